Context: an optimization exercise on an open-source flow, tuned for small area. The choices shown serve that exercise and are no tape-out recipe. Function was checked by simulation only, so behaviour that the tests miss may differ from the original. The runs stand in the order in which they began. Some may have run side by side, so a run need not build on the results above it, and the first need not be the original design. The series may have gaps, and a smaller design here may also do less where the tests do not look. No activity file was given, so power comes from the tool's default toggle rates.

===== design/flow/design.v =====
package rv_exec_pkg;
    typedef logic [32-1:0] word_t;
    typedef logic [5-1:0] reg_addr_t;
    typedef logic [3:0] alu_op_t;
    localparam alu_op_t ALU_ADD   = 4'd0;
    localparam alu_op_t ALU_SUB   = 4'd1;
    localparam alu_op_t ALU_SLL   = 4'd2;
    localparam alu_op_t ALU_SLT   = 4'd3;
    localparam alu_op_t ALU_SLTU  = 4'd4;
    localparam alu_op_t ALU_XOR   = 4'd5;
    localparam alu_op_t ALU_SRL   = 4'd6;
    localparam alu_op_t ALU_SRA   = 4'd7;
    localparam alu_op_t ALU_OR    = 4'd8;
    localparam alu_op_t ALU_AND   = 4'd9;
    localparam alu_op_t ALU_PASSB = 4'd10;
    localparam logic [6:0] OPC_OP    = 7'b0110011;
    localparam logic [6:0] OPC_OPIMM = 7'b0010011;
    localparam logic [6:0] OPC_LUI   = 7'b0110111;
    localparam logic [2:0] F3_ADD_SUB = 3'b000;
    localparam logic [2:0] F3_SLL     = 3'b001;
    localparam logic [2:0] F3_SLT     = 3'b010;
    localparam logic [2:0] F3_SLTU    = 3'b011;
    localparam logic [2:0] F3_XOR     = 3'b100;
    localparam logic [2:0] F3_SRL_SRA = 3'b101;
    localparam logic [2:0] F3_OR      = 3'b110;
    localparam logic [2:0] F3_AND     = 3'b111;
    localparam logic [6:0] F7_BASE = 7'b0000000;
    localparam logic [6:0] F7_ALT  = 7'b0100000;
endpackage
`timescale 1ns/1ns
module rv_regfile
(
    input  logic        i_clk,
    input  logic [31:1] i_we,         
    input  logic [31:0] i_wdata,
    input  logic [31:1] i_rs1_sel,
    input  logic [31:1] i_rs2_sel,
    output logic [31:0] o_rs1_data,
    output logic [31:0] o_rs2_data
);
    logic [31:0] regs_q [1:31];
    for (genvar r = 1; r < 32; r++)
    begin : g_row
        always_ff @(posedge i_clk)
        begin
            if (i_we[r])
                regs_q[r] <= i_wdata;
        end
    end
    always_comb
    begin
        o_rs1_data = '0;
        o_rs2_data = '0;
        for (int r = 1; r < 32; r++)
        begin
            o_rs1_data = o_rs1_data | ({32{i_rs1_sel[r]}} & regs_q[r]);
            o_rs2_data = o_rs2_data | ({32{i_rs2_sel[r]}} & regs_q[r]);
        end
    end
endmodule
`timescale 1ns/1ns
module rv_decoder
(
    input  logic [31:0] i_instr,
    output logic [31:1] o_rs1_sel,    
    output logic [31:1] o_rs2_sel,    
    output logic [31:0] o_imm,        
    output logic        o_legal,
    output logic [2:0]  o_f3,         
    output logic        o_sub,        
    output logic        o_sra
);
    logic [6:0] opcode;
    logic [2:0] f3;
    logic [6:0] f7;
    logic       is_op, is_opimm, is_lui;
    logic       f7_base, f7_alt;
    assign opcode   = i_instr[6:0];
    assign f3       = i_instr[14:12];
    assign f7       = i_instr[31:25];
    assign is_op    = (opcode == 7'b0110011);
    assign is_opimm = (opcode == 7'b0010011);
    assign is_lui   = (opcode == 7'b0110111);
    assign f7_base  = (f7 == 7'b0000000);
    assign f7_alt   = (f7 == 7'b0100000);
    always_comb
    begin
        o_legal = is_lui;
        if (is_op)
            o_legal = f7_base || (f7_alt && ((f3 == 3'b000) || (f3 == 3'b101)));
        if (is_opimm)
            o_legal = (f3 == 3'b001) ? f7_base :
                      (f3 == 3'b101) ? (f7_base || f7_alt) : 1'b1;
    end
    for (genvar i = 1; i < 32; i++)
    begin : g_sel
        assign o_rs1_sel[i] = !is_lui && (i_instr[19:15] == i);
        assign o_rs2_sel[i] = is_op && (i_instr[24:20] == i);
    end
    always_comb
    begin
        if (is_op)
            o_imm = '0;
        else if (is_lui)
            o_imm = {i_instr[31:12], 12'b0};
        else
            o_imm = {{20{i_instr[31]}}, i_instr[31:20]};
    end
    assign o_f3  = is_lui ? 3'b000 : f3;
    assign o_sub = (is_op && (f3 == 3'b000) && i_instr[30]) || (!is_lui && (f3[2:1] == 2'b01));
    assign o_sra = i_instr[30];
endmodule
`timescale 1ns/1ns
module rv_alu
(
    input  logic [31:0] i_a,
    input  logic [31:0] i_b,
    input  logic [2:0]  i_f3,
    input  logic        i_sub,
    input  logic        i_sra,
    input  logic        i_en,
    output logic [31:0] o_result
);
    logic        sel_add, sel_sll, sel_srx, sel_slt, sel_sltu, sel_xor, sel_or, sel_and;
    logic [31:0] bx;
    logic [31:0] p, g;
    logic [31:0] gp, pp;
    logic [31:0] carry;
    logic [31:0] sum;
    logic        lt, ltu;
    logic [31:0] sh_in, sh_out;
    logic [4:0]  shamt;
    logic        fill;
    assign sel_add  = i_en && (i_f3 == 3'b000);
    assign sel_sll  = i_en && (i_f3 == 3'b001);
    assign sel_slt  = i_en && (i_f3 == 3'b010);
    assign sel_sltu = i_en && (i_f3 == 3'b011);
    assign sel_xor  = i_en && (i_f3 == 3'b100);
    assign sel_srx  = i_en && (i_f3 == 3'b101);
    assign sel_or   = i_en && (i_f3 == 3'b110);
    assign sel_and  = i_en && (i_f3 == 3'b111);
    assign bx  = i_b ^ {32{i_sub}};
    assign p   = i_a ^ bx;
    assign g   = i_a & bx;
    always_comb
    begin
        gp = g;
        pp = p;
        gp[0] = g[0] | (p[0] & i_sub);
        for (int d = 1; d < 32; d = d * 2)
            for (int i = 2 * d - 1; i < 32; i = i + 2 * d)
            begin
                gp[i] = gp[i] | (pp[i] & gp[i - d]);
                pp[i] = pp[i] & pp[i - d];
            end
        for (int d = 8; d >= 1; d = d / 2)
            for (int i = 3 * d - 1; i < 32; i = i + 2 * d)
            begin
                gp[i] = gp[i] | (pp[i] & gp[i - d]);
                pp[i] = pp[i] & pp[i - d];
            end
    end
    assign carry = {gp[30:0], i_sub};
    assign sum   = p ^ carry;
    assign ltu   = !gp[31];
    assign lt    = p[31] ^ gp[31];
    assign shamt = i_b[4:0];
    assign fill  = i_sra && i_a[31] && (i_f3 == 3'b101);
    always_comb
    begin
        for (int i = 0; i < 32; i++)
            sh_in[i] = (i_f3 == 3'b001) ? i_a[31-i] : i_a[i];
    end
    assign sh_out = 32'($signed({fill, sh_in}) >>> shamt);
    always_comb
    begin
        for (int i = 0; i < 32; i++)
            o_result[i] = (sel_add & sum[i])
                        | (sel_srx & sh_out[i])
                        | (sel_sll & sh_out[31-i])
                        | ((sel_xor | sel_or) & p[i])
                        | ((sel_or | sel_and) & g[i]);
        o_result[0] = o_result[0] | (sel_slt & lt) | (sel_sltu & ltu);
    end
endmodule
`timescale 1ns/1ns
module rv_pipe_ctrl
(
    input  logic        i_clk,
    input  logic        i_rst_n,
    input  logic        i_instr_valid,
    output logic        o_instr_ready,
    input  logic [4:0]  i_rd,
    input  logic [31:0] i_a,
    input  logic [31:0] i_b,
    input  logic [2:0]  i_f3,
    input  logic        i_sub,
    input  logic        i_sra,
    input  logic        i_legal,
    output logic [31:0] o_a,
    output logic [31:0] o_b,
    output logic [2:0]  o_f3,
    output logic        o_sub,
    output logic        o_sra,
    output logic        o_en,         
    output logic        o_wb_valid,
    output logic [4:0]  o_wb_rd,
    output logic        o_wb_illegal,
    input  logic        i_wb_ready,
    output logic        o_wr          
);
    logic        valid_q;
    logic [4:0]  rd_q;
    logic        legal_q;
    assign o_instr_ready = !valid_q || i_wb_ready;
    always_ff @(posedge i_clk)
    begin
        if (!i_rst_n)
            valid_q <= 1'b0;
        else if (o_instr_ready)
            valid_q <= i_instr_valid;
    end
    always_ff @(posedge i_clk)
    begin
        if (o_instr_ready)
        begin
            rd_q    <= i_legal ? i_rd : 5'd0;
            legal_q <= i_legal;
            o_a     <= i_a;
            o_b     <= i_b;
            o_f3    <= i_f3;
            o_sub   <= i_sub;
            o_sra   <= i_sra;
        end
    end
    assign o_en         = legal_q && i_rst_n;
    assign o_wb_valid   = valid_q;
    assign o_wb_rd      = rd_q;
    assign o_wb_illegal = !legal_q;
    assign o_wr         = valid_q && i_wb_ready && legal_q;
endmodule
`timescale 1ns/1ns
module rv_exec_top
(
    input  logic                   i_clk,
    input  logic                   i_rst_n,
    input  logic                   i_instr_valid,
    output logic                   o_instr_ready,
    input  rv_exec_pkg::word_t     i_instr,
    output logic                   o_wb_valid,
    output rv_exec_pkg::reg_addr_t o_wb_rd,
    output rv_exec_pkg::word_t     o_wb_data,
    output logic                   o_wb_illegal,
    input  logic                   i_wb_ready
);
    logic [31:1] rs1_sel, rs2_sel;
    logic [31:0] imm;
    logic        legal, sub, sra;
    logic [2:0]  f3;
    logic [31:0] rs1_data, rs2_data;
    logic [31:0] a_d, b_d;
    logic [31:0] ex_a, ex_b;
    logic [2:0]  ex_f3;
    logic        ex_sub, ex_sra, ex_en;
    logic [31:0] result;
    logic        wr;
    logic [31:1] we;
    logic        fwd1, fwd2;
    rv_decoder rv_decoder_i
    (
        .i_instr    (i_instr),
        .o_rs1_sel  (rs1_sel),
        .o_rs2_sel  (rs2_sel),
        .o_imm      (imm),
        .o_legal    (legal),
        .o_f3       (f3),
        .o_sub      (sub),
        .o_sra      (sra)
    );
    for (genvar r = 1; r < 32; r++)
    begin : g_we
        assign we[r] = !i_rst_n || (wr && (o_wb_rd == r));
    end
    rv_regfile rv_regfile_i
    (
        .i_clk      (i_clk),
        .i_we       (we),
        .i_wdata    (result),
        .i_rs1_sel  (rs1_sel),
        .i_rs2_sel  (rs2_sel),
        .o_rs1_data (rs1_data),
        .o_rs2_data (rs2_data)
    );
    assign fwd1 = |(we & rs1_sel);
    assign fwd2 = |(we & rs2_sel);
    assign a_d  = fwd1 ? result : rs1_data;
    assign b_d  = fwd2 ? result : (rs2_data | imm);
    rv_pipe_ctrl rv_pipe_ctrl_i
    (
        .i_clk         (i_clk),
        .i_rst_n       (i_rst_n),
        .i_instr_valid (i_instr_valid),
        .o_instr_ready (o_instr_ready),
        .i_rd          (i_instr[11:7]),
        .i_a           (a_d),
        .i_b           (b_d),
        .i_f3          (f3),
        .i_sub         (sub),
        .i_sra         (sra),
        .i_legal       (legal),
        .o_a           (ex_a),
        .o_b           (ex_b),
        .o_f3          (ex_f3),
        .o_sub         (ex_sub),
        .o_sra         (ex_sra),
        .o_en          (ex_en),
        .o_wb_valid    (o_wb_valid),
        .o_wb_rd       (o_wb_rd),
        .o_wb_illegal  (o_wb_illegal),
        .i_wb_ready    (i_wb_ready),
        .o_wr          (wr)
    );
    rv_alu rv_alu_i
    (
        .i_a      (ex_a),
        .i_b      (ex_b),
        .i_f3     (ex_f3),
        .i_sub    (ex_sub),
        .i_sra    (ex_sra),
        .i_en     (ex_en),
        .o_result (result)
    );
    assign o_wb_data = result;
endmodule

===== design/flow/flow/run.sh =====
#!/bin/bash
# The standard layout (standard.sh) with these changes:
#  - synthesis: the final ABC mapping uses an area-oriented script
#    (flow/abc_area_map.script) in place of ORFS's speed script. Everything
#    else, register mapping and names included, is the standard synthesis.
#  - placement: ports are buffered with buf_2 instead of the default cell.
#  - clock tree: clkbuf_8 leaf clusters of up to 20 sinks, 45 um across,
#    and no dummy loads.
# Each tool's output goes to a log of its own here (synth.log, layout.log);
# ORFS's per-step logs are under orfs/logs.
set -euo pipefail
W=$(pwd)
rm -rf "$W/scripts_abc"
cp -r "$FLOW_HOME/scripts" "$W/scripts_abc"
cp "$W/flow/abc_area_map.script" "$W/scripts_abc/abc_speed.script"
SCRIPTS_DIR="$W/scripts_abc" bash standard.sh synth > "$W/synth.log" 2>&1
export BUFFER_PORTS_ARGS="-buffer_cell sky130_fd_sc_hd__buf_2"
export CTS_ARGS="-sink_clustering_enable -repair_clock_nets -dont_use_dummy_load -buf_list sky130_fd_sc_hd__clkbuf_8 -sink_clustering_size 20 -sink_clustering_max_diameter 45"
bash standard.sh finish > "$W/layout.log" 2>&1

===== design/flow/flow/abc_area_map.script =====
strash
&get -n
&st
&dch -f
&nf -R 1000
&put
buffer -c
topo
stime -c
upsize -c
dnsize -c

===== design/flow/standard.sh =====
#!/bin/bash
# synth_recipe.tcl (not shown) runs the flow's synth.tcl, then flattens the netlist and writes it again
# the make line also repeats each setting of config.mk as NAME=value (left out here)
make -C /OpenROAD-flow-scripts/flow DESIGN_CONFIG=/design/flow/config.mk WORK_HOME=/design/flow/orfs CLKGATE_MAP_FILE= SYNTH_SCRIPT=/design/flow/synth_recipe.tcl "${@:-finish}"

===== design/flow/config.mk =====
export PLATFORM = sky130hd
export DESIGN_NAME = rv_exec_top
export DESIGN_NICKNAME = rv_exec_top
export VERILOG_FILES = /design/flow/design.v
export SDC_FILE = /design/flow/constraint.sdc
export NUM_CORES = 4
export LEC_CHECK = 0
export CAP_MARGIN = 10
export CORE_MARGIN = 2
export CORE_UTILIZATION = 52
export GPL_TIMING_DRIVEN = 0
export SETUP_SLACK_MARGIN = 0.05
export SLEW_MARGIN = 10

===== design/flow/constraint.sdc =====
create_clock -name core_clock -period 8.0 [get_ports {i_clk}]
set_input_delay 1.6000 -clock core_clock [delete_from_list [all_inputs] [get_ports {i_clk}]]
set_output_delay 1.6000 -clock core_clock [all_outputs]
set_load 0.01 [all_outputs]

==> flow_summary_export.csv, run 1 <==
group,metric,value,unit
yosys,syn-num-nets,3557,
power_and_ir_drop,switching_share,27.2,%
cells_and_area,nNetsFinal,3846,
power_and_ir_drop,p_sw,0.00311,W
global_route,first_global_vias,37100,
clocking,clk_latency,0.83,ns
setup_path,r2r_start,"rv_pipe_ctrl_i.o_b[1]",
cells_and_area,drive_above_1_share,11.5,%
setup_path,critical_path.max_stage_delay,0.48,ns
flow_run,maxCapViolations,0,
placement,dp_slack,-0.565,ns
power_and_ir_drop,clkPwrFrac,27.2,%
setup_path,cpMaxStageDelayCell,"clkbuf_1",
power_and_ir_drop,seq_power_share,59.3,%
routing,route.detailed.drc,0,
power_and_ir_drop,pwr-share-comb,13.5,%
floorplanning,initial_utilization,52.5,%
clocking,cts_buffer_depth,3,
hold_path,hold-path-cell-count,2,
setup_path,cp-end-kind,"register",
setup_path,cpMostUsedCell,"a221o_1",
floorplanning,die_x,311,µm
yosys,synth_async_sr_flop_share,0,%
setup_path,cp_cell_sequence,"buf_2 > nor2b_4 > nand2_4 > nor4_4 > buf_2 > nor3_2 > clkbuf_1 > clkbuf_1 > a222oi_1 > nand3_1 > a221o_1 > a221o_1 > a221o_1 > a221o_1 > a221o_1 > a221o_1 > a221o_1 > a221o_1 > a221o_1 > a221oi_1 > nand4_1 > a211oi_1 > a21oi_1",
clocking,postCtsHoldBufs,0,
outcome,status,"complete, but fails checks",
yosys,ys_seq_area_share,65.6,%
cells_and_area,multi_input_area,0.0164,mm²
setup_path,crit_buf_inv,4,
sta,hold_viol_final,0,
sta,worst_pin_slew,1.36,ns
placement,globalplace.congestion,0.970,
setup_path,reg2reg_slack,1.54,ns
setup_path,path_delay_family,"compound AO/OA/AOI/OAI gates",
setup_path,critPathArrivalTime,8.50,ns
global_route,antenna_found_initial,8,
routing,avgRoutedWirePerCell,39.8,µm
floorplanning,fp.dieArea,0.0965,mm²
yosys,yosys_most_used_dff,"edfxtp_1",
yosys,synth-edff-count,1067,
yosys,synth.distinct_cells,57,
clocking,numCtsBuffers,118,
sta,slew_violations,0,
power_and_ir_drop,power_density,209,mW/mm²
clocking,path_clk_slew,0.07,ns
setup_path,ff2ff_path_depth,21,
routing,num_vias,38800,
sta,fin_ws,-0.0459,ns
routing,drtIter0Drc,7466,
global_route,grt_max_degree,63,
setup_path,cp_max_fo,10,
floorplanning,pin_count,76,
global_route,grt_pass1_wl,276000,µm
hold_path,hold_start,"rv_regfile_i.regs_q[31][11]",
setup_path,r2r_end,"rv_regfile_i.regs_q[26][15]",
yosys,syn-cell-area,0.0489,mm²
sta,relSlewSlack,9.53,%
global_route,track_usage,40.0,%
power_and_ir_drop,p_leak,19.1,nW
hold_path,hold_end,"rv_pipe_ctrl_i.o_a[11]",
sta,fin_skew,0.132,ns
cells_and_area,n_fill_cell,7422,
clocking,cts_root_buffer,"clkbuf_8",
sta,rsz0062_at_grt,"true",
clocking,tritoncts,"done",
setup_path,critPathLaunchType,"primary input",
routing,drt.antenna.violating_nets,0,
routing,vias_per_cell,7.74,
outcome,checkFailReasons,"setup timing",
placement,io_buffers,69,
power_and_ir_drop,p_total,0.0114,W
sta,fmax,0.124,GHz
cells_and_area,syn_to_final_growth,11.9,%
yosys,yosys_register_bits,1068,
sta,setup_violations,1,
routing,drt-pass1-iter-count,10,
yosys,syn_avg_cell_area,14.1,µm²
placement,dpl.hpwl,143000,µm
setup_path,crit_required,8.45,ns
sta,finalCritPeriodShare,101,%
clocking,cts.sinks,1068,
yosys,yosysWarnings,5,
power_and_ir_drop,ir_drop,0.147,mV
clocking,htree_levels,3,
floorplanning,rows,112,
floorplanning,core,0.0932,mm²
sta,fin_crit,8.05,ns
yosys,synthCells,3473,
floorplanning,die_h,311,µm
cells_and_area,seqCellArea,0.0321,mm²
power_and_ir_drop,p_int,0.00833,W
sta,holdWs,0.616,ns
global_route,grt_overflow_total,0,
hold_path,worstHoldPathType,"reg2reg",
routing,routed_wl,200000,µm
setup_path,critPathKind,"in2reg",
-- worst max path at each step --
| stage | end | slack (ns) | start | cells past startpoint |
|---|---|---|---|---|
| 4_1_cts | o_wb_data[31] | 0.08 | rv_pipe_ctrl_i.o_b[0] | 22 |
| 6_report | rv_pipe_ctrl_i.o_a[9] | -0.05 | i_instr[6] | 23 |
| 2_1_floorplan | o_wb_data[30] | 1.08 | rv_pipe_ctrl_i.o_b[1] | 23 |
| 3_5_place_dp | rv_pipe_ctrl_i.o_a[9] | -0.56 | i_instr[6] | 23 |
| 5_1_grt | o_wb_data[13] | 0.02 | i_rst_n | 8 |
| 3_3_place_gp | rv_pipe_ctrl_i.o_b[3] | -2.59 | i_wb_ready | 8 |
-- cell usage after synthesis, drive strengths merged (48+ instances only) --
library cell  count  share of area [%]
a21oi           135                1.4
a221o           589                 12
a221oi           51               0.91
a222oi          146                3.0
a22oi           117                1.8
clkbuf          220                1.7
edfxtp         1067                 66
mux2i            48               0.98
nand2           308                2.4
nand3           104                1.1
nand4            51               0.65
nor2            143                1.1
nor3             51               0.54
o21ai           131                1.3
xor2             48               0.86
-- power by group through the flow --
| stage | sequential (W) | clock [W] | combinational [W] |
|---|---|---|---|
| global route | 0.00680 | 0.00328 | 0.00162 |
| CTS | 0.00676 | 0.00311 | 0.00148 |
| floorplan | 0.00680 | 0 | 0.000838 |
| finish | 0.00678 | 0.00312 | 0.00154 |
| global placement | 0.00691 | 0 | 0.00136 |
| detailed placement | 0.00688 | 0 | 0.00146 |
-- registers in the layout, summed over array words and instances (netlist names) --
signal,count
rv_pipe_ctrl_i.legal_q,1
rv_pipe_ctrl_i.o_a,32
rv_pipe_ctrl_i.o_b,32
rv_pipe_ctrl_i.o_f3,3
rv_pipe_ctrl_i.o_sra,1
rv_pipe_ctrl_i.o_sub,1
rv_pipe_ctrl_i.rd_q,5
rv_pipe_ctrl_i.valid_q,1
rv_regfile_i.regs_q,992
-- layout by cell type (no fill, tap or decap), drive strengths merged, types with 7 or more instances in the layout --
cell type / netlist / routed
o21ai: 131 / 131
mux2i: 48 / 48
nor2b: 17 / 17
o211ai: 8 / 8
nand3: 104 / 105
buf: 27 / 194
a221oi: 51 / 51
and2: 7 / 7
a22o: 9 / 9
clkbuf: 220 / 335
a21o: 21 / 21
edfxtp: 1067 / 1067
xor2: 48 / 48
ha: 32 / 32
nor3: 51 / 51
a21oi: 135 / 135
a22oi: 117 / 117
fa: 16 / 16
mux2: 23 / 23
inv: 26 / 18
clkinvlp: 0 / 12
nor2: 143 / 143
a211oi: 23 / 23
nand4: 51 / 51
a222oi: 146 / 146
a221o: 589 / 589
nand2: 308 / 308
-- what timing repair did --
| item | CTS | global route |
|---|---|---|
| gates resized for setup | 23 | 17 |
| hold endpoints to repair | 0 | 0 |
| setup buffers | 12 | 14 |
| pin swaps | 2 | 5 |
| cloned | 2 | 3 |
| endpoints found under the setup margin | 24 | 16 |
-- kinds of logic after synthesis --
| kind of cell | Yosys count | share of synthesized area [%] |
|---|---|---|
| and+or+nand+nor | 704 | 6.45 |
| muxes | 71 | 1.51 |
| xor gates and xnor gates | 48 | 0.860 |
| DFF | 1068 | 65.6 |
| buffers and inverters | 273 | 2.15 |
| adders and majority gates | 48 | 1.47 |
| AOI/OAI and AO/OA | 1261 | 22.0 |
-- per-layer routing --
| metal | wire, µm | global-route usage, % | vias up |
|---|---|---|---|
| met2 | 93300 | 64.2 | 3124 |
| met4 | 12500 | 21.2 | 8 |
| met1 | 69500 | 49.7 | 19600 |
| met3 | 24600 | 11.0 | 574 |
| met5 | 43 | 0 | - |
| li1 | - | - | 15500 |
-- final cells by class --
cell class | count | share of cell area (%)
clock buffer | 118 | 2.97
antenna | 5 | 0.0229
sequential | 1068 | 58.6
timing repair buffer | 168 | 3.53
multi-input combinational | 2133 | 30.0
timing repair inverter | 4 | 0.0366
buffer | 243 | 1.75
inverter | 26 | 0.242
tap | 1254 | 2.87
-- metrics by stage --
stage	area (µm²)	TNS (ns)	instances	utilization (%)
2_1_floorplan	48900	0	3473	-
3_3_place_gp	50800	-217.68	4796	54.5
3_5_place_dp	52700	-4.51	4867	56.5
4_1_cts	54500	0	4995	58.4
5_1_grt	54700	0	5018	58.7
6_report	54700	-0.0459	5019	58.7
-- worst register-to-register path: cells and delay by family, from the launching register on --
kind / cells / cell delay, ns
adders and majority gates: 2 / 0.84
buffers and inverters: 3 / 1.66
xor gates and xnor gates: 2 / 0.39
AOI/OAI and AO/OA: 5 / 1.56
and+or+nand+nor: 9 / 0.99
DFF: 1 / 0.49
==> inputs of run 2 (changes only) <==
--- a/design/flow/design.v
+++ b/design/flow/design.v
@@ -114,34 +114,26 @@
 module rv_alu
 (
     input  logic [31:0] i_a,
-    input  logic [31:0] i_b,
-    input  logic [2:0]  i_f3,
+    input  logic [31:0] i_bx,
     input  logic        i_sub,
-    input  logic        i_sra,
-    input  logic        i_en,
+    input  logic        i_fill,       
+    input  logic        i_sel_add,
+    input  logic        i_sel_sll,
+    input  logic        i_sel_srx,
+    input  logic        i_sel_slt,
+    input  logic        i_sel_sltu,
+    input  logic        i_sel_p,      
+    input  logic        i_sel_g,      
     output logic [31:0] o_result
 );
-    logic        sel_add, sel_sll, sel_srx, sel_slt, sel_sltu, sel_xor, sel_or, sel_and;
-    logic [31:0] bx;
     logic [31:0] p, g;
     logic [31:0] gp, pp;
     logic [31:0] carry;
     logic [31:0] sum;
     logic        lt, ltu;
-    logic [31:0] sh_in, sh_out;
-    logic [4:0]  shamt;
-    logic        fill;
-    assign sel_add  = i_en && (i_f3 == 3'b000);
-    assign sel_sll  = i_en && (i_f3 == 3'b001);
-    assign sel_slt  = i_en && (i_f3 == 3'b010);
-    assign sel_sltu = i_en && (i_f3 == 3'b011);
-    assign sel_xor  = i_en && (i_f3 == 3'b100);
-    assign sel_srx  = i_en && (i_f3 == 3'b101);
-    assign sel_or   = i_en && (i_f3 == 3'b110);
-    assign sel_and  = i_en && (i_f3 == 3'b111);
-    assign bx  = i_b ^ {32{i_sub}};
-    assign p   = i_a ^ bx;
-    assign g   = i_a & bx;
+    logic [31:0] sh_out;
+    assign p = i_a ^ i_bx;
+    assign g = i_a & i_bx;
     always_comb
     begin
         gp = g;
@@ -164,23 +156,16 @@
     assign sum   = p ^ carry;
     assign ltu   = !gp[31];
     assign lt    = p[31] ^ gp[31];
-    assign shamt = i_b[4:0];
-    assign fill  = i_sra && i_a[31] && (i_f3 == 3'b101);
-    always_comb
-    begin
-        for (int i = 0; i < 32; i++)
-            sh_in[i] = (i_f3 == 3'b001) ? i_a[31-i] : i_a[i];
-    end
-    assign sh_out = 32'($signed({fill, sh_in}) >>> shamt);
+    assign sh_out = 32'($signed({i_fill, i_a}) >>> i_bx[4:0]);
     always_comb
     begin
         for (int i = 0; i < 32; i++)
-            o_result[i] = (sel_add & sum[i])
-                        | (sel_srx & sh_out[i])
-                        | (sel_sll & sh_out[31-i])
-                        | ((sel_xor | sel_or) & p[i])
-                        | ((sel_or | sel_and) & g[i]);
-        o_result[0] = o_result[0] | (sel_slt & lt) | (sel_sltu & ltu);
+            o_result[i] = (i_sel_add & sum[i])
+                        | (i_sel_srx & sh_out[i])
+                        | (i_sel_sll & sh_out[31-i])
+                        | (i_sel_p & p[i])
+                        | (i_sel_g & g[i]);
+        o_result[0] = o_result[0] | (i_sel_slt & lt) | (i_sel_sltu & ltu);
     end
 endmodule
 `timescale 1ns/1ns
@@ -197,12 +182,11 @@
     input  logic        i_sub,
     input  logic        i_sra,
     input  logic        i_legal,
-    output logic [31:0] o_a,
-    output logic [31:0] o_b,
-    output logic [2:0]  o_f3,
+    output logic [31:0] o_a,          
+    output logic [31:0] o_bx,         
     output logic        o_sub,
-    output logic        o_sra,
-    output logic        o_en,         
+    output logic        o_fill,
+    output logic [6:0]  o_sel,        
     output logic        o_wb_valid,
     output logic [4:0]  o_wb_rd,
     output logic        o_wb_illegal,
@@ -212,6 +196,9 @@
     logic        valid_q;
     logic [4:0]  rd_q;
     logic        legal_q;
+    logic [6:0]  sel_q;
+    logic [6:0]  sel_d;
+    logic [31:0] a_d;
     assign o_instr_ready = !valid_q || i_wb_ready;
     always_ff @(posedge i_clk)
     begin
@@ -220,20 +207,41 @@
         else if (o_instr_ready)
             valid_q <= i_instr_valid;
     end
+    always_comb
+    begin
+        sel_d = '0;
+        case (i_f3)
+            3'b000: sel_d[0] = 1'b1;
+            3'b001: sel_d[1] = 1'b1;
+            3'b101: sel_d[2] = 1'b1;
+            3'b010: sel_d[3] = 1'b1;
+            3'b011: sel_d[4] = 1'b1;
+            3'b100: sel_d[5] = 1'b1;
+            3'b110: sel_d[6:5] = 2'b11;
+            3'b111: sel_d[6] = 1'b1;
+        endcase
+        if (!i_legal)
+            sel_d = '0;
+    end
+    always_comb
+    begin
+        for (int i = 0; i < 32; i++)
+            a_d[i] = (i_f3 == 3'b001) ? i_a[31-i] : i_a[i];
+    end
     always_ff @(posedge i_clk)
     begin
         if (o_instr_ready)
         begin
             rd_q    <= i_legal ? i_rd : 5'd0;
             legal_q <= i_legal;
-            o_a     <= i_a;
-            o_b     <= i_b;
-            o_f3    <= i_f3;
+            sel_q   <= sel_d;
+            o_a     <= a_d;
+            o_bx    <= i_b ^ {32{i_sub}};
             o_sub   <= i_sub;
-            o_sra   <= i_sra;
+            o_fill  <= i_sra && i_a[31];
         end
     end
-    assign o_en         = legal_q && i_rst_n;
+    assign o_sel        = sel_q & {7{i_rst_n}};
     assign o_wb_valid   = valid_q;
     assign o_wb_rd      = rd_q;
     assign o_wb_illegal = !legal_q;
@@ -259,9 +267,9 @@
     logic [2:0]  f3;
     logic [31:0] rs1_data, rs2_data;
     logic [31:0] a_d, b_d;
-    logic [31:0] ex_a, ex_b;
-    logic [2:0]  ex_f3;
-    logic        ex_sub, ex_sra, ex_en;
+    logic [31:0] ex_a, ex_bx;
+    logic        ex_sub, ex_fill;
+    logic [6:0]  ex_sel;
     logic [31:0] result;
     logic        wr;
     logic [31:1] we;
@@ -309,11 +317,10 @@
         .i_sra         (sra),
         .i_legal       (legal),
         .o_a           (ex_a),
-        .o_b           (ex_b),
-        .o_f3          (ex_f3),
+        .o_bx          (ex_bx),
         .o_sub         (ex_sub),
-        .o_sra         (ex_sra),
-        .o_en          (ex_en),
+        .o_fill        (ex_fill),
+        .o_sel         (ex_sel),
         .o_wb_valid    (o_wb_valid),
         .o_wb_rd       (o_wb_rd),
         .o_wb_illegal  (o_wb_illegal),
@@ -322,13 +329,18 @@
     );
     rv_alu rv_alu_i
     (
-        .i_a      (ex_a),
-        .i_b      (ex_b),
-        .i_f3     (ex_f3),
-        .i_sub    (ex_sub),
-        .i_sra    (ex_sra),
-        .i_en     (ex_en),
-        .o_result (result)
+        .i_a        (ex_a),
+        .i_bx       (ex_bx),
+        .i_sub      (ex_sub),
+        .i_fill     (ex_fill),
+        .i_sel_add  (ex_sel[0]),
+        .i_sel_sll  (ex_sel[1]),
+        .i_sel_srx  (ex_sel[2]),
+        .i_sel_slt  (ex_sel[3]),
+        .i_sel_sltu (ex_sel[4]),
+        .i_sel_p    (ex_sel[5]),
+        .i_sel_g    (ex_sel[6]),
+        .o_result   (result)
     );
     assign o_wb_data = result;
 endmodule
==> design/flow/flow/abc_area_map.script (replaced) <==
strash
&get -n
&st
&dch -f
&nf -R 1000
&put
topo
stime -c
upsize -c
dnsize -c
==> flow_summary_export.csv, run 2 <==
group,metric,value,unit
global_route,grt_overflow_total,0,
routing,drt-met1-wl,65700,µm
cells_and_area,seqCellArea,0.0322,mm²
cells_and_area,multi_input_area,0.0166,mm²
sta,holdWs,0.825,ns
clocking,cts_buffer_depth,3,
yosys,yosys_most_used_dff,"edfxtp_1",
clocking,cts_root_buffer,"clkbuf_8",
yosys,synth-compound-area-share,23.2,%
sta,fin_crit,7.56,ns
hold_path,worstHoldPathType,"reg2reg",
sta,fin_skew,0.107,ns
sta,fmax,0.132,GHz
cells_and_area,n_fill_cell,6868,
yosys,synthTopCellsByCount,"edfxtp_1 (1071), a221o_1 (650), nand2_1 (295)",
hold_path,hold-path-cell-count,4,
global_route,grt_max_degree,58,
yosys,syn-cell-area,0.0479,mm²
sta,hold_viol_final,0,
placement,globalplace.congestion,0.951,
routing,dr_wl_met3,18800,µm
flow_run,maxCapViolations,0,
global_route,antenna_found_initial,3,
floorplanning,die_h,308,µm
yosys,syn-num-nets,3252,
setup_path,critPathKind,"reg2out",
sta,worst_pin_slew,1.37,ns
routing,num_vias,37200,
power_and_ir_drop,power_density,224,mW/mm²
cells_and_area,syn_to_final_growth,16.8,%
cells_and_area,nNetsFinal,3716,
power_and_ir_drop,ir_drop,0.150,mV
setup_path,ff2ff_path_depth,20,
floorplanning,die_x,308,µm
sta,relSlewSlack,7.45,%
setup_path,crit_required,6.40,ns
routing,dr_wl_met2,84600,µm
global_route,first_global_vias,36500,
routing,drt-pass1-iter-count,9,
yosys,synth_xor_area_share,0.676,%
yosys,synth_comb_area_leader,"compound AO/OA/AOI/OAI gates",
routing,highest_layer,"met5",
cells_and_area,final_cell_mix,"edfxtp_1 (1071), a221o_1 (650), nand2_1 (276), a222oi_1 (134), a21oi_1 (131)",
setup_path,critPathLaunchType,"register",
cells_and_area,largest_reg_flops,992,
floorplanning,initial_utilization,52.4,%
sta,finalCritPeriodShare,94.5,%
clocking,tritoncts,"done",
global_route,track_usage,37.4,%
cells_and_area,mostFrequentLayoutCell,"edfxtp_1",
setup_path,cpMaxStageDelayCell,"clkinv_2",
routing,route.detailed.drc,0,
yosys,ys_seq_area_share,67.1,%
yosys,yosysTopAreaCell,"edfxtp_1",
clocking,cts.sinks,1072,
setup_path,cp_max_fo,32,
global_route,grt_pass1_wl,257000,µm
setup_path,cp_cell_sequence,"fa_1 > clkinv_1 > fa_1 > o21ai_2 > a21o_1 > a21oi_2 > o21bai_1 > a21oi_2 > o21ai_1 > nand3_1 > nand2_1 > a41o_2 > a31oi_4 > buf_12 > nor3_1 > nor3_1 > xnor2_1 > a31oi_1 > clkinv_2 > buf_2",
yosys,yosysTopAreaCellShare,67.1,%
clocking,numCtsBuffers,117,
outcome,status,"complete, no violations",
cells_and_area,largest-register,"rv_regfile_i.regs_q",
yosys,synth_async_sr_flop_share,0,%
yosys,synth.distinct_cells,54,
sta,setup_violations,0,
routing,drtIter0Drc,6077,
sta,rsz0062_at_grt,"false",
yosys,yosys-top-cells-area,"edfxtp_1 (67%), a221o_1 (14%), a222oi_1 (2.8%)",
floorplanning,pin_count,76,
clocking,clk_latency,0.83,ns
clocking,path_clk_slew,0.07,ns
clocking,postCtsHoldBufs,0,
setup_path,cp_num_cells,20,
cells_and_area,drive_above_1_share,16.7,%
yosys,synth-edff-count,1071,
setup_path,path_delay_family,"compound AO/OA/AOI/OAI gates",
routing,vias_per_cell,7.72,
yosys,synthAdderAreaFrac,1.55,%
yosys,yosys_register_bits,1072,
placement,io_buffers,75,
yosys,syn_avg_cell_area,15.1,µm²
cells_and_area,finish.utilization,61.2,%
floorplanning,rows,111,
placement,dpl.hpwl,127000,µm
floorplanning,core,0.0915,mm²
sta,slew_violations,0,
setup_path,crit_buf_inv,4,
yosys,synth_most_common_cell,"edfxtp_1",
power_and_ir_drop,p_leak,19.7,nW
cells_and_area,top_regs,"rv_regfile_i.regs_q: 992 flops, rv_pipe_ctrl_i.o_a: 32 flops, rv_pipe_ctrl_i.o_bx: 32 flops",
routing,routed_wl,180000,µm
floorplanning,fp.dieArea,0.0946,mm²
routing,drt.antenna.violating_nets,0,
routing,avgRoutedWirePerCell,37.3,µm
setup_path,cp-end-kind,"output port",
clocking,htree_levels,3,
setup_path,critPathArrivalTime,5.96,ns
yosys,yosys.area_share.simple,5.87,%
yosys,synth.mux.area_fraction,1.38,%
yosys,synthCells,3167,
yosys,yosysWarnings,5,
setup_path,critical_path.max_stage_delay,0.53,ns
run 2: kinds of logic after synthesis:
kind of cell / after synthesis
flops: 1072
fa+ha+maj: 49
compound gates: 1299
simple gates: 625
buf+inv: 23
mux: 62
xor+xnor: 37
run 2: final timing paths:
kind	from	slack, ns	to
max reg2reg	rv_pipe_ctrl_i.o_a[0]	2.27	rv_pipe_ctrl_i.o_a[7]
min reg2reg	rv_regfile_i.regs_q[30][14]	0.83	rv_pipe_ctrl_i.o_a[17]
min	rv_regfile_i.regs_q[30][14]	0.83	rv_pipe_ctrl_i.o_a[17]
max	rv_pipe_ctrl_i.o_a[0]	0.44	o_wb_data[0]
run 2: metrics by stage:
step | power [W] | setup TNS, ns | instance area (µm²) | cells | setup slack, ns
floorplan | 0.00851 | 0 | 47900 | 3167 | 0.783
global placement | 0.00929 | -868.50 | 49800 | 4428 | -5.04
detailed placement | 0.00947 | -127.05 | 54100 | 4687 | -2.72
CTS | 0.0125 | 0 | 55900 | 4811 | 0.0638
global route | 0.0129 | 0 | 56000 | 4816 | 0.0669
finish | 0.0125 | 0 | 56000 | 4816 | 0.438
run 2: metal layers:
metal  vias up  track usage (%)
li1      15200                -
met4         4             20.4
met2      2673             60.3
met3       556             6.69
met5         -                0
met1     18800             48.1
run 2: area by class of cell:
cell class                 count  share of cell area (%)
tap                         1186                    2.65
sequential                  1072                    57.5
inverter                      23                   0.190
antenna                        1                 0.00447
multi-input combinational   2073                    29.6
timing repair buffer         344                    7.22
clock buffer                 117                    2.88
run 2: worst min-delay path: stages (launching register included):
cell and delay, ns:
edfxtp_1 0.35, a221oi_1 0.09, o21ai_1 0.16, nand2_1 0.06, o21ai_0 0.07
run 2: what timing repair did:
item / 4_1_cts / 5_1_grt
pin swaps: 1 / 2
endpoints found under the setup margin: 294 / 10
setup buffers: 7 / 2
cloned: 0 / 1
gates resized for setup: 18 / 9
run 2: report_power, final:
group / leakage, nW / internal (W) / switching (W) / total, W
Combinational: 7.79 / 0.000625 / 0.00134 / 0.00196
Sequential: 11.1 / 0.00708 / 0.000409 / 0.00749
Clock: 0.841 / 0.00129 / 0.00180 / 0.00309
==> inputs of run 3 (changes only) <==
==> design/flow/flow/abc_area_map.script (replaced) <==
strash
&get -n
&st
&dch -f
&nf -R 1000
&put
buffer -c
topo
stime -c
upsize -c
dnsize -c
--- a/design/flow/config.mk
+++ b/design/flow/config.mk
@@ -9,5 +9,5 @@
 export CORE_MARGIN = 2
 export CORE_UTILIZATION = 52
 export GPL_TIMING_DRIVEN = 0
-export SETUP_SLACK_MARGIN = 0.05
+export SETUP_SLACK_MARGIN = 0.25
 export SLEW_MARGIN = 10
==> flow_summary_export.csv, run 3 <==
group,metric,value,unit
outcome,status,"complete, no violations",
floorplanning,die_x,311,µm
clocking,tritoncts,"done",
global_route,antenna_found_initial,11,
setup_path,critPathLaunchType,"register",
routing,avgRoutedWirePerCell,39.7,µm
power_and_ir_drop,power_density,235,mW/mm²
sta,relSlewSlack,4.67,%
power_and_ir_drop,ir_drop,0.178,mV
cells_and_area,mostFrequentLayoutCell,"edfxtp_1",
sta,setup_violations,0,
yosys,yosys-top-cells-area,"edfxtp_1 (66%), a221o_1 (13%), a222oi_1 (2.7%)",
hold_path,hold_start,"rv_pipe_ctrl_i.valid_q",
routing,routed_wl,198000,µm
routing,route.detailed.drc,0,
clocking,numCtsBuffers,117,
placement,io_buffers,68,
clocking,postCtsHoldBufs,0,
global_route,grt_pass1_wl,272000,µm
cells_and_area,top_regs,"rv_regfile_i.regs_q: 992 flops, rv_pipe_ctrl_i.o_a: 32 flops, rv_pipe_ctrl_i.o_bx: 32 flops",
setup_path,cp-end-kind,"output port",
clocking,path_clk_slew,0.08,ns
floorplanning,pin_count,76,
global_route,grt_overflow_total,0,
yosys,syn-cell-area,0.0490,mm²
sta,rsz0062_at_grt,"true",
setup_path,critPathKind,"reg2out",
yosys,synth-edff-count,1071,
cells_and_area,syn_to_final_growth,11.9,%
clocking,clk_latency,0.88,ns
yosys,yosysTopAreaCellShare,65.7,%
floorplanning,core,0.0933,mm²
sta,worst_pin_slew,1.42,ns
routing,drtIter0Drc,7425,
routing,vias_per_cell,7.71,
cells_and_area,final_cell_mix,"edfxtp_1 (1071), a221o_1 (650), nand2_1 (272), clkbuf_1 (230), a21oi_1 (136)",
routing,drt-pass1-iter-count,10,
yosys,ys_seq_area_share,65.7,%
setup_path,r2r_start,"rv_pipe_ctrl_i.legal_q",
flow_run,maxCapViolations,0,
floorplanning,initial_utilization,52.5,%
global_route,track_usage,39.8,%
yosys,synthTopCellsByCount,"edfxtp_1 (1071), a221o_1 (650), nand2_1 (294)",
global_route,grt_max_degree,68,
setup_path,reg2reg_slack,1.48,ns
yosys,syn-num-nets,3530,
yosys,yosys_register_bits,1072,
clocking,cts_root_buffer,"clkbuf_8",
sta,hold_viol_final,0,
sta,tns,0,ns
hold_path,hold-path-cell-count,2,
floorplanning,rows,112,
setup_path,cp_max_fo,10,
clocking,cts_buffer_depth,3,
setup_path,crit_required,6.40,ns
clocking,cts.sinks,1072,
routing,drt.antenna.violating_nets,0,
yosys,yosysTopAreaCell,"edfxtp_1",
floorplanning,die_h,311,µm
placement,globalplace.congestion,1.02,
sta,fin_ws,0.227,ns
sta,fin_crit,7.77,ns
hold_path,worstHoldPathType,"reg2reg",
yosys,synthCells,3445,
setup_path,ff2ff_path_depth,13,
power_and_ir_drop,p_leak,18.9,nW
setup_path,critPathArrivalTime,6.17,ns
sta,slew_violations,0,
sta,fin_skew,0.131,ns
hold_path,hold_end,"rv_pipe_ctrl_i.valid_q",
cells_and_area,largest_reg_flops,992,
yosys,synth_most_common_cell,"edfxtp_1",
setup_path,r2r_end,"rv_pipe_ctrl_i.o_a[13]",
yosys,yosysWarnings,5,
placement,dp_slack,-0.551,ns
sta,finalCritPeriodShare,97.2,%
placement,dpl.hpwl,145000,µm
clocking,htree_levels,3,
power_and_ir_drop,p_total,0.0129,W
yosys,syn_avg_cell_area,14.2,µm²
cells_and_area,largest-register,"rv_regfile_i.regs_q",
cells_and_area,nNetsFinal,3795,
yosys,synth.distinct_cells,60,
cells_and_area,drive_above_1_share,11.2,%
global_route,first_global_vias,36700,
yosys,yosys_most_used_dff,"edfxtp_1",
sta,fmax,0.129,GHz
floorplanning,fp.dieArea,0.0967,mm²
routing,num_vias,38300,
yosys,synth_async_sr_flop_share,0,%
==> run 3: changes by cell type in the layout (fill, tap and decap cells not counted), moves of 28 or more <==
cell      previous run  this run
clkbuf_1             0       230
buf_4              107        13
buf_6               53         2
nor3_1               4        36
o21ai_1              7        38
o21ai_0            109        79
buf_8               28         0
==> run 3: worst max path at each step <==
stage / start / endpoint / slack [ns]
after floorplan: rv_pipe_ctrl_i.o_bx[1] / o_wb_data[30] / 1.62
after global placement: i_wb_ready / rv_pipe_ctrl_i.o_a[18] / -3.26
after detailed placement: rv_pipe_ctrl_i.o_bx[1] / o_wb_data[31] / -0.55
after CTS: rv_pipe_ctrl_i.o_bx[1] / o_wb_data[31] / 0.24
after global routing: rv_pipe_ctrl_i.o_bx[1] / o_wb_data[31] / 0.03
final: rv_pipe_ctrl_i.o_bx[1] / o_wb_data[31] / 0.23
==> run 3: logic make-up (layout without fill, tap and decap cells) <==
logic type,after synthesis,in the layout,synth area share (%)
flip-flops,1072,1072,65.7
buffers and inverters,301,564,2.39
multiplexers,62,62,1.35
AO/OA/AOI/OAI,1299,1299,22.7
AND/OR/NAND/NOR,625,625,5.66
XOR/XNOR,37,37,0.662
other,0,7,0
adder cells (fa/ha/maj),49,49,1.51
==> run 3: layout make-up <==
cell class              count  area [µm²]
diodes                      7        17.5
plain buffers             278        1100
clock buffers             117        1610
fillers                  7431       38500
inverters                  23        95.1
multi-input cells        2072       16300
flip-flops and latches   1072       32200
well taps                1254        1570
repair buffers            144        1930
repair inverters            2        10.0
==> run 3: worst max-delay path: stages, from the launching register on <==
cell and delay [ns]:
edfxtp_1 0.48, clkbuf_2 0.25, clkinv_2 0.21, clkbuf_4 0.28, fa_1 0.47, o21ai_2 0.22, a21o_1 0.14, a21oi_1 0.11
o21bai_1 0.18, a21oi_2 0.11, o21ai_1 0.25, nand3_1 0.11, nand2_1 0.14, a41o_2 0.31, a31oi_4 0.15, o21ai_1 0.25
a31oi_1 0.14, fa_1 0.40, xnor2_1 0.17, a22oi_1 0.16, o211ai_1 0.16, a21oi_4 0.23, clkinvlp_4 0.12, buf_4 0.16
buf_2 0.16
==> run 3: layer usage <==
| metal | GRT usage [%] | vias to the layer above | wire (µm) |
|---|---|---|---|
| met1 | 50.3 | 19300 | 69200 |
| met4 | 20.5 | 6 | 12300 |
| met3 | 10.3 | 594 | 24800 |
| met5 | 1.19 | - | 192 |
| li1 | - | 15400 | - |
| met2 | 63.3 | 3087 | 91000 |
==> run 3: report_power, final <==
group	switching (W)	total [W]	internal [W]	leakage, nW
logic	0.00153	0.00220	0.000677	7.04
clock network	0.00182	0.00311	0.00129	0.841
registers	0.000477	0.00756	0.00708	11.1
==> run 3: timing repair <==
item                                    in CTS  in global routing
setup buffers                                5                  4
endpoints found under the setup margin      20                 36
pin swaps                                    0                  1
gates cloned                                 2                  0
gates resized for setup                     18                 23
==> run 3: through the flow <==
stage | cell area, µm² | std cells | hold WS (ns) | utilization (%)
final | 54800 | 4969 | 0.782 | 58.7
after global routing | 54800 | 4967 | 0.840 | 58.7
after CTS | 54700 | 4958 | 0.800 | 58.6
after detailed placement | 52900 | 4834 | 0.779 | 56.7
after global placement | 50900 | 4767 | 0.831 | 54.5
after floorplan | 49000 | 3445 | 0.719 | -
==> inputs of run 4 (changes only) <==
--- a/design/flow/config.mk
+++ b/design/flow/config.mk
@@ -9,5 +9,5 @@
 export CORE_MARGIN = 2
 export CORE_UTILIZATION = 52
 export GPL_TIMING_DRIVEN = 0
-export SETUP_SLACK_MARGIN = 0.25
+export SETUP_SLACK_MARGIN = 0.4
 export SLEW_MARGIN = 10
==> flow_summary_export.csv, run 4 <==
group,metric,value,unit
floorplanning,initial_utilization,52.5,%
clocking,clk_latency,0.87,ns
global_route,track_usage,39.8,%
yosys,syn-num-nets,3530,
placement,place_inst,4834,
routing,drt-pass1-iter-count,10,
sta,setup_violations,0,
sta,fin_skew,0.132,ns
clocking,cts.sinks,1072,
cells_and_area,finalNonFillerCells,4970,
placement,dpl.hpwl,145000,µm
setup_path,critPathLaunchType,"primary input",
flow_run,maxCapViolations,0,
setup_path,cp_cell_sequence,"buf_2 > nand3b_2 > nor4_4 > nor3_1 > clkbuf_1 > clkbuf_1 > a222oi_1 > nand3_1 > a221o_1 > a221o_1 > a221o_1 > a221o_1 > a221o_1 > a221o_1 > a221o_1 > a221o_1 > a221oi_2 > a21oi_1 > a21oi_1 > mux2i_1",
yosys,yosys-top-cells-area,"edfxtp_1 (66%), a221o_1 (13%), a222oi_1 (2.7%)",
yosys,yosysWarnings,5,
yosys,synthCells,3445,
power_and_ir_drop,p_leak,19.0,nW
placement,io_buffers,68,
floorplanning,die_h,311,µm
cells_and_area,finish.utilization,58.8,%
global_route,grt_overflow_total,0,
floorplanning,die_x,311,µm
setup_path,cp-end-kind,"register",
cells_and_area,drive_above_1_share,11.4,%
sta,fmax,0.131,GHz
setup_path,cp_max_fo,10,
setup_path,critPathKind,"in2reg",
routing,drtIter0Drc,7380,
yosys,synth_async_sr_flop_share,0,%
yosys,yosys_most_used_dff,"edfxtp_1",
routing,vias_per_cell,7.73,
yosys,ys_seq_area_share,65.7,%
cells_and_area,top_regs,"rv_regfile_i.regs_q: 992 flops, rv_pipe_ctrl_i.o_a: 32 flops, rv_pipe_ctrl_i.o_bx: 32 flops",
placement,globalplace.congestion,1.02,
cells_and_area,syn_to_final_growth,12.1,%
yosys,yosysTopAreaCell,"edfxtp_1",
yosys,yosys_register_bits,1072,
sta,relSlewSlack,9.80,%
cells_and_area,n_fill_cell,7424,
cells_and_area,largest-register,"rv_regfile_i.regs_q",
clocking,tritoncts,"done",
clocking,cts_buffer_depth,3,
cells_and_area,final_cell_mix,"edfxtp_1 (1071), a221o_1 (650), nand2_1 (272), clkbuf_1 (228), a21oi_1 (135)",
yosys,synth.distinct_cells,60,
sta,rsz0062_at_grt,"true",
floorplanning,core,0.0933,mm²
clocking,postCtsHoldBufs,0,
cells_and_area,nNetsFinal,3795,
setup_path,critical_path.max_stage_delay,0.64,ns
yosys,synthTopCellsByCount,"edfxtp_1 (1071), a221o_1 (650), nand2_1 (294)",
sta,worst_pin_slew,1.34,ns
cells_and_area,mostFrequentLayoutCell,"edfxtp_1",
global_route,antenna_found_initial,10,
clocking,cts_root_buffer,"clkbuf_8",
cells_and_area,largest_reg_flops,992,
yosys,syn-cell-area,0.0490,mm²
yosys,yosysTopAreaCellShare,65.7,%
clocking,path_clk_slew,0.07,ns
power_and_ir_drop,power_density,235,mW/mm²
setup_path,crit_required,8.47,ns
clocking,numCtsBuffers,117,
routing,drt.antenna.violating_nets,0,
outcome,status,"complete, no violations",
routing,routed_wl,198000,µm
global_route,first_global_vias,36700,
setup_path,critPathArrivalTime,8.08,ns
routing,num_vias,38400,
clocking,htree_levels,3,
power_and_ir_drop,ir_drop,0.178,mV
global_route,grt_max_degree,68,
sta,hold_viol_final,0,
setup_path,cpMostUsedCell,"a221o_1",
routing,avgRoutedWirePerCell,39.7,µm
floorplanning,rows,112,
global_route,grt_pass1_wl,272000,µm
floorplanning,pin_count,76,
yosys,synth_most_common_cell,"edfxtp_1",
hold_path,worstHoldPathType,"reg2reg",
sta,finalCritPeriodShare,95.1,%
sta,fin_crit,7.61,ns
sta,slew_violations,0,
yosys,syn_avg_cell_area,14.2,µm²
yosys,synth-edff-count,1071,
floorplanning,fp.dieArea,0.0967,mm²
setup_path,cpMaxStageDelayCell,"a221oi_2",
routing,route.detailed.drc,0,
[run 4: cell types whose count changed in the layout (fill, tap and decap cells not counted), sizes merged]
cell and change:
diode +1, inv +1, clkinv -1
[run 4: final timing paths]
path                          startpoint                     end  slack [ns]  depth (start not counted)
setup / recovery              i_instr[6]   rv_pipe_ctrl_i.o_a[7]        0.39                         20
hold / removal    rv_pipe_ctrl_i.valid_q  rv_pipe_ctrl_i.valid_q        0.78                          2
setup reg to reg  rv_pipe_ctrl_i.legal_q  rv_pipe_ctrl_i.o_a[18]        1.45                         13
hold reg to reg   rv_pipe_ctrl_i.valid_q  rv_pipe_ctrl_i.valid_q        0.78                          2
[run 4: metal layers]
| metal | vias up | share of wire [%] | track usage [%] |
|---|---|---|---|
| met5 | - | 0.089 | 1.19 |
| met4 | 4 | 6.1 | 20.6 |
| met3 | 565 | 12 | 10.3 |
| met2 | 3027 | 46 | 63.2 |
| met1 | 19500 | 35 | 50.3 |
| li1 | 15400 | - | - |
[run 4: timing repair]
item,4_1_cts,5_1_grt
setup endpoints to repair,26,37
resized for setup,25,27
pin swaps,1,0
gates cloned,2,0
setup buffers,6,3
[run 4: worst max-delay path, delay by kind of cell]
| kind | cells | cell delay [ns] |
|---|---|---|
| AOI/OAI and AO/OA | 12 | 4.28 |
| buffers and inverters | 3 | 0.89 |
| muxes | 1 | 0.12 |
| and+or+nand+nor | 4 | 1.17 |
[run 4: area by class of cell]
class,count,area [µm²],area share [%]
diodes,8,20.0,0.0365
well taps,1254,1570,2.86
plain buffers,278,1100,2.01
flip-flops and latches,1072,32200,58.6
repair buffers,144,1930,3.51
multi-input cells,2072,16400,29.8
inverters,23,96.3,0.175
clock buffers,117,1610,2.93
repair inverters,2,10.0,0.0182
[run 4: through the flow]
stage	worst slack (ns)	instance area [µm²]	TNS, ns	power [W]	hold WS (ns)
2_1_floorplan	1.62	49000	0	0.00854	0.719
3_3_place_gp	-3.26	50900	-256.12	0.00955	0.831
3_5_place_dp	-0.551	52900	-7.93	0.00972	0.779
4_1_cts	0.318	54700	0	0.0127	0.800
5_1_grt	0.208	54900	0	0.0132	0.837
6_report	0.390	54900	0	0.0129	0.777
[run 4: logic make-up (layout without fill, tap and decap cells)]
family | after synthesis | after routing | synth area share [%]
buf+inv | 301 | 564 | 2.39
simple gates | 625 | 625 | 5.66
flops | 1072 | 1072 | 65.7
other cells | 0 | 8 | 0
xor+xnor | 37 | 37 | 0.662
compound gates | 1299 | 1299 | 22.7
mux | 62 | 62 | 1.35
fa+ha+maj | 49 | 49 | 1.51
[run 4: power by group]
part	internal [W]	leakage (nW)	switching [W]
registers	0.00708	11.1	0.000479
logic	0.000682	7.07	0.00153
clock network	0.00129	0.841	0.00182
total	0.00905	19.0	0.00383
==> inputs of run 5 (changes only) <==
==> design/flow/flow/abc_area_map.script (replaced) <==
strash
&get -n
&st
&dch -f
&nf -R 1000
&put
buffer -c -N 16
topo
stime -c
upsize -c
dnsize -c
==> flow_summary_export.csv, run 5 <==
group,metric,value,unit
placement,dp_slack,-0.599,ns
routing,num_vias,36100,
yosys,syn-num-nets,3435,
setup_path,critPathArrivalTime,8.08,ns
floorplanning,core,0.0930,mm²
hold_path,hold_end,"rv_pipe_ctrl_i.o_bx[9]",
clocking,cts.sinks,1072,
sta,fmax,0.133,GHz
setup_path,cpMaxStageDelayCell,"nor4_4",
sta,setup_violations,0,
setup_path,crit_buf_inv,2,
setup_path,cpMostUsedCell,"a221o_1",
power_and_ir_drop,pwr-share-comb,15.6,%
sta,slew_violations,0,
setup_path,cp_max_fo,16,
yosys,syn-cell-area,0.0486,mm²
setup_path,critPathKind,"in2reg",
clocking,numCtsBuffers,130,
routing,avgRoutedWirePerCell,35.2,µm
outcome,status,"complete, no violations",
global_route,track_usage,35.4,%
global_route,grt_overflow_total,0,
cells_and_area,syn_to_final_growth,11.2,%
power_and_ir_drop,p_leak,18.7,nW
power_and_ir_drop,p_int,0.00912,W
clocking,clk_latency,0.86,ns
global_route,grt_max_degree,49,
power_and_ir_drop,ir_drop,0.152,mV
cells_and_area,nNetsFinal,3702,
power_and_ir_drop,power_density,237,mW/mm²
hold_path,hold-path-cell-count,4,
setup_path,r2r_start,"rv_pipe_ctrl_i.o_bx[1]",
sta,relSlewSlack,7.85,%
sta,fin_ws,0.464,ns
clocking,cts_root_buffer,"clkbuf_8",
routing,vias_per_cell,7.41,
floorplanning,pin_count,76,
clocking,cts_buffer_depth,3,
routing,drt.antenna.violating_nets,0,
routing,routed_wl,172000,µm
sta,hold_viol_final,0,
sta,fin_crit,7.54,ns
power_and_ir_drop,seq_power_share,58.7,%
cells_and_area,final_cell_mix,"edfxtp_1 (1071), a221o_1 (650), nand2_1 (275), a21oi_1 (136), a222oi_1 (134)",
yosys,yosysTopAreaCell,"edfxtp_1",
yosys,synth_most_common_cell,"edfxtp_1",
power_and_ir_drop,p_sw,0.00368,W
sta,rsz0062_at_grt,"true",
sta,worst_pin_slew,1.38,ns
floorplanning,die_h,310,µm
setup_path,reg2reg_slack,2.10,ns
yosys,synth.distinct_cells,56,
floorplanning,initial_utilization,52.3,%
routing,drt-pass1-iter-count,9,
yosys,yosys_register_bits,1072,
global_route,antenna_found_initial,7,
setup_path,path_delay_family,"compound AO/OA/AOI/OAI gates",
floorplanning,rows,112,
routing,route.detailed.drc,0,
yosys,synth-edff-count,1071,
hold_path,hold_start,"rv_regfile_i.regs_q[31][9]",
power_and_ir_drop,switching_share,28.8,%
cells_and_area,mostFrequentLayoutCell,"edfxtp_1",
placement,dpl.hpwl,123000,µm
yosys,yosysWarnings,5,
setup_path,critPathLaunchType,"primary input",
yosys,synthCells,3350,
setup_path,cp-end-kind,"register",
clocking,htree_levels,4,
cells_and_area,drive_above_1_share,11.1,%
sta,fin_skew,0.117,ns
yosys,yosys-top-cells-area,"edfxtp_1 (66%), a221o_1 (13%), a222oi_1 (2.8%)",
yosys,synthTopCellsByCount,"edfxtp_1 (1071), a221o_1 (650), nand2_1 (295)",
power_and_ir_drop,clkPwrFrac,25.7,%
yosys,synth_async_sr_flop_share,0,%
clocking,path_clk_slew,0.07,ns
cells_and_area,top_regs,"rv_regfile_i.regs_q: 992 flops, rv_pipe_ctrl_i.o_a: 32 flops, rv_pipe_ctrl_i.o_bx: 32 flops",
cells_and_area,largest-register,"rv_regfile_i.regs_q",
setup_path,cp_cell_sequence,"buf_2 > nand3b_2 > nor4_4 > nor3_1 > clkbuf_1 > a222oi_1 > nand3_1 > a221o_1 > a221o_1 > a221o_1 > a221o_1 > a221o_1 > a221o_1 > a221o_1 > a221o_1 > a221o_1 > a221o_1 > a221o_1 > a221oi_1 > o21ai_1 > nor2_1 > a21oi_1",
clocking,tritoncts,"done",
cells_and_area,largest_reg_flops,992,
setup_path,ff2ff_path_depth,23,
placement,globalplace.congestion,0.994,
yosys,yosysTopAreaCellShare,66.1,%
placement,io_buffers,68,
power_and_ir_drop,p_total,0.0128,W
hold_path,worstHoldPathType,"reg2reg",
floorplanning,die_x,310,µm
yosys,yosys_most_used_dff,"edfxtp_1",
floorplanning,fp.dieArea,0.0960,mm²
setup_path,critical_path.max_stage_delay,0.55,ns
global_route,grt_pass1_wl,246000,µm
setup_path,r2r_end,"rv_regfile_i.regs_q[30][31]",
cells_and_area,finish.utilization,58.1,%
routing,drtIter0Drc,5587,
setup_path,crit_required,8.54,ns
yosys,ys_seq_area_share,66.2,%
yosys,syn_avg_cell_area,14.5,µm²
global_route,first_global_vias,35700,
sta,finalCritPeriodShare,94.2,%
flow_run,maxCapViolations,0,
run 5: cell count changes in the layout (fill, tap and decap cells not counted), sizes merged:
cell	previous run	this run
clkdlybuf4s15	1	0
buf	187	200
clkbuf	351	243
diode	8	4
nand2	295	298
run 5: worst max path at each step:
stage | from | to | slack, ns | depth (start not counted)
CTS | rv_pipe_ctrl_i.o_bx[1] | o_wb_data[31] | 0.23 | 24
finish | i_instr[6] | rv_pipe_ctrl_i.o_a[27] | 0.46 | 22
floorplan | i_wb_ready | rv_pipe_ctrl_i.o_a[24] | 1.39 | 11
global placement | i_wb_ready | rv_pipe_ctrl_i.o_a[3] | -3.59 | 12
detailed placement | i_rst_n | o_wb_data[23] | -0.60 | 8
global route | rv_pipe_ctrl_i.o_bx[1] | o_wb_data[31] | 0.31 | 24
run 5: stage by stage:
stage | setup TNS (ns) | instance area [µm²] | cells | hold slack (ns)
6_report | 0 | 54100 | 4873 | 0.797
3_5_place_dp | -11.43 | 52000 | 4722 | 0.787
2_1_floorplan | 0 | 48600 | 3350 | 0.722
5_1_grt | 0 | 54100 | 4872 | 0.851
3_3_place_gp | -176.86 | 50500 | 4672 | 0.772
4_1_cts | 0 | 54000 | 4865 | 0.801
run 5: cell families after synthesis:
kind of cell | share of synthesized area, %
AO/OA/AOI/OAI | 22.9
flip-flops | 66.2
AND/OR/NAND/NOR | 5.69
buffers and inverters | 1.66
multiplexers | 1.36
adder cells (fa/ha/maj) | 1.52
XOR/XNOR | 0.667
run 5: repair_timing:
item	in CTS	in global routing
hold buffers	0	0
pin swaps	4	4
endpoints found under the setup margin	28	22
gates resized for setup	39	15
setup buffers	9	2
cloned	4	1
run 5: power by group through the flow:
stage	sequential, W	clock, W	combinational (W)
after floorplan	0.00747	0	0.00106
after global placement	0.00764	0	0.00175
after detailed placement	0.00763	0	0.00188
after CTS	0.00750	0.00331	0.00194
after global routing	0.00757	0.00351	0.00211
final	0.00752	0.00329	0.00200
run 5: area by class of cell:
cell class	count	area, µm²
Timing Repair inverter	2	10.0
Multi-Input combinational cell	2075	16200
Fill cell	7502	39000
Clock buffer	130	1790
Antenna cell	4	10.0
Tap cell	1254	1570
Buffer	183	746
Sequential cell	1072	32200
Inverter	23	96.3
Timing Repair Buffer	130	1440
run 5: worst min-delay path, stage by stage (launching register included):
cell,delay [ns]
edfxtp_1,0.35
nand2_1,0.06
nand4_1,0.08
o21ai_1,0.07
xnor2_1,0.13
run 5: per-layer routing:
metal  GRT usage, %  wire length [µm]
met1           44.4             64300
met2           58.4             82500
met3           6.22             14700
met4           19.9             10100
met5              0                38
==> inputs of run 6 (changes only) <==
==> design/flow/flow/abc_area_map.script (replaced) <==
strash
&get -n
&st
&dch -f
&nf -R 1000
&put
buffer -c -N 24
topo
stime -c
upsize -c
dnsize -c
==> flow_summary_export.csv, run 6 <==
group,metric,value,unit
setup_path,cp-end-kind,"output port",
setup_path,cpMostUsedCell,"buf_2",
setup_path,critical_path.max_stage_delay,0.75,ns
yosys,yosys_most_used_dff,"edfxtp_1",
yosys,yosys.area_share.simple,5.72,%
yosys,yosysTopAreaCell,"edfxtp_1",
cells_and_area,finalNonFillerCells,4799,
routing,drt-pass1-iter-count,7,
routing,highest_layer,"met4",
floorplanning,die_h,309,µm
sta,slew_violations,0,
clocking,numCtsBuffers,117,
power_and_ir_drop,power_density,231,mW/mm²
placement,dpl.hpwl,113000,µm
cells_and_area,finish.utilization,58.8,%
routing,dr_wl_met3,13800,µm
yosys,syn-num-nets,3357,
clocking,postCtsHoldBufs,0,
cells_and_area,final_cell_mix,"edfxtp_1 (1071), a221o_1 (650), nand2_1 (271), a222oi_1 (134), a21oi_1 (132)",
global_route,first_global_vias,35100,
floorplanning,fp.dieArea,0.0957,mm²
placement,io_buffers,67,
hold_path,hold_end,"rv_pipe_ctrl_i.o_bx[19]",
yosys,synth-edff-count,1071,
cells_and_area,seqCellArea,0.0322,mm²
hold_path,hold_start,"rv_regfile_i.regs_q[30][19]",
routing,drt-met1-wl,62600,µm
routing,dr_wl_met2,77100,µm
yosys,synth_async_sr_flop_share,0,%
sta,fin_skew,0.0890,ns
yosys,synth_comb_area_leader,"compound AO/OA/AOI/OAI gates",
cells_and_area,multi_input_area,0.0166,mm²
global_route,antenna_found_initial,3,
routing,routed_wl,162000,µm
floorplanning,initial_utilization,52.6,%
setup_path,cpMaxStageDelayCell,"clkbuf_4",
setup_path,r2r_start,"rv_pipe_ctrl_i.o_bx[1]",
cells_and_area,fin_area,0.0542,mm²
yosys,yosys_register_bits,1072,
floorplanning,core,0.0921,mm²
clocking,htree_levels,3,
yosys,synthCells,3272,
power_and_ir_drop,ir_drop,0.185,mV
cells_and_area,syn_to_final_growth,11.8,%
cells_and_area,nNetsFinal,3640,
global_route,grt_pass1_wl,236000,µm
sta,hold_viol_final,0,
setup_path,ff2ff_path_depth,26,
clocking,cts_buffer_depth,3,
sta,worst_pin_slew,1.33,ns
floorplanning,rows,111,
yosys,synth_most_common_cell,"edfxtp_1",
yosys,yosysWarnings,5,
cells_and_area,largest-register,"rv_regfile_i.regs_q",
sta,relSlewSlack,11.0,%
cells_and_area,mostFrequentLayoutCell,"edfxtp_1",
power_and_ir_drop,p_total,0.0125,W
cells_and_area,n_fill_cell,7213,
setup_path,cp_max_fo,34,
sta,finalCritPeriodShare,93.0,%
setup_path,crit_required,6.40,ns
setup_path,r2r_end,"rv_pipe_ctrl_i.o_bx[31]",
placement,place_inst,4656,
global_route,track_usage,33.3,%
setup_path,reg2reg_slack,2.24,ns
sta,fin_crit,7.44,ns
routing,route.detailed.drc,0,
routing,avgRoutedWirePerCell,33.7,µm
flow_run,maxCapViolations,0,
yosys,synth.distinct_cells,59,
routing,num_vias,35500,
clocking,path_clk_slew,0.07,ns
floorplanning,pin_count,76,
routing,vias_per_cell,7.39,
sta,fmax,0.134,GHz
yosys,yosysTopAreaCellShare,66.3,%
placement,globalplace.congestion,0.927,
setup_path,critPathKind,"in2out",
global_route,grt_max_degree,62,
sta,fin_ws,0.559,ns
yosys,synth-compound-area-share,23.2,%
yosys,synth.mux.area_fraction,1.37,%
cells_and_area,largest_reg_flops,992,
cells_and_area,drive_above_1_share,15.1,%
clocking,cts.sinks,1072,
floorplanning,die_x,309,µm
sta,rsz0062_at_grt,"true",
yosys,yosys-top-cells-area,"edfxtp_1 (66%), a221o_1 (13%), a222oi_1 (2.8%)",
placement,placed_area,0.0521,mm²
yosys,synthAdderAreaFrac,1.53,%
yosys,syn_avg_cell_area,14.8,µm²
setup_path,critPathArrivalTime,5.84,ns
cells_and_area,top_regs,"rv_regfile_i.regs_q: 992 flops, rv_pipe_ctrl_i.o_a: 32 flops, rv_pipe_ctrl_i.o_bx: 32 flops",
power_and_ir_drop,p_leak,19.0,nW
clocking,clk_latency,0.82,ns
routing,drtIter0Drc,5416,
yosys,synth_xor_area_share,0.668,%
setup_path,critPathLaunchType,"primary input",
yosys,ys_seq_area_share,66.4,%
clocking,cts_root_buffer,"clkbuf_8",
clocking,tritoncts,"done",
placement,dp_slack,-1.78,ns
hold_path,hold-path-cell-count,4,
hold_path,worstHoldPathType,"reg2reg",
outcome,status,"complete, no violations",
yosys,syn-cell-area,0.0485,mm²
setup_path,cp_cell_sequence,"buf_2 > clkbuf_4 > and2_1 > clkbuf_1 > buf_2 > a222oi_1 > nand2_2 > buf_2",
yosys,synthTopCellsByCount,"edfxtp_1 (1071), a221o_1 (650), nand2_1 (294)",
global_route,grt_overflow_total,0,
routing,drt.antenna.violating_nets,0,
sta,setup_violations,0,
-- run 6: changes by cell type after synthesis, sizes merged --
cell,previous run,this run
clkbuf,110,52
buf,73,53
-- run 6: worst max path at each step --
| stage | end | cells past startpoint | start | slack, ns |
|---|---|---|---|---|
| 2_1_floorplan | o_wb_data[30] | 19 | rv_pipe_ctrl_i.o_bx[1] | 1.45 |
| 3_3_place_gp | rv_pipe_ctrl_i.o_a[2] | 10 | i_wb_ready | -2.95 |
| 3_5_place_dp | o_wb_data[31] | 23 | rv_pipe_ctrl_i.o_bx[1] | -1.78 |
| 4_1_cts | o_wb_data[31] | 23 | rv_pipe_ctrl_i.o_bx[1] | 0.34 |
| 5_1_grt | o_wb_data[31] | 23 | rv_pipe_ctrl_i.o_bx[1] | 0.39 |
| 6_report | o_wb_data[21] | 8 | i_rst_n | 0.56 |
-- run 6: stage by stage --
| step | hold slack [ns] | TNS [ns] |
|---|---|---|
| 5_1_grt | 0.855 | 0 |
| 6_report | 0.800 | 0 |
| 3_5_place_dp | 0.785 | -49.13 |
| 2_1_floorplan | 0.719 | 0 |
| 4_1_cts | 0.810 | 0 |
| 3_3_place_gp | 0.762 | -308.66 |
-- run 6: power by group --
part	leakage [nW]	total [W]	internal [W]	switching [W]
clock	0.841	0.00306	0.00128	0.00178
combinational	7.06	0.00196	0.000606	0.00135
sequential	11.1	0.00749	0.00708	0.000407
total	19.0	0.0125	0.00897	0.00354
-- run 6: worst max-delay path: cells and delay by family --
kind	cells	cell delay [ns]
buffers and inverters	5	3.03
AO/OA/AOI/OAI	1	0.26
AND/OR/NAND/NOR	2	0.81
-- run 6: area by class of cell --
class / instances / share of cell area (%)
multi-input cells: 2076 / 30.6
clock buffers: 117 / 2.97
flip-flops and latches: 1072 / 59.4
inverters: 23 / 0.173
plain buffers: 105 / 1.03
diodes: 3 / 0.0139
repair buffers: 158 / 2.97
well taps: 1243 / 2.87
repair inverters: 2 / 0.0185
-- run 6: layer usage --
metal  vias up  global-route usage, %
li1      15000                      -
met1     18000                   43.2
met2      2056                   55.4
met3       380                   5.09
met4         0                   15.9
met5         -                      0
-- run 6: kinds of logic (layout without fill, tap and decap cells) --
family          count (synthesis)  after routing
compound gates               1299           1299
flops                        1072           1072
simple gates                  625            629
buf+inv                       128            405
mux                            62             62
fa+ha+maj                      49             49
xor+xnor                       37             37
other cells                     0              3
-- run 6: repair_timing --
| action | CTS | global route |
|---|---|---|
| gates cloned | 5 | 1 |
| setup buffers | 10 | 3 |
| endpoints found under the setup margin | 302 | 12 |
| hold endpoints to repair | 0 | 0 |
| pin swaps | 8 | 5 |
| resized for setup | 56 | 13 |
==> inputs of run 7 (changes only) <==
==> design/flow/flow/abc_area_map.script (replaced) <==
strash
&get -n
&st
&dch -f
&nf -R 1000
&put
buffer -c -N 16
topo
stime -c
upsize -c
dnsize -c
--- a/design/flow/config.mk
+++ b/design/flow/config.mk
@@ -9,5 +9,5 @@
 export CORE_MARGIN = 2
 export CORE_UTILIZATION = 52
 export GPL_TIMING_DRIVEN = 0
-export SETUP_SLACK_MARGIN = 0.4
+export SETUP_SLACK_MARGIN = 0.15
 export SLEW_MARGIN = 10
==> flow_summary_export.csv, run 7 <==
group,metric,value,unit
cells_and_area,final_cell_mix,"edfxtp_1 (1071), a221o_1 (650), nand2_1 (276), a21oi_1 (137), a222oi_1 (134)",
global_route,antenna_found_initial,6,
cells_and_area,finish.utilization,58.1,%
global_route,grt_pass1_wl,247000,µm
setup_path,r2r_start,"rv_pipe_ctrl_i.o_bx[1]",
sta,rsz0062_at_grt,"false",
yosys,yosys_register_bits,1072,
cells_and_area,top_regs,"rv_regfile_i.regs_q: 992 flops, rv_pipe_ctrl_i.o_a: 32 flops, rv_pipe_ctrl_i.o_bx: 32 flops",
setup_path,cp_max_fo,16,
yosys,yosys_most_used_dff,"edfxtp_1",
clocking,tritoncts,"done",
setup_path,crit_buf_inv,6,
placement,globalplace.congestion,0.994,
floorplanning,die_x,310,µm
placement,io_buffers,68,
clocking,clk_latency,0.87,ns
routing,avgRoutedWirePerCell,35.2,µm
power_and_ir_drop,p_total,0.0128,W
yosys,yosysTopAreaCell,"edfxtp_1",
clocking,cts_root_buffer,"clkbuf_8",
cells_and_area,finalNonFillerCells,4872,
routing,routed_wl,172000,µm
yosys,syn_avg_cell_area,14.5,µm²
floorplanning,rows,112,
sta,relSlewSlack,8.80,%
routing,num_vias,36200,
routing,route.detailed.drc,0,
power_and_ir_drop,p_leak,18.7,nW
setup_path,ff2ff_path_depth,22,
setup_path,endpoint,"o_wb_data[31]",
sta,holdWs,0.791,ns
setup_path,critPathKind,"reg2out",
cells_and_area,syn_to_final_growth,11.2,%
cells_and_area,n_fill_cell,7500,
yosys,synth-edff-count,1071,
hold_path,worstHoldPathType,"reg2reg",
yosys,yosysWarnings,5,
yosys,ys_seq_area_share,66.2,%
global_route,first_global_vias,35800,
routing,drtIter0Drc,5648,
floorplanning,core,0.0930,mm²
clocking,postCtsHoldBufs,0,
clocking,path_clk_slew,0.06,ns
setup_path,cp_cell_sequence,"clkbuf_2 > inv_2 > buf_6 > fa_1 > o21ai_2 > a21o_1 > a21oi_1 > o21bai_1 > a21oi_1 > o21ai_1 > nand3_1 > nand2_1 > a41o_4 > a31oi_2 > o21ai_2 > a31oi_1 > fa_1 > xnor2_1 > a22oi_1 > o211ai_1 > a21oi_4 > clkinvlp_4 > buf_4 > buf_2",
yosys,syn-cell-area,0.0486,mm²
setup_path,path_delay_family,"compound AO/OA/AOI/OAI gates",
sta,fmax,0.130,GHz
sta,setup_violations,0,
clocking,htree_levels,4,
power_and_ir_drop,power_density,237,mW/mm²
routing,drt-pass1-iter-count,10,
routing,drt.antenna.violating_nets,0,
placement,placed_area,0.0520,mm²
floorplanning,pin_count,76,
setup_path,reg2reg_slack,1.84,ns
cells_and_area,nNetsFinal,3702,
yosys,synth_most_common_cell,"edfxtp_1",
floorplanning,initial_utilization,52.3,%
setup_path,cpMaxStageDelayCell,"fa_1",
setup_path,critPathLaunchType,"register",
yosys,synthCells,3350,
placement,place_inst,4722,
yosys,yosys-top-cells-area,"edfxtp_1 (66%), a221o_1 (13%), a222oi_1 (2.8%)",
floorplanning,fp.dieArea,0.0960,mm²
setup_path,startpoint,"rv_pipe_ctrl_i.o_bx[1]",
cells_and_area,largest_reg_flops,992,
yosys,synth_async_sr_flop_share,0,%
global_route,track_usage,35.6,%
yosys,yosysTopAreaCellShare,66.1,%
cells_and_area,largest-register,"rv_regfile_i.regs_q",
routing,vias_per_cell,7.44,
sta,slew_violations,0,
power_and_ir_drop,ir_drop,0.152,mV
global_route,grt_max_degree,49,
yosys,syn-num-nets,3435,
yosys,synthTopCellsByCount,"edfxtp_1 (1071), a221o_1 (650), nand2_1 (295)",
setup_path,critPathArrivalTime,6.08,ns
setup_path,cp-end-kind,"output port",
setup_path,cp_num_cells,24,
sta,hold_viol_final,0,
sta,worst_pin_slew,1.37,ns
global_route,grt_overflow_total,0,
setup_path,r2r_end,"rv_pipe_ctrl_i.o_a[29]",
yosys,synth.distinct_cells,56,
placement,dpl.hpwl,123000,µm
clocking,cts_buffer_depth,3,
sta,finalCritPeriodShare,96.0,%
flow_run,maxCapViolations,0,
cells_and_area,drive_above_1_share,11.0,%
cells_and_area,fin_area,0.0540,mm²
clocking,cts.sinks,1072,
sta,fin_skew,0.114,ns
floorplanning,die_h,310,µm
setup_path,critical_path.max_stage_delay,0.47,ns
setup_path,crit_required,6.40,ns
cells_and_area,mostFrequentLayoutCell,"edfxtp_1",
clocking,numCtsBuffers,130,
sta,fin_crit,7.68,ns
outcome,status,"complete, no violations",
==> run 7: cell count changes in the layout (fill, tap and decap cells not counted), sizes merged <==
cell / change
buf: -10
clkbuf: +73
nand2: -1
==> run 7: worst reg2reg max path, stage by stage (launching register included) <==
cell and delay, ns:
edfxtp_1 0.49, clkbuf_2 0.20, inv_2 0.26, buf_6 0.27
fa_1 0.29, o21ai_2 0.12, a21o_1 0.20, a21oi_1 0.31
o21bai_1 0.11, a21oi_1 0.24, o21ai_1 0.16, nand3_1 0.11
nand2_1 0.13, a41o_4 0.34, a31oi_2 0.29, o21ai_2 0.12
fa_1 0.42, o21ai_0 0.18, a21oi_1 0.06, a21oi_1 0.23
nand2_4 0.28, a21oi_1 0.82, mux2i_1 0.21
==> run 7: area by class of cell <==
cell class	count	area, µm²	share of cell area (%)
flip-flops and latches	1072	32200	59.5
well taps	1254	1570	2.90
multi-input cells	2075	16200	30.0
diodes	3	7.51	0.0139
plain buffers	183	743	1.38
clock buffers	130	1790	3.31
inverters	23	93.8	0.174
repair buffers	130	1440	2.67
repair inverters	2	10.0	0.0185
==> run 7: kinds of logic (layout without fill, tap and decap cells) <==
kind of cell	after synthesis	count (layout)	share of synthesized area (%)
compound gates	1299	1299	22.9
flops	1072	1072	66.2
simple gates	625	628	5.69
buf+inv	206	468	1.66
mux	62	62	1.36
fa+ha+maj	49	49	1.52
xor+xnor	37	37	0.667
other cells	0	3	0
==> run 7: per-stage QoR <==
step | TNS, ns | setup WS [ns]
finish | 0 | 0.316
global route | 0 | 0.162
CTS | 0 | 0.148
detailed placement | -11.43 | -0.599
global placement | -176.86 | -3.59
floorplan | 0 | 1.39
==> run 7: power by group <==
part	internal, W	total [W]	switching [W]
Combinational	0.000600	0.00199	0.00139
Sequential	0.00708	0.00752	0.000435
Clock	0.00144	0.00329	0.00185
Total	0.00912	0.0128	0.00368
==> run 7: per-layer routing <==
layer,part of all wire (%),vias up,global-route usage (%)
li1,-,15200,-
met2,48,2263,58.5
met1,37,18300,44.6
met3,8.7,473,6.48
met5,0.11,-,0
met4,5.8,6,20.0
==> run 7: timing repair <==
item / 4_1_cts / 5_1_grt
gates cloned: 5 / 0
gates resized for setup: 36 / 5
pin swaps: 6 / 0
setup buffers: 11 / 0
endpoints found under the setup margin: 25 / 12
==> run 7: worst min-delay path by stage <==
stage | from | end | slack, ns | depth (start not counted)
floorplan | rv_regfile_i.regs_q[31][3] | rv_pipe_ctrl_i.o_bx[3] | 0.72 | 4
global placement | rv_regfile_i.regs_q[30][25] | rv_pipe_ctrl_i.o_bx[25] | 0.77 | 4
detailed placement | rv_regfile_i.regs_q[30][25] | rv_pipe_ctrl_i.o_bx[25] | 0.79 | 4
CTS | rv_regfile_i.regs_q[31][9] | rv_pipe_ctrl_i.o_bx[9] | 0.80 | 4
global route | rv_regfile_i.regs_q[30][30] | rv_pipe_ctrl_i.o_bx[30] | 0.85 | 4
finish | rv_regfile_i.regs_q[31][9] | rv_pipe_ctrl_i.o_bx[9] | 0.79 | 4

==> afterwards: timing with drivers on the ports <==
No port has a modelled driver above. Below, the same layouts with a new extraction and two added sets of constraints. Step 1 sets driving cells, clkbuf_16 on the clock port and buf_2 on the other inputs (assumed; they add their load-dependent delay and slew). Step 2 times the ports against the registers' clock, not the clock port: input delays grow and output delays shrink by t, the midpoint of the rising clock arrivals with the driver on. Slacks: no drivers / after step 1 / after step 2; pairs: no drivers / after step 1.
run	t, ns	setup WS [ns]	worst hold slack (ns)
run 1	0.835	-0.046 / 0.001 / -0.834	0.616 / 0.616 / 0.616
run 2	0.842	0.438 / 0.371 / -0.109	0.825 / 0.825 / 0.825
run 3	0.881	0.227 / 0.160 / -0.604	0.782 / 0.782 / 0.782
run 4	0.866	0.390 / 0.382 / -0.433	0.777 / 0.777 / 0.777
run 5	0.874	0.464 / 0.405 / -0.364	0.797 / 0.797 / 0.797
run 6	0.847	0.559 / 0.534 / 0.107	0.800 / 0.800 / 0.800
run 7	0.885	0.316 / 0.248 / -0.468	0.791 / 0.791 / 0.791
Met with ideal ports but missed after step 2: setup timing in 5 of these runs. The setup slack of run 3, which loses most, moves by -0.067 ns with the drivers and by -0.831 ns with both steps.
